Source: an optimization exercise on an open RTL-to-GDS flow (aim: small area, a short achievable clock period and few clock cycles per item). Production flows keep margins and buffers that such runs may drop.
RTL that was checked went through simulation tests only; none was proved equivalent to the original.
Runs are listed by start time; runs that overlapped did not see each other's results, and the first one shown may already differ from the original design.
The series may have gaps, and a smaller design here may also do less where the tests do not look.
Only the layout flow was run in run 2; the RTL was not checked for function there.
No activity file was given, so power comes from the tool's default toggle rates.

**flow/design.v**
```verilog
`timescale 1ns/1ps
`default_nettype none
package isa_pkg;
    typedef logic [4:0] reg_idx_t;
    typedef struct packed {
        logic [5:0] opcode;
        reg_idx_t   rs;
        reg_idx_t   rt;
        reg_idx_t   rd;
        logic [4:0] shamt;
        logic [5:0] funct;
    } rtype_t;
    typedef struct packed {
        logic [5:0]  opcode;
        reg_idx_t    rs;
        reg_idx_t    rt;
        logic [15:0] imm;
    } itype_t;
    typedef struct packed {
        logic [5:0]  opcode;
        logic [25:0] target;
    } jtype_t;
    typedef enum logic [5:0] {
        OP_RTYPE = 6'h00,
        OP_J     = 6'h02,
        OP_BEQ   = 6'h04,
        OP_BNE   = 6'h05,
        OP_ADDIU = 6'h09,
        OP_LUI   = 6'h0f,
        OP_LW    = 6'h23,
        OP_SW    = 6'h2b
    } opcode_e;
    typedef enum logic [5:0] {
        FN_ADDU = 6'h21,
        FN_SUBU = 6'h23,
        FN_AND  = 6'h24,
        FN_OR   = 6'h25,
        FN_SLT  = 6'h2a
    } funct_e;
    typedef enum logic [2:0] {
        ALU_ADD,
        ALU_SUB,
        ALU_AND,
        ALU_OR,
        ALU_SLT,
        ALU_LUI
    } alu_op_e;
    typedef struct packed {
        logic    regwrite;
        logic    memread;
        logic    memwrite;
        logic    alusrc_imm;
        logic    regdst_rd;
        alu_op_e alu_op;
        logic    is_branch;
        logic    branch_ne;
        logic    is_jump;
    } ctrl_word;
endpackage
`default_nettype wire
`timescale 1ns/1ps
`default_nettype none
package pipe_pkg;
    typedef logic [32-1:0] word_t;
    typedef logic [4:0] reg_idx_t;
    typedef struct packed {
        logic       regwrite;
        logic       memread;
        logic       memwrite;
        logic       alusrc_imm;
        logic       regdst_rd;
        logic [2:0] alu_op;
        logic       is_branch;
        logic       branch_ne;
        logic       is_jump;
    } ctrl_word;
    typedef struct packed {
        logic f;
        logic d;
        logic e;
        logic m;
        logic w;
    } stage_vec;
    typedef enum logic [1:0] {
        FWD_NONE = 2'b00,
        FWD_MEM  = 2'b01,
        FWD_WB   = 2'b10
    } fwd_sel_e;
    typedef struct packed {
        word_t instr;
        word_t pc;
    } ftod_t;
    typedef struct packed {
        word_t             pc;
        reg_idx_t rs;
        reg_idx_t rt;
        word_t             rs_data;
        word_t             rt_data;
        word_t             imm;
        reg_idx_t dst;
        ctrl_word ctrl;
    } dtoe_t;
    typedef struct packed {
        word_t             pc;
        word_t             alu_result;
        word_t             store_data;
        reg_idx_t dst;
        ctrl_word ctrl;
    } etom_t;
    typedef struct packed {
        word_t             pc;
        word_t             alu_result;
        word_t             load_data;
        reg_idx_t dst;
        ctrl_word ctrl;
    } mtow_t;
    typedef struct packed {
        reg_idx_t rs;
        reg_idx_t rt;
        logic              is_branch;
    } dtoh_t;
    typedef struct packed {
        reg_idx_t rs;
        reg_idx_t rt;
        reg_idx_t dst;
        logic              regwrite;
        logic              memread;
    } etoh_t;
    typedef struct packed {
        reg_idx_t dst;
        logic              regwrite;
        logic              memread;
    } mtoh_t;
    typedef struct packed {
        reg_idx_t dst;
        logic              regwrite;
    } wtoh_t;
    typedef struct packed {
        fwd_sel_e fwd_a;
        fwd_sel_e fwd_b;
    } htod_t;
    typedef struct packed {
        fwd_sel_e fwd_a;
        fwd_sel_e fwd_b;
    } htoe_t;
    function automatic word_t fwd_pick(
        input fwd_sel_e sel,
        input word_t    reg_val,
        input word_t    m_val,
        input word_t    w_val
    );
        case (sel)
            2'b01:   fwd_pick = m_val;
            2'b10:   fwd_pick = w_val;
            default: fwd_pick = reg_val;
        endcase
    endfunction
endpackage
`default_nettype wire
`timescale 1ns/1ps
`default_nettype none
module regfile (
    input  logic               clk,
    input  logic               rst_n,
    input  logic               wen,
    input  logic [4:0]         waddr,
    input  logic [32-1:0] wdata,
    input  logic [4:0]         raddr_a,
    input  logic [4:0]         raddr_b,
    output logic [32-1:0] rdata_a,
    output logic [32-1:0] rdata_b
);
    logic [32-1:0] regs [32];
    logic               wr_live;
    assign wr_live = wen && (waddr != '0);
    always_ff @(posedge clk) begin
        if (!rst_n) begin
            for (int i = 0; i < 32; i++) begin
                regs[i] <= '0;
            end
        end else if (wr_live) begin
            regs[waddr] <= wdata;
        end
    end
    assign rdata_a = (raddr_a == '0) ? '0 :
                     (wr_live && raddr_a == waddr) ? wdata : regs[raddr_a];
    assign rdata_b = (raddr_b == '0) ? '0 :
                     (wr_live && raddr_b == waddr) ? wdata : regs[raddr_b];
endmodule
`default_nettype wire
`timescale 1ns/1ps
`default_nettype none
module decode (
    input  pipe_pkg::ftod_t   ftod,
    input  pipe_pkg::word_t   rs_data,
    input  pipe_pkg::word_t   rt_data,
    input  pipe_pkg::word_t   m_result,
    input  pipe_pkg::word_t   w_result,
    input  pipe_pkg::htod_t   htod,
    output isa_pkg::reg_idx_t rs_addr,
    output isa_pkg::reg_idx_t rt_addr,
    output pipe_pkg::dtoe_t   dtoe,
    output pipe_pkg::dtoh_t   dtoh,
    output pipe_pkg::word_t   next_pc
);
    isa_pkg::rtype_t   r_view;
    isa_pkg::itype_t   i_view;
    isa_pkg::jtype_t   j_view;
    isa_pkg::ctrl_word ctrl;
    isa_pkg::reg_idx_t dst;
    pipe_pkg::word_t   imm_sext;
    pipe_pkg::word_t   rs_fwd;
    pipe_pkg::word_t   rt_fwd;
    pipe_pkg::word_t   slot_pc;
    logic              taken;
    assign r_view = ftod.instr;
    assign i_view = ftod.instr;
    assign j_view = ftod.instr;
    assign rs_addr  = r_view.rs;
    assign rt_addr  = r_view.rt;
    assign imm_sext = {{16{i_view.imm[15]}}, i_view.imm};
    always_comb begin
        ctrl = '0;
        ctrl.alu_op = isa_pkg::ALU_ADD;
        case (r_view.opcode)
            isa_pkg::OP_RTYPE: begin
                ctrl.regdst_rd = 1'b1;
                ctrl.regwrite  = 1'b1;
                case (r_view.funct)
                    isa_pkg::FN_ADDU: ctrl.alu_op = isa_pkg::ALU_ADD;
                    isa_pkg::FN_SUBU: ctrl.alu_op = isa_pkg::ALU_SUB;
                    isa_pkg::FN_AND:  ctrl.alu_op = isa_pkg::ALU_AND;
                    isa_pkg::FN_OR:   ctrl.alu_op = isa_pkg::ALU_OR;
                    isa_pkg::FN_SLT:  ctrl.alu_op = isa_pkg::ALU_SLT;
                    default:          ctrl.regwrite = 1'b0;
                endcase
            end
            isa_pkg::OP_ADDIU: begin
                ctrl.regwrite   = 1'b1;
                ctrl.alusrc_imm = 1'b1;
            end
            isa_pkg::OP_LUI: begin
                ctrl.regwrite   = 1'b1;
                ctrl.alusrc_imm = 1'b1;
                ctrl.alu_op     = isa_pkg::ALU_LUI;
            end
            isa_pkg::OP_LW: begin
                ctrl.regwrite   = 1'b1;
                ctrl.memread    = 1'b1;
                ctrl.alusrc_imm = 1'b1;
            end
            isa_pkg::OP_SW: begin
                ctrl.memwrite   = 1'b1;
                ctrl.alusrc_imm = 1'b1;
            end
            isa_pkg::OP_BEQ: ctrl.is_branch = 1'b1;
            isa_pkg::OP_BNE: begin
                ctrl.is_branch = 1'b1;
                ctrl.branch_ne = 1'b1;
            end
            isa_pkg::OP_J:   ctrl.is_jump = 1'b1;
            default:         ctrl = '0;
        endcase
        dst = ctrl.regdst_rd ? r_view.rd : r_view.rt;
        if (dst == '0) begin
            ctrl.regwrite = 1'b0;
        end
    end
    assign rs_fwd = pipe_pkg::fwd_pick(htod.fwd_a, rs_data, m_result, w_result);
    assign rt_fwd = pipe_pkg::fwd_pick(htod.fwd_b, rt_data, m_result, w_result);
    assign taken   = ctrl.is_branch && ((rs_fwd == rt_fwd) ^ ctrl.branch_ne);
    assign slot_pc = ftod.pc + 32'd4;
    always_comb begin
        if (ctrl.is_jump) begin
            next_pc = {slot_pc[31:28], j_view.target, 2'b00};
        end else if (taken) begin
            next_pc = slot_pc + {imm_sext[29:0], 2'b00};
        end else begin
            next_pc = slot_pc + 32'd4;
        end
    end
    always_comb begin
        dtoe.pc = ftod.pc;
        dtoe.rs = r_view.rs;
        dtoe.rt = r_view.rt;
        dtoe.rs_data = rs_fwd;
        dtoe.rt_data = rt_fwd;
        dtoe.imm = imm_sext;
        dtoe.dst = dst;
        dtoe.ctrl = ctrl;
    end
    always_comb begin
        dtoh.rs = r_view.rs;
        dtoh.rt = r_view.rt;
        dtoh.is_branch = ctrl.is_branch;
    end
endmodule
`default_nettype wire
`timescale 1ns/1ps
`default_nettype none
module hazard (
    input  pipe_pkg::dtoh_t    dtoh,
    input  pipe_pkg::etoh_t    etoh,
    input  pipe_pkg::mtoh_t    mtoh,
    input  pipe_pkg::wtoh_t    wtoh,
    output pipe_pkg::htod_t    htod,
    output pipe_pkg::htoe_t    htoe,
    output pipe_pkg::stage_vec stall,
    output pipe_pkg::stage_vec flush
);
    logic ex_dep;
    logic mem_dep;
    logic load_use;
    logic branch_dep;
    logic hold;
    function automatic logic hits(
        input isa_pkg::reg_idx_t src,
        input isa_pkg::reg_idx_t dst,
        input logic              wr
    );
        hits = wr && (src != '0) && (src == dst);
    endfunction
    function automatic pipe_pkg::fwd_sel_e pick(
        input isa_pkg::reg_idx_t src,
        input logic              mem_usable,
        input pipe_pkg::mtoh_t   m,
        input pipe_pkg::wtoh_t   w
    );
        if (mem_usable && hits(src, m.dst, m.regwrite)) begin
            pick = pipe_pkg::FWD_MEM;
        end else if (hits(src, w.dst, w.regwrite)) begin
            pick = pipe_pkg::FWD_WB;
        end else begin
            pick = pipe_pkg::FWD_NONE;
        end
    endfunction
    always_comb begin
        htod.fwd_a = pick(dtoh.rs, !mtoh.memread, mtoh, wtoh);
        htod.fwd_b = pick(dtoh.rt, !mtoh.memread, mtoh, wtoh);
        htoe.fwd_a = pick(etoh.rs, 1'b1, mtoh, wtoh);
        htoe.fwd_b = pick(etoh.rt, 1'b1, mtoh, wtoh);
    end
    assign ex_dep  = hits(dtoh.rs, etoh.dst, etoh.regwrite) ||
                     hits(dtoh.rt, etoh.dst, etoh.regwrite);
    assign mem_dep = hits(dtoh.rs, mtoh.dst, mtoh.regwrite) ||
                     hits(dtoh.rt, mtoh.dst, mtoh.regwrite);
    assign load_use   = etoh.memread && ex_dep;
    assign branch_dep = dtoh.is_branch && (ex_dep || (mtoh.memread && mem_dep));
    assign hold       = load_use || branch_dep;
    always_comb begin
        stall   = '0;
        flush   = '0;
        stall.f = hold;
        stall.d = hold;
        flush.e = hold;
    end
endmodule
`default_nettype wire
`timescale 1ns/1ps
`default_nettype none
module ex_stage (
    input  pipe_pkg::dtoe_t dtoe,
    input  pipe_pkg::htoe_t htoe,
    input  pipe_pkg::word_t m_result,
    input  pipe_pkg::word_t w_result,
    output pipe_pkg::etom_t etom,
    output pipe_pkg::etoh_t etoh
);
    pipe_pkg::word_t src_a;
    pipe_pkg::word_t fwd_b;
    pipe_pkg::word_t src_b;
    pipe_pkg::word_t result;
    assign src_a = pipe_pkg::fwd_pick(htoe.fwd_a, dtoe.rs_data, m_result, w_result);
    assign fwd_b = pipe_pkg::fwd_pick(htoe.fwd_b, dtoe.rt_data, m_result, w_result);
    assign src_b = dtoe.ctrl.alusrc_imm ? dtoe.imm : fwd_b;
    always_comb begin
        case (dtoe.ctrl.alu_op)
            isa_pkg::ALU_ADD: result = src_a + src_b;
            isa_pkg::ALU_SUB: result = src_a - src_b;
            isa_pkg::ALU_AND: result = src_a & src_b;
            isa_pkg::ALU_OR:  result = src_a | src_b;
            isa_pkg::ALU_SLT: result = {31'd0, $signed(src_a) < $signed(src_b)};
            isa_pkg::ALU_LUI: result = {src_b[15:0], 16'h0000};
            default:          result = '0;
        endcase
    end
    always_comb begin
        etom.pc = dtoe.pc;
        etom.alu_result = result;
        etom.store_data = fwd_b;
        etom.dst = dtoe.dst;
        etom.ctrl = dtoe.ctrl;
    end
    always_comb begin
        etoh.rs = dtoe.rs;
        etoh.rt = dtoe.rt;
        etoh.dst = dtoe.dst;
        etoh.regwrite = dtoe.ctrl.regwrite;
        etoh.memread = dtoe.ctrl.memread;
    end
endmodule
`default_nettype wire
`timescale 1ns/1ps
`default_nettype none
module datapath (
    input  logic               clk,
    input  logic               rst_n,
    input  logic [32-1:0] instr,
    input  logic [32-1:0] data_rdata,
    output logic [32-1:0] pc,
    output logic               data_req,
    output logic               data_wr,
    output logic [32-1:0] data_addr,
    output logic [32-1:0] data_wdata,
    output logic [32-1:0] debug_wb_pc,
    output logic               debug_rf_wen,
    output logic [4:0]         debug_rf_wnum,
    output logic [32-1:0] debug_rf_wdata
);
    pipe_pkg::ftod_t    ftod_f;
    pipe_pkg::ftod_t    ftod_d;
    pipe_pkg::dtoe_t    dtoe_d;
    pipe_pkg::dtoe_t    dtoe_e;
    pipe_pkg::etom_t    etom_e;
    pipe_pkg::etom_t    etom_m;
    pipe_pkg::mtow_t    mtow_m;
    pipe_pkg::mtow_t    mtow_w;
    pipe_pkg::dtoh_t    dtoh_d;
    pipe_pkg::etoh_t    etoh_e;
    pipe_pkg::mtoh_t    mtoh_m;
    pipe_pkg::wtoh_t    wtoh_w;
    pipe_pkg::htod_t    htod_d;
    pipe_pkg::htoe_t    htoe_e;
    pipe_pkg::stage_vec stall;
    pipe_pkg::stage_vec flush;
    isa_pkg::reg_idx_t  rs_addr;
    isa_pkg::reg_idx_t  rt_addr;
    logic [32-1:0] rs_data;
    logic [32-1:0] rt_data;
    logic [32-1:0] next_pc;
    logic [32-1:0] pc_next;
    logic [32-1:0] m_result;
    logic [32-1:0] w_result;
    always_comb begin
        ftod_f.instr = instr;
        ftod_f.pc = pc;
    end
    assign pc_next = (dtoe_d.ctrl.is_branch || dtoe_d.ctrl.is_jump) ? next_pc
                                                                   : pc + 32'd4;
    always_ff @(posedge clk) begin
        if (!rst_n) begin
            pc <= 32'h0000_0000;
        end else if (!stall.f) begin
            pc <= pc_next;
        end
    end
    regfile u_regfile (
        .clk     (clk),
        .rst_n   (rst_n),
        .wen     (mtow_w.ctrl.regwrite),
        .waddr   (mtow_w.dst),
        .wdata   (w_result),
        .raddr_a (rs_addr),
        .raddr_b (rt_addr),
        .rdata_a (rs_data),
        .rdata_b (rt_data)
    );
    decode u_decode (
        .ftod     (ftod_d),
        .rs_data  (rs_data),
        .rt_data  (rt_data),
        .m_result (m_result),
        .w_result (w_result),
        .htod     (htod_d),
        .rs_addr  (rs_addr),
        .rt_addr  (rt_addr),
        .dtoe     (dtoe_d),
        .dtoh     (dtoh_d),
        .next_pc  (next_pc)
    );
    ex_stage u_ex_stage (
        .dtoe     (dtoe_e),
        .htoe     (htoe_e),
        .m_result (m_result),
        .w_result (w_result),
        .etom     (etom_e),
        .etoh     (etoh_e)
    );
    hazard u_hazard (
        .dtoh  (dtoh_d),
        .etoh  (etoh_e),
        .mtoh  (mtoh_m),
        .wtoh  (wtoh_w),
        .htod  (htod_d),
        .htoe  (htoe_e),
        .stall (stall),
        .flush (flush)
    );
    assign m_result   = etom_m.alu_result;
    assign data_req   = etom_m.ctrl.memread || etom_m.ctrl.memwrite;
    assign data_wr    = etom_m.ctrl.memwrite;
    assign data_addr  = etom_m.alu_result;
    assign data_wdata = etom_m.store_data;
    always_comb begin
        mtow_m.pc = etom_m.pc;
        mtow_m.alu_result = etom_m.alu_result;
        mtow_m.load_data = data_rdata;
        mtow_m.dst = etom_m.dst;
        mtow_m.ctrl = etom_m.ctrl;
    end
    always_comb begin
        mtoh_m.dst = etom_m.dst;
        mtoh_m.regwrite = etom_m.ctrl.regwrite;
        mtoh_m.memread = etom_m.ctrl.memread;
    end
    assign w_result = mtow_w.ctrl.memread ? mtow_w.load_data : mtow_w.alu_result;
    always_comb begin
        wtoh_w.dst = mtow_w.dst;
        wtoh_w.regwrite = mtow_w.ctrl.regwrite;
    end
    assign debug_wb_pc    = mtow_w.pc;
    assign debug_rf_wen   = mtow_w.ctrl.regwrite;
    assign debug_rf_wnum  = mtow_w.dst;
    assign debug_rf_wdata = w_result;
    always_ff @(posedge clk) begin
        if (!rst_n || flush.d) begin
            ftod_d <= '0;
        end else if (!stall.d) begin
            ftod_d <= ftod_f;
        end
        if (!rst_n || flush.e) begin
            dtoe_e <= '0;
        end else if (!stall.e) begin
            dtoe_e <= dtoe_d;
        end
        if (!rst_n || flush.m) begin
            etom_m <= '0;
        end else if (!stall.m) begin
            etom_m <= etom_e;
        end
        if (!rst_n || flush.w) begin
            mtow_w <= '0;
        end else if (!stall.w) begin
            mtow_w <= mtow_m;
        end
    end
endmodule
`default_nettype wire
```
**flow/constraint.sdc**
```tcl
create_clock -name core_clock -period 8.5 [get_ports {clk}]
set_input_delay 1.7000 -clock core_clock [delete_from_list [all_inputs] [get_ports {clk}]]
set_output_delay 1.7000 -clock core_clock [all_outputs]
set_load 0.01 [all_outputs]
```
**flow/run.sh**
```bash
#!/bin/bash
# synth_recipe.tcl (not shown) runs the flow's synth.tcl, then flattens the netlist and writes it again
# the make line also repeats each setting of config.mk as NAME=value (left out here)
make -C /OpenROAD-flow-scripts/flow DESIGN_CONFIG=/design/flow/config.mk WORK_HOME=/design/flow/orfs CLKGATE_MAP_FILE= SYNTH_SCRIPT=/design/flow/synth_recipe.tcl finish
```
**flow/config.mk**
```make
export PLATFORM = sky130hd
export DESIGN_NAME = datapath
export DESIGN_NICKNAME = datapath
export VERILOG_FILES = /design/flow/design.v
export SDC_FILE = /design/flow/constraint.sdc
export NUM_CORES = 4
export LEC_CHECK = 0
export CAP_MARGIN = 20
export CORE_MARGIN = 2
export CORE_UTILIZATION = 40
export SETUP_SLACK_MARGIN = 0.2
export SLEW_MARGIN = 20
```
==> flow_summary.toml, run 1 <==
[run_status]
status = "complete, no violations"

[synth]
syn_area_sq_um = 77400
ys_seq_area_frac = 0.513
synth_edf_count = 1024
synth-seq-cells = 1471
synth_ff_type = "edfxtp_1"
synth_most_common_cell = "nor2_1"
synthArstFlopShare = 0
synthCells = 6728
synth_area_per_cell_sq_um = 11.5
ys_top_cells_by_area = "edfxtp_1 (40%), mux4_2 (15%), dfxtp_1 (12%)"
synth_common_cells = "nor2_1 (1,208), edfxtp_1 (1,024), nand2_1 (516)"
yosysTopAreaCellShare = 0.397
ys_warn_count = 5
synth.distinct_cells = 92
yosys.area.top_type = "edfxtp_1"

[sta]
fin_crit_ps = 8040
holdWs_ps = 430
hold_viol = 0
fin_crit_sh = 0.946
timing.final.ws_setup_ps = 462
finalSetupViolations = 0
slew_headroom = 0.200
max_freq_mhz = 124
rsz0062_at_grt = "false"
slew_viol_final = 0
worst_pin_slew_ps = 1200
finClkSkew_ps = 50.0
tns_ps = 0

[setup_path]
slowest_stage = "a21oi_1"
slowest_delay_ps = 650
reg2regPathDepth = 29
crit_type = "flop to flop"
reg2reg_slack_ps = 460
crit_cells = 29
cp_top_family = "compound AO/OA/AOI/OAI gates"
r2r-end = "pc[22]$_SDFFE_PN0N_"
cp.required_ps = 9180
end_kind = "flop"
cp_max_fo = 15
cp_num_buf_inv = 2
crit_path_start_kind = "flop"
path_common_cell = "a21oi_1"
cp_data_arrival_time_ps = 8720
crit_end = "pc[22]$_SDFFE_PN0N_"

[cts]
root_buffer = "clkbuf_16"
clkSinkCount = 1471
worstSkewPairLatency_ps = 860
clk_pin_slew_ps = 60
clockBufferDepth = 3
htree_levels = 4
cts_buffers = 163
cts_tree = "done"

[flow_run]
maxCapViolations = 0

[pwr]
leakage_nw = 30.7
p_per_area_nw_per_um2 = 202
fin_total_pwr_mw = 17.8
ir_worst_vdd_v = 0.000239

[grt]
overflow = 0
grt_max_degree = 147
grt_use_total = 0.312
grt_first_pass_wirelength_um = 436000
first_global_vias = 57500
antenna_found_initial = 17

[worst_hold_path]
hold_path.class = "flop to flop"

[cells_and_area]
area_delta_synth_final_pct = 14.3
final_cells = 9432
fillCellCount = 17200
fin_nets = 6954
drive_gt1_frac = 0.176

[place]
pre_cts_ws_ps = 210
port_buffers = 233
gp_congestion = 0.983
placed_cells = 9112
dp_hpwl_um = 201000

[die]
dieArea_sq_um = 197000
coreArea_sq_um = 192000
die_w_um = 444
initial_utilization = 0.402
num_rows = 161
die_y_um = 444
io_pins = 234

[drt]
drc_errors = 0
avgRoutedWirePerCell_um = 33.3
first_pass_iters = 10
route.antenna.remaining_nets = 0
vias = 60600
first_iter_violations = 9153
wl_um = 315000
vias_per_cell = 6.42
## cell families (layout without fill, tap and decap cells)
group                    after synthesis  after routing  synth area share
multiplexers                         649            649             0.169
XOR/XNOR                             186            186            0.0211
flip-flops                          1471           1471             0.513
AND/OR/NAND/NOR                     2395           2395             0.137
adder cells (fa/ha/maj)              130            130            0.0213
buffers and inverters                852            987            0.0510
AO/OA/AOI/OAI                       1044           1044            0.0879
other                                  1             44         0.0000485
## routing by layer
metal  vias up  wire length [um]  share of wire  GRT usage
li1      24600                 -              -          -
met1     30000            111000           0.35      0.390
met2      4743            138000           0.44      0.472
met3      1194             41300           0.13     0.0955
met4        18             24100          0.077      0.191
met5         -               115        0.00037          0
## how the worst min path moves through the flow
stage | startpoint | to | slack (ps) | cells past startpoint
floorplan | dtoe_e[142]$_SDFF_PP0_ | etom_m[100]$_SDFF_PN0_ | 410 | 1
global route | etom_m[106]$_SDFF_PN0_ | mtow_w[106]$_SDFF_PN0_ | 440 | 1
finish | dtoe_e[123]$_SDFF_PP0_ | etom_m[81]$_SDFF_PN0_ | 430 | 1
global placement | etom_m[86]$_SDFF_PN0_ | mtow_w[86]$_SDFF_PN0_ | 410 | 1
CTS | etom_m[84]$_SDFF_PN0_ | mtow_w[84]$_SDFF_PN0_ | 430 | 1
detailed placement | etom_m[84]$_SDFF_PN0_ | mtow_w[84]$_SDFF_PN0_ | 420 | 1
## sequential cells by signal, summed over array words and instances (netlist names), named ones only
name            flops
ftod_d             64
pc                 32
dtoe_e            134
u_regfile.regs   1024
etom_m            104
mtow_w            103
## metrics by stage
step            util  cell area, sq um
5_1_grt        0.460             88400
3_3_place_gp   0.432             83100
4_1_cts        0.459             88300
6_report       0.460             88500
2_1_floorplan      -             77500
3_5_place_dp   0.432             83100
## cells in the final DEF, fill, tap and decap left out, drive strengths merged, types with 44 or more instances in the layout
master | synthesis | layout
a211oi | 72 | 72
a21oi | 244 | 244
a221oi | 50 | 50
a22oi | 140 | 140
and2 | 202 | 202
and3 | 119 | 119
buf | 236 | 297
clkbuf | 459 | 220
clkdlybuf4s50 | 0 | 232
clkinv | 3 | 57
dfxtp | 447 | 447
edfxtp | 1024 | 1024
ha | 127 | 127
inv | 154 | 165
mux2i | 115 | 115
mux4 | 522 | 522
nand2 | 516 | 516
nand3 | 103 | 103
nand4 | 44 | 44
nor2 | 1208 | 1208
nor3 | 53 | 53
o21ai | 234 | 234
o22ai | 60 | 60
xnor2 | 103 | 103
xor2 | 83 | 83
## layout make-up
| cell class | instances | area, sq um | share of cell area |
|---|---|---|---|
| flip-flops and latches | 1471 | 39700 | 0.449 |
| multi-input cells | 4436 | 34700 | 0.393 |
| repair buffers | 529 | 4980 | 0.0564 |
| clock buffers | 220 | 4450 | 0.0503 |
| well taps | 2526 | 3160 | 0.0357 |
| clock inverters | 81 | 785 | 0.00887 |
| inverters | 157 | 592 | 0.00669 |
| diodes | 12 | 30.0 | 0.000339 |
## report_power, final
group | internal, mW | switching [mW]
clock | 3.97 | 3.11
combinational | 0.938 | 1.63
sequential | 7.93 | 0.260
total | 12.8 | 5.00
## timing repair
action / in CTS / in global routing
resized for setup: 1 / 12
setup endpoints to repair: 3 / 10
hold buffers: 0 / 0
setup buffers: 0 / 6
Testbench counts, summed over its fixed seeds: cycles 15,990, instrs 14,185.
==> inputs of run 2 (changes only) <==
==> flow/design.v (replaced) <==
`timescale 1ns/1ps
`default_nettype none
package isa_pkg;
    typedef logic [4:0] reg_idx_t;
    typedef struct packed {
        logic [5:0] opcode;
        reg_idx_t   rs;
        reg_idx_t   rt;
        reg_idx_t   rd;
        logic [4:0] shamt;
        logic [5:0] funct;
    } rtype_t;
    typedef struct packed {
        logic [5:0]  opcode;
        reg_idx_t    rs;
        reg_idx_t    rt;
        logic [15:0] imm;
    } itype_t;
    typedef struct packed {
        logic [5:0]  opcode;
        logic [25:0] target;
    } jtype_t;
    typedef enum logic [5:0] {
        OP_RTYPE = 6'h00,
        OP_J     = 6'h02,
        OP_BEQ   = 6'h04,
        OP_BNE   = 6'h05,
        OP_ADDIU = 6'h09,
        OP_LUI   = 6'h0f,
        OP_LW    = 6'h23,
        OP_SW    = 6'h2b
    } opcode_e;
    typedef enum logic [5:0] {
        FN_ADDU = 6'h21,
        FN_SUBU = 6'h23,
        FN_AND  = 6'h24,
        FN_OR   = 6'h25,
        FN_SLT  = 6'h2a
    } funct_e;
    typedef enum logic [2:0] {
        ALU_ADD,
        ALU_SUB,
        ALU_AND,
        ALU_OR,
        ALU_SLT,
        ALU_LUI
    } alu_op_e;
    typedef struct packed {
        logic    regwrite;
        logic    memread;
        logic    memwrite;
        logic    alusrc_imm;
        logic    regdst_rd;
        alu_op_e alu_op;
        logic    is_branch;
        logic    branch_ne;
        logic    is_jump;
    } ctrl_word;
endpackage
`default_nettype wire
`timescale 1ns/1ps
`default_nettype none
module regfile (
    input  logic               clk,
    input  logic               wen,
    input  logic [4:0]         waddr,
    input  logic [32-1:0] wdata,
    input  logic [4:0]         raddr_a,
    input  logic [4:0]         raddr_b,
    output logic [32-1:0] rdata_a,
    output logic [32-1:0] rdata_b
);
    logic [32-1:0] regs [1:32-1];
    always_ff @(posedge clk) begin
        if (wen && waddr != '0) begin
            regs[waddr] <= wdata;
        end
    end
    assign rdata_a = (raddr_a == '0) ? '0 : regs[raddr_a];
    assign rdata_b = (raddr_b == '0) ? '0 : regs[raddr_b];
endmodule
`default_nettype wire
`timescale 1ns/1ps
`default_nettype none
module datapath (
    input  logic               clk,
    input  logic               rst_n,
    input  logic [32-1:0] instr,
    input  logic [32-1:0] data_rdata,
    output logic [32-1:0] pc,
    output logic               data_req,
    output logic               data_wr,
    output logic [32-1:0] data_addr,
    output logic [32-1:0] data_wdata,
    output logic [32-1:0] debug_wb_pc,
    output logic               debug_rf_wen,
    output logic [4:0]         debug_rf_wnum,
    output logic [32-1:0] debug_rf_wdata
);
    logic [31:2] pc_q;
    logic [31:0] x_a, x_b;
    logic [25:0] x_ins;
    logic [31:2] x_pc;
    logic [4:0]  x_dst;
    logic        x_wr, x_ld, x_st, x_beq, x_bne, x_j;
    logic        x_imm, x_sub, x_s_add, x_s_and, x_s_or, x_s_slt, x_s_lui;
    logic        x_fa, x_fb;
    logic [31:0] m_res, m_sd;
    logic [31:2] m_pc;
    logic [4:0]  m_dst;
    logic        m_wr, m_ld, m_st;
    logic [31:0] w_data;
    logic [31:2] w_pc;
    logic [4:0]  w_dst;
    logic        w_wen;
    logic [31:0] m_val;
    assign m_val = m_ld ? data_rdata : m_res;
    assign data_req   = m_ld | m_st;
    assign data_wr    = m_st;
    assign data_addr  = m_res;
    assign data_wdata = m_sd;
    logic [5:0]  op, fn;
    logic [4:0]  rs, rt, rd, dst;
    logic        is_r, r_ok, d_addiu, d_lui, d_lw, d_sw, d_beq, d_bne, d_j;
    logic        f_fn_add, f_fn_sub, f_fn_and, f_fn_or, f_fn_slt;
    logic        d_wr, use_a, use_b;
    logic [31:0] rf_a, rf_b, rd_a, rd_b;
    assign op = instr[31:26];
    assign fn = instr[5:0];
    assign rs = instr[25:21];
    assign rt = instr[20:16];
    assign rd = instr[15:11];
    assign is_r     = (op == 6'h00);
    assign f_fn_add = is_r && (fn == 6'h21);
    assign f_fn_sub = is_r && (fn == 6'h23);
    assign f_fn_and = is_r && (fn == 6'h24);
    assign f_fn_or  = is_r && (fn == 6'h25);
    assign f_fn_slt = is_r && (fn == 6'h2a);
    assign r_ok     = f_fn_add | f_fn_sub | f_fn_and | f_fn_or | f_fn_slt;
    assign d_addiu  = (op == 6'h09);
    assign d_lui    = (op == 6'h0f);
    assign d_lw     = (op == 6'h23);
    assign d_sw     = (op == 6'h2b);
    assign d_beq    = (op == 6'h04);
    assign d_bne    = (op == 6'h05);
    assign d_j      = (op == 6'h02);
    assign dst   = is_r ? rd : rt;
    assign d_wr  = (r_ok | d_addiu | d_lui | d_lw) && (dst != 5'd0);
    assign use_a = r_ok | d_addiu | d_lw | d_sw | d_beq | d_bne;
    assign use_b = r_ok | d_sw | d_beq | d_bne;
    regfile u_regfile (
        .clk     (clk),
        .wen     (m_wr),
        .waddr   (m_dst),
        .wdata   (m_val),
        .raddr_a (rs),
        .raddr_b (rt),
        .rdata_a (rf_a),
        .rdata_b (rf_b)
    );
    assign rd_a = (m_wr && m_dst == rs) ? m_val : rf_a;
    assign rd_b = (m_wr && m_dst == rt) ? m_val : rf_b;
    logic [31:0] a, b, imm_sext, op2, addend, sum, res;
    logic        slt, eq, taken;
    logic [31:2] pc_inc, pc_br, pc_nxt;
    assign a        = x_fa ? m_val : x_a;
    assign b        = x_fb ? m_val : x_b;
    assign imm_sext = {{16{x_ins[15]}}, x_ins[15:0]};
    assign op2      = x_imm ? imm_sext : b;
    assign addend   = x_sub ? ~op2 : op2;
    assign sum      = a + addend + {31'd0, x_sub};
    assign slt      = (a[31] ^ b[31]) ? a[31] : sum[31];
    assign res = ({32{x_s_add}} & sum)
               | ({32{x_s_and}} & (a & b))
               | ({32{x_s_or}}  & (a | b))
               | ({32{x_s_slt}} & {31'd0, slt})
               | ({32{x_s_lui}} & {x_ins[15:0], 16'd0});
    assign eq    = (a == b);
    assign taken = (x_beq & eq) | (x_bne & ~eq);
    assign pc_inc = pc_q + 30'd1;
    assign pc_br  = pc_q + {{14{x_ins[15]}}, x_ins[15:0]};
    assign pc_nxt = x_j   ? {pc_q[31:28], x_ins[25:0]} :
                    taken ? pc_br : pc_inc;
    always_ff @(posedge clk) begin
        if (!rst_n) begin
            pc_q    <= '0;
            x_wr    <= 1'b0;
            x_ld    <= 1'b0;
            x_st    <= 1'b0;
            x_beq   <= 1'b0;
            x_bne   <= 1'b0;
            x_j     <= 1'b0;
            m_wr    <= 1'b0;
            m_ld    <= 1'b0;
            m_st    <= 1'b0;
            w_wen   <= 1'b0;
        end else begin
            pc_q    <= pc_nxt;
            x_wr    <= d_wr;
            x_ld    <= d_lw;
            x_st    <= d_sw;
            x_beq   <= d_beq;
            x_bne   <= d_bne;
            x_j     <= d_j;
            m_wr    <= x_wr;
            m_ld    <= x_ld;
            m_st    <= x_st;
            w_wen   <= m_wr;
        end
    end
    always_ff @(posedge clk) begin
        x_a     <= rd_a;
        x_b     <= rd_b;
        x_ins   <= instr[25:0];
        x_pc    <= pc_q;
        x_dst   <= dst;
        x_imm   <= ~is_r;
        x_sub   <= f_fn_sub | f_fn_slt;
        x_s_add <= f_fn_add | f_fn_sub | d_addiu | d_lw | d_sw;
        x_s_and <= f_fn_and;
        x_s_or  <= f_fn_or;
        x_s_slt <= f_fn_slt;
        x_s_lui <= d_lui;
        x_fa    <= use_a && x_wr && (x_dst == rs);
        x_fb    <= use_b && x_wr && (x_dst == rt);
        m_res   <= res;
        m_sd    <= b;
        m_pc    <= x_pc;
        m_dst   <= x_dst;
        w_data  <= m_val;
        w_pc    <= m_pc;
        w_dst   <= m_dst;
    end
    assign pc             = {pc_q, 2'b00};
    assign debug_wb_pc    = {w_pc, 2'b00};
    assign debug_rf_wen   = w_wen;
    assign debug_rf_wnum  = w_dst;
    assign debug_rf_wdata = w_data;
endmodule
`default_nettype wire
==> flow_summary.toml, run 2 <==
[run_status]
status = "complete, no violations"

[setup_path]
reg2reg_slack_ps = 1930
crit_chain = "clkdlybuf4s50_1 > mux2i_1 > nor2_1 > a21oi_1 > ha_1 > nor4_1 > nand4_1 > nor2_1 > mux2i_1 > buf_4 > or2_2 > ha_1 > inv_1 > fa_1 > nor2b_1 > o31a_1 > o31ai_1 > a21o_1 > a21oi_1 > o22ai_1 > o21ai_1 > o22a_1 > o311ai_1"
cp_max_fo = 16
cp_data_arrival_time_ps = 7490
r2r-end = "pc_q[30]$_SDFFE_PN0N_"
reg2regPathDepth = 23
cp.required_ps = 9170
slowest_stage = "nor4_1"
r2r_start = "m_ld$_SDFF_PN0_"
end_kind = "flop"
crit_path_start_kind = "primary input"
slowest_delay_ps = 770
crit_type = "primary input to flop"

[place]
postPlaceCellArea_sq_um = 65800
port_buffers = 229
dp_hpwl_um = 119000
gp_congestion = 0.893
pre_cts_ws_ps = 1020

[synth]
synthArstFlopShare = 0
ys_top_cells_by_area = "edfxtp_1 (49%), mux4_2 (14%), dfxtp_1 (11%)"
yosysTopAreaCellShare = 0.489
synth_common_cells = "edfxtp_1 (992), mux4_2 (385), mux2i_1 (344)"
synth_ff_type = "edfxtp_1"
syn_area_sq_um = 60900
yosys.area.top_type = "edfxtp_1"
synth-seq-cells = 1332
synth_most_common_cell = "edfxtp_1"
synth.distinct_cells = 76
synth_area_per_cell_sq_um = 14.7
ys_seq_area_frac = 0.601
ys_warn_count = 2
synthCells = 4131
synth_edf_count = 992

[cells_and_area]
final_cell_mix = "edfxtp_1 (992), mux4_2 (385), mux2i_1 (344)"
multi_input_area_sq_um = 23100
largest_reg_flops = 992
drive_gt1_frac = 0.175
final-seq-area_sq_um = 36600
final_common_cell = "edfxtp_1"
area_delta_synth_final_pct = 16.0
fin_area_sq_um = 70700
fillCellCount = 13100
regMostFlops = "u_regfile.regs"
fin_nets = 4525

[pwr]
p_per_area_nw_per_um2 = 209
leakage_nw = 24.8
fin_total_pwr_mw = 14.8
ir_worst_vdd_v = 0.000210

[cts]
clkSinkCount = 1332
root_buffer = "clkbuf_16"
cts_buffers = 148
clk_pin_slew_ps = 60
worstSkewPairLatency_ps = 800
clockBufferDepth = 3
cts.repair.resized = 0
cts_tree = "done"
htree_levels = 4
post_cts_buffers = 0
ctsHoldBuffers = 0

[sta]
slew_headroom = 0.202
fin_crit_sh = 0.802
hold_viol = 0
max_freq_mhz = 147
timing.final.ws_setup_ps = 1680
fin_crit_ps = 6820
finClkSkew_ps = 27.6
slew_viol_final = 0
finalSetupViolations = 0
rsz0062_at_grt = "false"
holdWs_ps = 319
worst_pin_slew_ps = 1190
tns_ps = 0

[grt]
overflow = 0
first_global_vias = 38400
grt_max_degree = 128
grt_use_total = 0.250
antenna_found_initial = 13
grt_first_pass_wirelength_um = 279000

[worst_hold_path]
whs_endpoint = "w_pc[27]$_DFF_P_"
hold_path.class = "flop to flop"
holdPathStages = 0
hold_path_startpoint = "m_pc[27]$_DFF_P_"

[drt]
first_pass_iters = 6
route.antenna.remaining_nets = 0
first_iter_violations = 4937
wl_met1_um = 78300
wl_met3_um = 21100
wl_um = 197000
wl_met2_um = 88300
vias = 39200
drc_errors = 0
routed.top_layer = "met5"
vias_per_cell = 6.05
avgRoutedWirePerCell_um = 30.4

[die]
die_w_um = 394
coreArea_sq_um = 152000
die_y_um = 394
initial_utilization = 0.402
num_rows = 143
io_pins = 234
dieArea_sq_um = 155000

[flow_run]
maxCapViolations = 0
-- run 2: changes by cell type after synthesis, sizes merged, moves of 43 or more --
cell and change:
clkbuf -269, a21o +44, inv -43, and3 -117, mux4 -137, mux2i +231
xnor2 -68, dfxtp -107, nand2 -332, o22ai -50, o21ai -80, and2 -194
buf -143, nor2 -946
-- run 2: worst max path at each step --
stage | from | endpoint | cells after the start
floorplan | data_rdata[31] | pc_q[31]$_SDFFE_PN0N_ | 20
global placement | data_rdata[21] | pc_q[31]$_SDFFE_PN0N_ | 22
CTS | data_rdata[20] | pc_q[31]$_SDFFE_PN0N_ | 22
global route | data_rdata[21] | pc_q[31]$_SDFFE_PN0N_ | 22
detailed placement | data_rdata[19] | pc_q[30]$_SDFFE_PN0N_ | 23
finish | data_rdata[19] | pc_q[30]$_SDFFE_PN0N_ | 23
-- run 2: layer usage --
layer / vias up / global-route usage
li1: 16700 / -
met1: 20100 / 0.332
met2: 2044 / 0.379
met3: 427 / 0.0747
met4: 12 / 0.110
met5: - / 0
-- run 2: critical path, delay by kind of cell --
family	cells	cell delay, ps
adder cells (fa/ha/maj)	3	670
buffers and inverters	3	680
AO/OA/AOI/OAI	9	2260
AND/OR/NAND/NOR	6	1700
multiplexers	2	480
-- run 2: stage by stage --
step | cells | utilization
3_5_place_dp | 6210 | 0.434
5_1_grt | 6483 | 0.466
6_report | 6486 | 0.466
2_1_floorplan | 4134 | -
4_1_cts | 6479 | 0.466
3_3_place_gp | 6205 | 0.434
-- run 2: power by group --
part           switching [mW]  internal [mW]
clock network            2.61           3.68
logic                   0.856          0.532
registers              0.0546           7.04
total                    3.52           11.3
-- run 2: cell type report --
class	count	share of cell area
sequential	1332	0.518
multi-input combinational	2406	0.327
clock buffer	215	0.0595
timing repair buffer	333	0.0458
tap	2030	0.0359
clock inverter	54	0.00804
inverter	113	0.00600
antenna	3	0.000106
-- run 2: kinds of logic (layout without fill, tap and decap cells) --
group	Yosys count	after routing	share of synthesized area
DFF	1332	1332	0.601
muxes	736	736	0.200
xor gates and xnor gates	99	99	0.0142
other	1	7	0.0000616
adders and majority gates	125	125	0.0259
buffers and inverters	396	715	0.0255
AOI/OAI and AO/OA	791	791	0.0855
and+or+nand+nor	651	651	0.0477
==> inputs of run 3 (changes only) <==
--- a/flow/design.v
+++ b/flow/design.v
@@ -78,4 +78,10 @@
     end
-    assign rdata_a = (raddr_a == '0) ? '0 : regs[raddr_a];
-    assign rdata_b = (raddr_b == '0) ? '0 : regs[raddr_b];
+    always_comb begin
+        rdata_a = '0;
+        rdata_b = '0;
+        for (int i = 1; i < 32; i++) begin
+            rdata_a = rdata_a | ({32{raddr_a == 5'(i)}} & regs[i]);
+            rdata_b = rdata_b | ({32{raddr_b == 5'(i)}} & regs[i]);
+        end
+    end
 endmodule
@@ -100,3 +106,3 @@
     logic [31:2] pc_q;
-    logic [31:0] x_a, x_b;
+    logic [31:0] x_a, x_b, x_sd;
     logic [25:0] x_ins;
@@ -104,5 +110,5 @@
     logic [4:0]  x_dst;
-    logic        x_wr, x_ld, x_st, x_beq, x_bne, x_j;
-    logic        x_imm, x_sub, x_s_add, x_s_and, x_s_or, x_s_slt, x_s_lui;
-    logic        x_fa, x_fb;
+    logic        x_wr, x_ldw, x_ld, x_st, x_beq, x_bne, x_j;
+    logic        x_sub, x_s_add, x_s_and, x_s_or, x_s_slt;
+    logic        x_am, x_bm, x_sm;
     logic [31:0] m_res, m_sd;
@@ -110,3 +116,3 @@
     logic [4:0]  m_dst;
-    logic        m_wr, m_ld, m_st;
+    logic        m_wr, m_ld, m_st, m_req;
     logic [31:0] w_data;
@@ -117,3 +123,3 @@
     assign m_val = m_ld ? data_rdata : m_res;
-    assign data_req   = m_ld | m_st;
+    assign data_req   = m_req;
     assign data_wr    = m_st;
@@ -125,4 +131,5 @@
     logic        f_fn_add, f_fn_sub, f_fn_and, f_fn_or, f_fn_slt;
-    logic        d_wr, use_a, use_b;
-    logic [31:0] rf_a, rf_b, rd_a, rd_b;
+    logic        d_wr, use_a, use_b, d_imm;
+    logic        a_in_x, b_in_x, s_in_x, byp_a, byp_b, ld_use;
+    logic [31:0] rf_a, rf_b, rd_a, rd_b, f_a, f_b;
     assign op = instr[31:26];
@@ -149,3 +156,4 @@
     assign use_a = r_ok | d_addiu | d_lw | d_sw | d_beq | d_bne;
-    assign use_b = r_ok | d_sw | d_beq | d_bne;
+    assign use_b = r_ok | d_beq | d_bne;
+    assign d_imm = d_addiu | d_lw | d_sw;
     regfile u_regfile (
@@ -160,29 +168,43 @@
     );
-    assign rd_a = (m_wr && m_dst == rs) ? m_val : rf_a;
-    assign rd_b = (m_wr && m_dst == rt) ? m_val : rf_b;
-    logic [31:0] a, b, imm_sext, op2, addend, sum, res;
-    logic        slt, eq, taken;
-    logic [31:2] pc_inc, pc_br, pc_nxt;
-    assign a        = x_fa ? m_val : x_a;
-    assign b        = x_fb ? m_val : x_b;
-    assign imm_sext = {{16{x_ins[15]}}, x_ins[15:0]};
-    assign op2      = x_imm ? imm_sext : b;
-    assign addend   = x_sub ? ~op2 : op2;
-    assign sum      = a + addend + {31'd0, x_sub};
-    assign slt      = (a[31] ^ b[31]) ? a[31] : sum[31];
-    assign res = ({32{x_s_add}} & sum)
-               | ({32{x_s_and}} & (a & b))
-               | ({32{x_s_or}}  & (a | b))
-               | ({32{x_s_slt}} & {31'd0, slt})
-               | ({32{x_s_lui}} & {x_ins[15:0], 16'd0});
-    assign eq    = (a == b);
-    assign taken = (x_beq & eq) | (x_bne & ~eq);
+    assign byp_a = m_wr && (m_dst == rs);
+    assign byp_b = m_wr && (m_dst == rt);
+    assign rd_a  = byp_a ? m_val : rf_a;
+    assign rd_b  = byp_b ? m_val : rf_b;
+    assign f_a = {32{!d_lui}} & rd_a;
+    assign f_b = ({32{d_imm}} & {{16{instr[15]}}, instr[15:0]})
+               | ({32{d_lui}} & {instr[15:0], 16'd0})
+               | ({32{!(d_imm | d_lui)}} & rd_b);
+    assign a_in_x = use_a && x_wr && (x_dst == rs);
+    assign b_in_x = use_b && x_wr && (x_dst == rt);
+    assign s_in_x = d_sw  && x_wr && (x_dst == rt);
+    assign ld_use = x_ldw && ((~d_j && ~d_lui && x_dst == rs) ||
+                              ((is_r | d_beq | d_bne) && x_dst == rt));
+    logic [31:0] a, b, bs, sd, sum, lres, res;
+    logic        slt, eq, eq_rr, eq_mr, eq_rm, go;
+    logic [31:2] pc_inc, pc_br, pc_jmp, pc_tk, pc_nt, pc_nxt;
+    assign a  = x_am ? m_res : x_a;
+    assign b  = x_bm ? m_res : x_b;
+    assign sd = x_sm ? m_val : x_sd;
+    assign bs  = x_bm ? (m_res ^ {32{x_sub}}) : (x_b ^ {32{x_sub}});
+    assign sum = a + bs + {31'd0, x_sub};
+    assign slt = (a[31] ^ b[31]) ? a[31] : sum[31];
+    assign lres = ({32{x_s_and}} & (a & b))
+                | ({32{x_s_or}}  & (a | b))
+                | ({32{x_s_slt}} & {31'd0, slt});
+    assign res  = ({32{x_s_add}} & sum) | lres;
+    assign eq_rr = (x_a == x_b);
+    assign eq_mr = (m_res == x_b);
+    assign eq_rm = (x_a == m_res);
+    assign eq    = x_am ? (x_bm | eq_mr) : (x_bm ? eq_rm : eq_rr);
+    assign go     = rst_n & (x_j | (x_beq & eq) | (x_bne & ~eq));
     assign pc_inc = pc_q + 30'd1;
     assign pc_br  = pc_q + {{14{x_ins[15]}}, x_ins[15:0]};
-    assign pc_nxt = x_j   ? {pc_q[31:28], x_ins[25:0]} :
-                    taken ? pc_br : pc_inc;
+    assign pc_jmp = {pc_q[31:28], x_ins[25:0]};
+    assign pc_tk  = x_j ? pc_jmp : pc_br;
+    assign pc_nt  = {30{rst_n}} & (ld_use ? pc_q : pc_inc);
+    assign pc_nxt = go ? pc_tk : pc_nt;
     always_ff @(posedge clk) begin
         if (!rst_n) begin
-            pc_q    <= '0;
             x_wr    <= 1'b0;
+            x_ldw   <= 1'b0;
             x_ld    <= 1'b0;
@@ -195,11 +217,12 @@
             m_st    <= 1'b0;
+            m_req   <= 1'b0;
             w_wen   <= 1'b0;
         end else begin
-            pc_q    <= pc_nxt;
-            x_wr    <= d_wr;
-            x_ld    <= d_lw;
-            x_st    <= d_sw;
-            x_beq   <= d_beq;
-            x_bne   <= d_bne;
-            x_j     <= d_j;
+            x_wr    <= d_wr & ~ld_use;
+            x_ldw   <= d_lw & d_wr & ~ld_use;
+            x_ld    <= d_lw & ~ld_use;
+            x_st    <= d_sw & ~ld_use;
+            x_beq   <= d_beq & ~ld_use;
+            x_bne   <= d_bne & ~ld_use;
+            x_j     <= d_j & ~ld_use;
             m_wr    <= x_wr;
@@ -207,2 +230,3 @@
             m_st    <= x_st;
+            m_req   <= x_ld | x_st;
             w_wen   <= m_wr;
@@ -211,4 +235,6 @@
     always_ff @(posedge clk) begin
-        x_a     <= rd_a;
-        x_b     <= rd_b;
+        pc_q    <= pc_nxt;
+        x_a     <= f_a;
+        x_b     <= f_b;
+        x_sd    <= rd_b;
         x_ins   <= instr[25:0];
@@ -216,5 +242,4 @@
         x_dst   <= dst;
-        x_imm   <= ~is_r;
         x_sub   <= f_fn_sub | f_fn_slt;
-        x_s_add <= f_fn_add | f_fn_sub | d_addiu | d_lw | d_sw;
+        x_s_add <= f_fn_add | f_fn_sub | d_addiu | d_lw | d_sw | d_lui;
         x_s_and <= f_fn_and;
@@ -222,7 +247,7 @@
         x_s_slt <= f_fn_slt;
-        x_s_lui <= d_lui;
-        x_fa    <= use_a && x_wr && (x_dst == rs);
-        x_fb    <= use_b && x_wr && (x_dst == rt);
+        x_am    <= a_in_x;
+        x_bm    <= b_in_x;
+        x_sm    <= s_in_x;
         m_res   <= res;
-        m_sd    <= b;
+        m_sd    <= sd;
         m_pc    <= x_pc;
==> flow/flow/run.sh (new file) <==
#!/bin/bash
# The standard layout (standard.sh: ORFS with the standard synthesis), with
# two changes to how it is built:
#  - the port buffers are buf_2 cells instead of the delay-buffer cell buffer_ports
#    picks by default;
#  - clock tree synthesis does not add dummy loads.
# Every tool's output goes to the ORFS logs under orfs/logs; make's own output goes
# to make_finish.log here.
set -euo pipefail
bash standard.sh \
  "BUFFER_PORTS_ARGS=-buffer_cell sky130_fd_sc_hd__buf_2" \
  "CTS_ARGS=-sink_clustering_enable -repair_clock_nets -dont_use_dummy_load" \
  finish > make_finish.log 2>&1
==> flow/standard.sh (new file) <==
#!/bin/bash
# synth_recipe.tcl (not shown) runs the flow's synth.tcl, then flattens the netlist and writes it again
# the make line also repeats each setting of config.mk as NAME=value (left out here)
make -C /OpenROAD-flow-scripts/flow DESIGN_CONFIG=/design/flow/config.mk WORK_HOME=/design/flow/orfs CLKGATE_MAP_FILE= SYNTH_SCRIPT=/design/flow/synth_recipe.tcl "${@:-finish}"
--- a/flow/config.mk
+++ b/flow/config.mk
@@ -9,4 +9,4 @@
 export CORE_MARGIN = 2
-export CORE_UTILIZATION = 40
-export SETUP_SLACK_MARGIN = 0.2
+export CORE_UTILIZATION = 45
+export SETUP_SLACK_MARGIN = 5
 export SLEW_MARGIN = 20
removed: flow/run.sh
==> flow_summary.toml, run 3 <==
[die]
dieArea_sq_um = 130000
die_y_um = 361
initial_utilization = 0.455
num_rows = 130
die_w_um = 361
coreArea_sq_um = 126000
io_pins = 234

[run_status]
status = "complete, no violations"

[setup_path]
crit_path_start_kind = "primary input"
reg2reg_slack_ps = 4940
cp.required_ps = 9230
reg2regPathDepth = 16
end_kind = "flop"
cp_data_arrival_time_ps = 4430
cp_max_fo = 12
crit_type = "primary input to flop"

[cells_and_area]
regMostFlops = "u_regfile.regs"
final-seq-area_sq_um = 37300
fin_area_sq_um = 67700
multi_input_area_sq_um = 20300
utilization = 0.537
fillCellCount = 10300
final_cell_mix = "edfxtp_1 (996), a22oi_1 (366), dfxtp_1 (360)"
largest_reg_flops = 992
final_common_cell = "edfxtp_1"
final_cells = 6348
area_delta_synth_final_pct = 18.2
fin_nets = 4805
drive_gt1_frac = 0.220

[flow_run]
maxCapViolations = 0

[cts]
ctsHoldBuffers = 0
clkSinkCount = 1365
cts_tree = "done"
root_buffer = "clkbuf_16"
clk_pin_slew_ps = 60
cts_buffers = 142
clockBufferDepth = 3
worstSkewPairLatency_ps = 810
htree_levels = 4

[synth]
synthCells = 4261
synth_area_per_cell_sq_um = 13.4
synth_ff_type = "edfxtp_1"
ys_seq_area_frac = 0.651
synth.distinct_cells = 76
synthArstFlopShare = 0
yosysTopAreaCellShare = 0.522
syn_area_sq_um = 57300
synth-seq-cells = 1365
synth_edf_count = 996
synth_most_common_cell = "edfxtp_1"
ys_top_cells_by_area = "edfxtp_1 (52%), dfxtp_1 (13%), a22oi_1 (4.8%)"
ys_warn_count = 2
synth_common_cells = "edfxtp_1 (996), dfxtp_1 (369), a22oi_1 (366)"
yosys.area.top_type = "edfxtp_1"

[worst_hold_path]
holdPathStages = 0
hold_path.class = "flop to flop"

[pwr]
p_switching_mw = 3.57
ir_worst_vdd_v = 0.000161
p_comb_frac = 0.114
p_seq_frac = 0.517
p_sw_frac = 0.248
clkPwrFrac = 0.369
leakage_nw = 23.9
p_per_area_nw_per_um2 = 213
fin_total_pwr_mw = 14.4
power.internal_mw = 10.8

[sta]
slew_viol_final = 0
max_freq_mhz = 271
fin_crit_sh = 0.435
worst_pin_slew_ps = 1220
finalSetupViolations = 0
timing.final.ws_setup_ps = 4810
rsz0062_at_grt = "true"
tns_ps = 0
slew_headroom = 0.186
finClkSkew_ps = 80.2
hold_viol = 0
fin_crit_ps = 3690
holdWs_ps = 309

[drt]
route.antenna.remaining_nets = 0
vias = 48700
first_pass_iters = 14
vias_per_cell = 7.68
avgRoutedWirePerCell_um = 42.9
wl_um = 272000
drc_errors = 0
first_iter_violations = 11800

[grt]
grt_use_total = 0.404
antenna_found_initial = 11
first_global_vias = 44800
grt_first_pass_wirelength_um = 364000
overflow = 0
grt_max_degree = 65

[place]
port_buffers = 229
placed_cells = 6006
postPlaceCellArea_sq_um = 61300
gp_congestion = 0.992
pre_cts_ws_ps = 3230
dp_hpwl_um = 148000
-- run 3: cell count changes after synthesis, moves of 252 or more --
cell and change:
a22oi_1 +264, a22o_1 +281, mux2i_1 -281, a221oi_1 +252, mux4_2 -385
-- run 3: critical path: stages --
cell      delay (ps)
clkbuf_4         230
or3b_4           490
nor2_4           370
buf_4            400
a22o_1           210
a221oi_1          60
nand4_1          120
nor3_1            70
a21oi_2          510
a22o_1           220
-- run 3: path summary, 6_finish.rpt --
path | end | startpoint
hold reg to reg | w_pc[22]$_DFF_P_ | m_pc[22]$_DFF_P_
setup / recovery | x_b[9]$_DFF_P_ | instr[18]
setup reg to reg | m_res[30]$_DFF_P_ | x_bm$_DFF_P_
hold / removal | w_pc[22]$_DFF_P_ | m_pc[22]$_DFF_P_
-- run 3: kinds of logic (layout without fill, tap and decap cells) --
family | count (synthesis) | after routing | share of synthesized area
AOI/OAI and AO/OA | 1370 | 1370 | 0.188
DFF | 1365 | 1365 | 0.651
and+or+nand+nor | 773 | 775 | 0.0673
buffers and inverters | 362 | 769 | 0.0252
xor gates and xnor gates | 200 | 200 | 0.0306
muxes | 126 | 126 | 0.0240
adders and majority gates | 64 | 64 | 0.0142
other | 1 | 29 | 0.0000654
-- run 3: power by group through the flow --
| stage | logic (mW) | clock network, mW | registers [mW] |
|---|---|---|---|
| 2_1_floorplan | 0.845 | 0 | 7.50 |
| 3_3_place_gp | 1.36 | 0 | 7.57 |
| 3_5_place_dp | 1.36 | 0 | 7.56 |
| 4_1_cts | 1.45 | 5.31 | 7.43 |
| 5_1_grt | 1.71 | 5.57 | 7.45 |
| 6_report | 1.65 | 5.31 | 7.45 |
-- run 3: what timing repair did --
item | in CTS | in global routing
pin swaps | 55 | 44
gates cloned | 5 | 2
endpoints found under the setup margin | 153 | 79
setup buffers | 105 | 62
gates resized for setup | 135 | 131
-- run 3: layout make-up --
type | instances | share of cell area
multi-input cells | 2539 | 0.299
diodes | 25 | 0.000924
clock buffers | 142 | 0.0525
repair buffers | 558 | 0.0619
inverters | 69 | 0.00382
flip-flops and latches | 1365 | 0.551
well taps | 1650 | 0.0305
-- run 3: layer usage --
layer	routed length, um	vias to the layer above	global-route usage
met5	487	-	0.0163
met3	49100	1879	0.219
li1	-	18100	-
met1	88500	23200	0.472
met4	27100	26	0.285
met2	107000	5498	0.560
Testbench counts for the RTL of run 3, summed over its fixed seeds: cycles 14,548, instrs 14,185.
==> inputs of run 4 (changes only) <==
--- a/flow/design.v
+++ b/flow/design.v
@@ -62,26 +62,33 @@
 `default_nettype none
-module regfile (
-    input  logic               clk,
-    input  logic               wen,
-    input  logic [4:0]         waddr,
-    input  logic [32-1:0] wdata,
-    input  logic [4:0]         raddr_a,
-    input  logic [4:0]         raddr_b,
-    output logic [32-1:0] rdata_a,
-    output logic [32-1:0] rdata_b
+module add32 (
+    input  logic [31:0] x,
+    input  logic [31:0] y,
+    input  logic        ci,
+    output logic [31:0] s,
+    output logic        c31
 );
-    logic [32-1:0] regs [1:32-1];
-    always_ff @(posedge clk) begin
-        if (wen && waddr != '0) begin
-            regs[waddr] <= wdata;
-        end
-    end
+    logic [32:0] p, k, pn, kn;
     always_comb begin
-        rdata_a = '0;
-        rdata_b = '0;
-        for (int i = 1; i < 32; i++) begin
-            rdata_a = rdata_a | ({32{raddr_a == 5'(i)}} & regs[i]);
-            rdata_b = rdata_b | ({32{raddr_b == 5'(i)}} & regs[i]);
-        end
-    end
+        p = {x ^ y, 1'b0};
+        k = {x, ci};
+        for (int d = 1; d < 33; d = d * 2) begin
+            pn = p;
+            kn = k;
+            for (int i = d; i < 33; i++) begin
+                kn[i] = p[i] ? k[i-d] : k[i];
+                pn[i] = p[i] & p[i-d];
+            end
+            p = pn;
+            k = kn;
+        end
+        s = (x ^ y) ^ k[31:0];
+        c31 = k[31];
+    end
+endmodule
+module eq32 (
+    input  logic [31:0] x,
+    input  logic [31:0] y,
+    output logic        eq
+);
+    assign eq = (x == y);
 endmodule
@@ -158,12 +165,16 @@
     assign d_imm = d_addiu | d_lw | d_sw;
-    regfile u_regfile (
-        .clk     (clk),
-        .wen     (m_wr),
-        .waddr   (m_dst),
-        .wdata   (m_val),
-        .raddr_a (rs),
-        .raddr_b (rt),
-        .rdata_a (rf_a),
-        .rdata_b (rf_b)
-    );
+    logic [31:0] regs [1:31];
+    always_ff @(posedge clk) begin
+        if (m_wr && m_dst != 5'd0) begin
+            regs[m_dst] <= m_val;
+        end
+    end
+    always_comb begin
+        rf_a = '0;
+        rf_b = '0;
+        for (int i = 1; i < 32; i++) begin
+            rf_a = rf_a | ({32{rs == 5'(i)}} & regs[i]);
+            rf_b = rf_b | ({32{rt == 5'(i)}} & regs[i]);
+        end
+    end
     assign byp_a = m_wr && (m_dst == rs);
@@ -181,18 +192,17 @@
                               ((is_r | d_beq | d_bne) && x_dst == rt));
-    logic [31:0] a, b, bs, sd, sum, lres, res;
-    logic        slt, eq, eq_rr, eq_mr, eq_rm, go;
+    logic [31:0] a, bs, sd, sum, lres, res;
+    logic        c31, slt, eq, eq_rr, eq_mr, eq_rm, go;
     logic [31:2] pc_inc, pc_br, pc_jmp, pc_tk, pc_nt, pc_nxt;
     assign a  = x_am ? m_res : x_a;
-    assign b  = x_bm ? m_res : x_b;
     assign sd = x_sm ? m_val : x_sd;
     assign bs  = x_bm ? (m_res ^ {32{x_sub}}) : (x_b ^ {32{x_sub}});
-    assign sum = a + bs + {31'd0, x_sub};
-    assign slt = (a[31] ^ b[31]) ? a[31] : sum[31];
-    assign lres = ({32{x_s_and}} & (a & b))
-                | ({32{x_s_or}}  & (a | b))
+    add32 u_add (.x(a), .y(bs), .ci(x_sub), .s(sum), .c31(c31));
+    assign slt = (a[31] == bs[31]) ? a[31] : ~c31;
+    assign lres = ({32{x_s_and}} & (a & bs))
+                | ({32{x_s_or}}  & (a | bs))
                 | ({32{x_s_slt}} & {31'd0, slt});
     assign res  = ({32{x_s_add}} & sum) | lres;
-    assign eq_rr = (x_a == x_b);
-    assign eq_mr = (m_res == x_b);
-    assign eq_rm = (x_a == m_res);
+    eq32 u_eq_rr (.x(x_a),   .y(x_b),   .eq(eq_rr));
+    eq32 u_eq_mr (.x(m_res), .y(x_b),   .eq(eq_mr));
+    eq32 u_eq_rm (.x(x_a),   .y(m_res), .eq(eq_rm));
     assign eq    = x_am ? (x_bm | eq_mr) : (x_bm ? eq_rm : eq_rr);
==> flow/flow/run.sh (replaced) <==
#!/bin/bash
set -euo pipefail
bash standard.sh \
  "BUFFER_PORTS_ARGS=-buffer_cell sky130_fd_sc_hd__buf_2" \
  "CTS_ARGS=-sink_clustering_enable -repair_clock_nets -dont_use_dummy_load" \
  "SETUP_SLACK_MARGIN=5.5" \
  "TNS_END_PERCENT=0" \
  finish > make_finish.log 2>&1
--- a/flow/config.mk
+++ b/flow/config.mk
@@ -10,3 +10,4 @@
 export CORE_UTILIZATION = 45
-export SETUP_SLACK_MARGIN = 5
 export SLEW_MARGIN = 20
+export SYNTH_HIERARCHICAL = 1
+export SYNTH_MINIMUM_KEEP_SIZE = 0
==> flow_summary.toml, run 4 <==
[sta]
rsz0062_at_grt = "true"
max_freq_mhz = 285
hold_viol = 0
fin_crit_sh = 0.413
worst_pin_slew_ps = 1160
fin_crit_ps = 3510
finalSetupViolations = 0
slew_viol_final = 0
tns_ps = 0
slew_headroom = 0.230
finClkSkew_ps = 69.5

[synth]
synthCells = 4606
syn_area_sq_um = 58600
synth_most_common_cell = "edfxtp_1"
synthArstFlopShare = 0
yosys.area_share.simple = 0.0862
synth-adder-area-share = 0.00959
ys_seq_area_frac = 0.636
synth_edf_count = 996
synth_comb_area_leader = "compound AO/OA/AOI/OAI gates"
synth_compound_area_frac = 0.183
synth-xor-area-share = 0.0398
yosys.area.top_type = "edfxtp_1"
muxShareOfSynthArea = 0.0197
synth_common_cells = "edfxtp_1 (996), a22oi_1 (614), dfxtp_1 (369)"
synth_ff_type = "edfxtp_1"
synth-seq-cells = 1365
ys_warn_count = 8
synth_area_per_cell_sq_um = 12.7
yosysTopAreaCellShare = 0.510
ys_top_cells_by_area = "edfxtp_1 (51%), dfxtp_1 (13%), a22oi_1 (7.9%)"
synth.distinct_cells = 87

[die]
dieArea_sq_um = 133000
die_w_um = 365
die_y_um = 365
io_pins = 234
initial_utilization = 0.453
coreArea_sq_um = 129000
num_rows = 132

[cells_and_area]
area_delta_synth_final_pct = 19.3
largest_reg_flops = 992
final_cell_mix = "edfxtp_1 (996), a22oi_1 (611), nand2_1 (352)"
drive_gt1_frac = 0.220
final_common_cell = "edfxtp_1"
fillCellCount = 10700
utilization = 0.541
regMostFlops = "regs"
fin_nets = 5126

[pwr]
ir_worst_vdd_v = 0.000165
p_per_area_nw_per_um2 = 212
leakage_nw = 25.4

[drt]
drc_errors = 0
route.antenna.remaining_nets = 0
vias_per_cell = 7.56
avgRoutedWirePerCell_um = 41.8
first_pass_iters = 14
first_iter_violations = 12900
wl_um = 284000
vias = 51300

[setup_path]
crit_type = "primary input to flop"
crit_path_start_kind = "primary input"
cp_max_fo = 20
end_kind = "flop"
reg2reg_slack_ps = 5150
cp_data_arrival_time_ps = 4110
crit_chain = "buf_2 > or2_4 > nor2_4 > buf_6 > buf_8 > a22o_1 > a221oi_1 > nand4_1 > nor3_1 > a221oi_1"
path_common_cell = "a221oi_1"
slowest_delay_ps = 430
cp_num_buf_inv = 3
slowest_stage = "a221oi_1"
cp.required_ps = 9110
cp_top_family = "compound AO/OA/AOI/OAI gates"

[grt]
overflow = 0
grt_first_pass_wirelength_um = 378000
grt_max_degree = 61
grt_use_total = 0.414
first_global_vias = 47000
antenna_found_initial = 9

[place]
dp_hpwl_um = 156000
gp_congestion = 0.994
port_buffers = 229

[cts]
clockBufferDepth = 3
clkSinkCount = 1365
root_buffer = "clkbuf_16"
cts_buffers = 144
htree_levels = 4
clk_pin_slew_ps = 60
cts_tree = "done"
worstSkewPairLatency_ps = 810

[worst_hold_path]
hold_path.class = "flop to flop"

[flow_run]
maxCapViolations = 0

[run_status]
status = "complete, no violations"
-- run 4: changes by cell type in the layout (fill, tap and decap cells not counted), moves of 48 or more --
| cell | delta |
|---|---|
| xor2_1 | +89 |
| nand2_1 | +274 |
| xnor2_1 | -63 |
| nand4_1 | -48 |
| a221oi_1 | -102 |
| a22oi_1 | +245 |
| a22o_1 | -108 |
-- run 4: final cells by class --
cell class,instances,area [sq um],area share
clock buffers,144,3600,0.0515
inverters,55,206,0.00295
multi-input cells,2883,22000,0.315
flip-flops and latches,1365,37400,0.534
diodes,13,32.5,0.000465
well taps,1742,2180,0.0312
repair buffers,578,4550,0.0651
-- run 4: final timing paths --
check,start,endpoint,cells past startpoint
max reg2reg,x_a[21]$_DFF_P_,pc_q[31]$_DFFE_PP_,12
min reg2reg,m_pc[31]$_DFF_P_,w_pc[31]$_DFF_P_,0
min,m_pc[31]$_DFF_P_,w_pc[31]$_DFF_P_,0
max,instr[21],x_a[3]$_DFF_P_,10
-- run 4: kinds of logic (layout without fill, tap and decap cells) --
group / Yosys count / in the layout
buffers and inverters: 363 / 777
other: 1 / 17
multiplexers: 110 / 110
AO/OA/AOI/OAI: 1378 / 1378
adder cells (fa/ha/maj): 47 / 47
flip-flops: 1365 / 1365
XOR/XNOR: 266 / 267
AND/OR/NAND/NOR: 1076 / 1077
-- run 4: timing repair --
item,in CTS,in global routing
cloned,7,3
setup buffers,136,41
pin swaps,87,40
setup endpoints to repair,227,730
hold buffers,0,0
gates resized for setup,289,108
-- run 4: through the flow --
step / area [sq um] / hold slack [ps] / std cells / power (mW) / setup WS [ps]
5_1_grt: 69900 / 324 / 6769 / 15.2 / 5120
3_5_place_dp: 62600 / 312 / 6436 / 9.14 / 3300
6_report: 69900 / 320 / 6780 / 14.8 / 4990
4_1_cts: 69000 / 317 / 6723 / 14.7 / 5220
2_1_floorplan: 58600 / 310 / 4609 / 8.49 / 4770
3_3_place_gp: 62600 / 310 / 6436 / 9.13 / 3360
-- run 4: report_power, final --
part,internal (mW),switching (mW),leakage (nW)
Clock,2.96,2.45,1.77
Combinational,0.734,1.18,11.1
Sequential,7.29,0.232,12.4
-- run 4: routing by layer --
layer  share of wire  track usage
met5          0.0026       0.0352
met4           0.099        0.282
met3            0.18        0.220
met2            0.40        0.581
met1            0.32        0.484
-- run 4: Yosys stat by module (local to each module, per instance) --
module / cell area, sq um / cells inside / copies in the design / flip-flops and latches
add32: 2250 / 348 / 1 / 0
datapath: 55300 / 4129 / 1 / 1365
eq32: 347 / 43 / 3 / 0
Testbench counts for the RTL of run 4, summed over its fixed seeds: cycles 14,548, instrs 14,185.
==> inputs of run 5 (changes only) <==
==> flow/flow/run.sh (replaced) <==
#!/bin/bash
set -euo pipefail
bash standard.sh \
  "BUFFER_PORTS_ARGS=-buffer_cell sky130_fd_sc_hd__buf_2" \
  "CTS_ARGS=-sink_clustering_enable -repair_clock_nets -dont_use_dummy_load -sink_clustering_size 30 -sink_clustering_max_diameter 80" \
  "SETUP_SLACK_MARGIN=5.5" \
  "TNS_END_PERCENT=0" \
  finish > make_finish.log 2>&1
==> flow_summary.toml, run 5 <==
[setup_path]
crit_type = "primary input to flop"
cp_max_fo = 22
end_kind = "flop"
crit_path_start_kind = "primary input"
cp.required_ps = 9150
cp_data_arrival_time_ps = 4200

[synth]
synth_most_common_cell = "edfxtp_1"
muxShareOfSynthArea = 0.0197
ys_seq_area_frac = 0.636
yosysTopAreaCellShare = 0.510
synth_ff_type = "edfxtp_1"
yosys.area.top_type = "edfxtp_1"
syn_area_sq_um = 58600
ys_warn_count = 8
synth-adder-area-share = 0.00959
synth_area_per_cell_sq_um = 12.7
ys_top_cells_by_area = "edfxtp_1 (51%), dfxtp_1 (13%), a22oi_1 (7.9%)"
synthArstFlopShare = 0
synth_common_cells = "edfxtp_1 (996), a22oi_1 (614), dfxtp_1 (369)"
synth_edf_count = 996
yosys.area_share.simple = 0.0862
synth.distinct_cells = 87
synth-seq-cells = 1365
synth-xor-area-share = 0.0398
synth_compound_area_frac = 0.183
synth_comb_area_leader = "compound AO/OA/AOI/OAI gates"
synthCells = 4606

[drt]
first_pass_iters = 15
first_iter_violations = 12600
drc_errors = 0
route.antenna.remaining_nets = 0
avgRoutedWirePerCell_um = 42.1
wl_um = 282000
vias = 50600
vias_per_cell = 7.55

[worst_hold_path]
hold_path.class = "flop to flop"

[cells_and_area]
area_delta_synth_final_pct = 16.1
drive_gt1_frac = 0.205
regMostFlops = "regs"
fin_nets = 5051
utilization = 0.526
final_cell_mix = "edfxtp_1 (996), a22oi_1 (611), nand2_1 (352)"
final_common_cell = "edfxtp_1"
largest_reg_flops = 992

[cts]
cts_buffers = 71
root_buffer = "clkbuf_16"
cts_tree = "done"
htree_levels = 3
worstSkewPairLatency_ps = 750
clkSinkCount = 1365
clk_pin_slew_ps = 110
clockBufferDepth = 3

[sta]
rsz0062_at_grt = "true"
fin_crit_ps = 3550
finalSetupViolations = 0
slew_headroom = 0.198
max_freq_mhz = 282
slew_viol_final = 0
worst_pin_slew_ps = 1200
tns_ps = 0
finClkSkew_ps = 108
fin_crit_sh = 0.417
hold_viol = 0

[grt]
first_global_vias = 46100
antenna_found_initial = 11
grt_first_pass_wirelength_um = 376000
grt_max_degree = 61
overflow = 0
grt_use_total = 0.411

[place]
dp_hpwl_um = 156000
gp_congestion = 0.994
port_buffers = 229

[die]
num_rows = 132
initial_utilization = 0.453
coreArea_sq_um = 129000
io_pins = 234
dieArea_sq_um = 133000
die_w_um = 365
die_y_um = 365

[run_status]
status = "complete, no violations"

[flow_run]
maxCapViolations = 0

[pwr]
leakage_nw = 24.5
p_per_area_nw_per_um2 = 191
ir_worst_vdd_v = 0.000166
[run 5: cell counts after synthesis]
Identical to the previous run, type by type.
[run 5: worst max-delay path: stages]
cell	delay, ps
buf_6	130
or3b_4	460
nor2_4	170
buf_4	160
buf_6	380
a22oi_1	160
nand4_1	120
nor3_1	60
a31oi_2	540
a221o_1	240
[run 5: stage by stage]
stage / hold slack, ps / power [mW] / worst slack [ps] / std cells / cell area (sq um)
floorplan: 310 / 8.49 / 4770 / 4609 / 58600
global placement: 310 / 9.13 / 3360 / 6436 / 62600
detailed placement: 312 / 9.14 / 3300 / 6436 / 62600
CTS: 308 / 12.8 / 5170 / 6642 / 67100
global route: 316 / 13.3 / 5050 / 6692 / 68000
finish: 313 / 13.0 / 4950 / 6702 / 68100
[run 5: Yosys stat by module, one instance, submodules excluded]
module | flip-flops and latches | cells | copies in the design
datapath | 1365 | 4129 | 1
add32 | 0 | 348 | 1
eq32 | 0 | 43 | 3
[run 5: kinds of logic (layout without fill, tap and decap cells)]
logic type	after synthesis	in the layout
simple gates	1076	1077
buf+inv	363	703
compound gates	1378	1378
other cells	1	14
flops	1365	1365
xor+xnor	266	266
fa+ha+maj	47	47
mux	110	110
[run 5: what timing repair did]
| item | in CTS | in global routing |
|---|---|---|
| gates cloned | 7 | 3 |
| resized for setup | 269 | 105 |
| hold buffers | 0 | 0 |
| setup buffers | 128 | 47 |
| endpoints found under the setup margin | 222 | 704 |
| endpoints found under the hold margin | 0 | 0 |
| pin swaps | 72 | 33 |
[run 5: where the power goes]
part | internal (mW) | switching, mW | total [mW]
logic | 0.708 | 1.17 | 1.88
clock network | 1.50 | 2.12 | 3.61
registers | 7.28 | 0.231 | 7.51
total | 9.48 | 3.52 | 13.0
[run 5: metal layers]
layer | global-route usage | wire [um]
met3 | 0.206 | 50400
met5 | 0.00690 | 394
met4 | 0.281 | 27600
met1 | 0.488 | 91900
met2 | 0.578 | 112000
[run 5: final cells by class]
cell class / instances / area, sq um
tap: 1742 / 2180
clock buffer: 71 / 1780
fill: 10800 / 61300
timing repair buffer: 577 / 4640
inverter: 55 / 206
sequential: 1365 / 37300
multi-input combinational: 2882 / 21900
antenna: 10 / 25.0
[run 5: worst paths after layout]
kind / slack, ps / cells after the start / end / startpoint
worst max-delay path: 4950 / 10 / x_b[29]$_DFF_P_ / instr[20]
worst min register to register: 310 / 0 / w_pc[31]$_DFF_P_ / m_pc[31]$_DFF_P_
worst max register to register: 5090 / 12 / pc_q[31]$_DFFE_PP_ / x_a[11]$_DFF_P_
worst min-delay path: 310 / 0 / w_pc[31]$_DFF_P_ / m_pc[31]$_DFF_P_
==> inputs of run 6 (changes only) <==
--- a/flow/flow/run.sh
+++ b/flow/flow/run.sh
@@ -5,3 +5,3 @@
   "CTS_ARGS=-sink_clustering_enable -repair_clock_nets -dont_use_dummy_load -sink_clustering_size 30 -sink_clustering_max_diameter 80" \
-  "SETUP_SLACK_MARGIN=5.5" \
+  "SETUP_SLACK_MARGIN=5.7" \
   "TNS_END_PERCENT=0" \
==> flow_summary.toml, run 6 <==
[run_status]
status = "complete, no violations"

[synth]
synth_edf_count = 996
synth_common_cells = "edfxtp_1 (996), a22oi_1 (614), dfxtp_1 (369)"
ys_top_cells_by_area = "edfxtp_1 (51%), dfxtp_1 (13%), a22oi_1 (7.9%)"
ys_warn_count = 8
yosys.area_share.simple = 0.0862
ys_seq_area_frac = 0.636
syn_area_sq_um = 58600
muxShareOfSynthArea = 0.0197
synth-seq-cells = 1365
yosys.area.top_type = "edfxtp_1"
yosysTopAreaCellShare = 0.510
synth_area_per_cell_sq_um = 12.7
synth_compound_area_frac = 0.183
synthArstFlopShare = 0
synth-xor-area-share = 0.0398
synth_most_common_cell = "edfxtp_1"
synth.distinct_cells = 87
synth-adder-area-share = 0.00959
synth_comb_area_leader = "compound AO/OA/AOI/OAI gates"
synthCells = 4606
synth_ff_type = "edfxtp_1"

[setup_path]
r2r_start = "x_a[11]$_DFF_P_"
crit_type = "primary input to flop"
crit_path_start_kind = "primary input"
reg2reg_slack_ps = 5090
cp_data_arrival_time_ps = 4200
reg2regPathDepth = 12
slowest_delay_ps = 540
r2r-end = "pc_q[31]$_DFFE_PP_"
path_common_cell = "buf_6"
slowest_stage = "a31oi_2"
cp_max_fo = 22
crit_chain = "buf_6 > or3b_4 > nor2_4 > buf_4 > buf_6 > a22oi_1 > nand4_1 > nor3_1 > a31oi_2 > a221o_1"
end_kind = "flop"
cp.required_ps = 9150

[pwr]
p_per_area_nw_per_um2 = 191
ir_worst_vdd_v = 0.000166
leakage_nw = 24.5
fin_total_pwr_mw = 13.0

[cts]
clk_pin_slew_ps = 110
htree_levels = 3
cts_tree = "done"
clkSinkCount = 1365
cts_buffers = 71
ctsHoldBuffers = 0
root_buffer = "clkbuf_16"
worstSkewPairLatency_ps = 750
clockBufferDepth = 3

[drt]
first_pass_iters = 15
route.antenna.remaining_nets = 0
avgRoutedWirePerCell_um = 42.1
first_iter_violations = 12600
drc_errors = 0
vias = 50600
wl_um = 282000
vias_per_cell = 7.55

[sta]
worst_pin_slew_ps = 1200
rsz0062_at_grt = "true"
fin_crit_sh = 0.417
finalSetupViolations = 0
fin_crit_ps = 3550
tns_ps = 0
finClkSkew_ps = 108
hold_viol = 0
max_freq_mhz = 282
slew_headroom = 0.198
slew_viol_final = 0

[die]
die_w_um = 365
num_rows = 132
io_pins = 234
die_y_um = 365
coreArea_sq_um = 129000
dieArea_sq_um = 133000
initial_utilization = 0.453

[grt]
grt_use_total = 0.411
grt_first_pass_wirelength_um = 376000
first_global_vias = 46100
antenna_found_initial = 11
grt_max_degree = 61
overflow = 0

[cells_and_area]
fillCellCount = 10800
final_cell_mix = "edfxtp_1 (996), a22oi_1 (611), nand2_1 (352)"
drive_gt1_frac = 0.205
fin_nets = 5051
regMostFlops = "regs"
largest_reg_flops = 992
area_delta_synth_final_pct = 16.1
final_common_cell = "edfxtp_1"

[worst_hold_path]
whs_endpoint = "w_pc[31]$_DFF_P_"
hold_path_startpoint = "m_pc[31]$_DFF_P_"
holdPathStages = 0
hold_path.class = "flop to flop"

[flow_run]
maxCapViolations = 0

[place]
gp_congestion = 0.994
dp_hpwl_um = 156000
port_buffers = 229
[run 6: kinds of logic (layout without fill, tap and decap cells)]
family                   after synthesis  count (layout)
AO/OA/AOI/OAI                       1378            1378
flip-flops                          1365            1365
AND/OR/NAND/NOR                     1076            1077
buffers and inverters                363             703
XOR/XNOR                             266             266
multiplexers                         110             110
adder cells (fa/ha/maj)               47              47
other                                  1              14
[run 6: critical path: cells and delay by family]
kind / cells / cell delay [ps]
compound gates: 3 / 940
buf+inv: 3 / 670
simple gates: 4 / 810
[run 6: power by group]
part	internal, mW	total [mW]	switching (mW)	leakage, nW
clock	1.50	3.61	2.12	0.875
sequential	7.28	7.51	0.231	12.4
combinational	0.708	1.88	1.17	11.2
[run 6: worst max-delay path by stage]
stage | start | to | slack, ps | depth (start not counted)
3_5_place_dp | instr[16] | x_b[26]$_DFF_P_ | 3300 | 9
2_1_floorplan | instr[29] | x_ldw$_SDFF_PN0_ | 4770 | 8
6_report | instr[20] | x_b[29]$_DFF_P_ | 4950 | 10
3_3_place_gp | instr[16] | x_b[26]$_DFF_P_ | 3360 | 9
5_1_grt | x_am$_DFF_P_ | m_res[31]$_DFF_P_ | 5050 | 12
4_1_cts | x_bm$_DFF_P_ | m_res[31]$_DFF_P_ | 5170 | 14
[run 6: stage by stage]
stage,hold slack (ps),util,cells,worst slack (ps),area [sq um]
after CTS,308,0.519,6642,5170,67100
after floorplan,310,-,4609,4770,58600
after global placement,310,0.484,6436,3360,62600
final,313,0.526,6702,4950,68100
after detailed placement,312,0.484,6436,3300,62600
after global routing,316,0.526,6692,5050,68000
[run 6: per-layer routing]
layer  share of wire  vias to the layer above  GRT usage
met3            0.18                     1871      0.206
met5          0.0014                        -    0.00690
met2            0.40                     5678      0.578
li1                -                    19000          -
met1            0.33                    24000      0.488
met4           0.098                       20      0.281
[run 6: what timing repair did]
item	4_1_cts	5_1_grt
setup endpoints to repair	369	1338
cloned	7	3
pin swaps	72	33
setup buffers	128	47
resized for setup	269	105
[run 6: area by class of cell]
type	instances	area, sq um	area share
flip-flops and latches	1365	37300	0.548
multi-input cells	2882	21900	0.322
repair buffers	577	4640	0.0681
well taps	1742	2180	0.0320
clock buffers	71	1780	0.0261
inverters	55	206	0.00303
diodes	10	25.0	0.000368
[run 6: Yosys stat by module (local to each module, per instance)]
| module | cells inside | flops+latches | area (sq um) | copies in the design |
|---|---|---|---|---|
| add32 | 348 | 0 | 2250 | 1 |
| datapath | 4129 | 1365 | 55300 | 1 |
| eq32 | 43 | 0 | 347 | 3 |

==> static timing again, ports no longer ideal <==
The results above use ideal ports. As a check the final layouts listed here were re-extracted and re-timed, cells and wires unchanged. Step 1: set_driving_cell puts a clkbuf_16 on clk and a buf_2 on each other input, an assumption about the parent block. Step 2 times the ports against the registers' clock, not the clock port: input delays grow and output delays shrink by t, the midpoint of the rising clock arrivals with the driver on. a / b / c = ideal / step 1 / step 2; a / b = the first two.
| run | shift t [ns] | slack for setup (ns) | worst setup path after step 2 | latest minus earliest clock arrival (ns) | slew at the worst register clock pin (ns) |
|---|---|---|---|---|---|
| run 1 | 0.925 | 0.462 / 0.462 / 0.462 | register to register | 0.057 / 0.057 | 0.07 / 0.07 |
| run 2 | 0.866 | 1.679 / 1.729 / 0.863 | input to register | 0.034 / 0.034 | 0.06 / 0.06 |
| run 3 | 0.840 | 4.805 / 4.856 / 4.016 | input to register | 0.083 / 0.083 | 0.07 / 0.07 |
| run 4 | 0.855 | 4.993 / 5.011 / 4.156 | input to register | 0.080 / 0.079 | 0.07 / 0.07 |
| run 5 | 0.775 | 4.951 / 4.935 / 4.160 | input to register | 0.122 / 0.123 | 0.12 / 0.12 |
| run 6 | 0.775 | 4.951 / 4.935 / 4.160 | input to register | 0.122 / 0.123 | 0.12 / 0.12 |
After both steps setup and hold are still met in every run listed. For run 4, which loses most, drivers alone change the setup slack by +0.018 ns; drivers and shift together by -0.837 ns.
